Context: an optimization exercise on an open-source flow, tuned for small area, a short achievable clock period and few clock cycles per item. The choices shown serve that exercise and are no tape-out recipe. At most, simulation tests tie the RTL to the original design; equivalence was not proved. Runs are listed by start time; runs that overlapped did not see each other's results, and the first one shown may already differ from the original design. The series may have gaps, and a smaller design here may also do less where the tests do not look. No functional check of the RTL was part of runs 2 to 4 and 7. Power and IR drop assume default switching activity.

**flow/run.sh**
```bash
#!/bin/bash
# synth_recipe.tcl (not shown) runs the flow's synth.tcl, then flattens the netlist and writes it again
# the make line also repeats each setting of config.mk as NAME=value (left out here)
make -C /OpenROAD-flow-scripts/flow DESIGN_CONFIG=/design/flow/config.mk WORK_HOME=/design/flow/orfs CLKGATE_MAP_FILE= SYNTH_SCRIPT=/design/flow/synth_recipe.tcl finish
```
**flow/design.v**
```verilog
package dmem_pkg;
    localparam logic [1:0] SIZE_BYTE = 2'b00;
    localparam logic [1:0] SIZE_HALF = 2'b01;
    localparam logic [1:0] SIZE_WORD = 2'b10;
    localparam logic [1:0] SIZE_ILL  = 2'b11;
    typedef enum logic [1:0] {
        CLEAR = 2'b00,
        IDLE  = 2'b01,
        BUSY  = 2'b10,
        RESP  = 2'b11
    } dmem_state_t;
endpackage
module dmem_lane_align
(
    input  logic [1:0]  off,
    input  logic [1:0]  size,
    input  logic        uns,
    input  logic [31:0] word,
    output logic [31:0] rdata
);
    logic [7:0]  b;
    logic [15:0] h;
    always_comb begin
        case (off)
            2'd0: b = word[7:0];
            2'd1: b = word[15:8];
            2'd2: b = word[23:16];
            default: b = word[31:24];
        endcase
        h = off[1] ? word[31:16] : word[15:0];
        case (size)
            dmem_pkg::SIZE_BYTE: rdata = {{24{b[7] & !uns}}, b};
            dmem_pkg::SIZE_HALF: rdata = {{16{h[15] & !uns}}, h};
            default:             rdata = word;
        endcase
    end
endmodule
module dmem_read_or
#(
    parameter int N = 32
) (
    input  logic [N-1:0]    sel,
    input  logic [N*32-1:0] words,
    output logic [31:0]     word
);
    localparam int NG = (N + 2) / 3;
    logic [3*NG-1:0] s;
    logic [NG*32-1:0] gn;    
    assign s = (3*NG)'(sel);
    for (genvar b = 0; b < 32; b++) begin : g_bit
        logic [3*NG-1:0] d;
        for (genvar w = 0; w < 3*NG; w++) begin : g_w
            if (w < N) assign d[w] = words[32*w + b];
            else       assign d[w] = 1'b0;
        end
        for (genvar g = 0; g < NG; g++) begin : g_grp
            dmem_aoi222 u_g (.a(s[3*g +: 3]), .b(d[3*g +: 3]), .y(gn[NG*b + g]));
        end
        assign word[b] = ~&gn[NG*b +: NG];
    end
endmodule
module dmem_aoi222
(
    input  logic [2:0] a,
    input  logic [2:0] b,
    output logic       y
);
    assign y = ~|(a & b);
endmodule
module data_memory_bytelane
#(
    parameter int DEPTH   = 128,
    parameter int LATENCY = 1,
    localparam int ADDR_W = $clog2(DEPTH) + 2
) (
    input  logic              clk,
    input  logic              reset,
    input  logic              req_valid,
    output logic              req_ready,
    input  logic              req_write,
    input  logic [1:0]        req_size,
    input  logic              req_unsigned,
    input  logic [ADDR_W-1:0] req_addr,
    input  logic [31:0]       req_wdata,
    output logic              rsp_valid,
    output logic [31:0]       rsp_rdata,
    output logic              rsp_error,
    output logic              init_done
);
    localparam int IDX_W = ADDR_W - 2;
    localparam int NQ    = 4;                  
    localparam int QD    = DEPTH / NQ;         
    localparam int QW    = $clog2(QD);
    localparam int LO_W  = IDX_W / 2;          
    localparam int HI_W  = IDX_W - LO_W;
    localparam int NLO   = 1 << LO_W;
    localparam int NHI   = 1 << HI_W;
    logic [DEPTH*32-1:0] mem;
    logic             accept, ill;
    logic [IDX_W-1:0] idx;
    logic [3:0]       lanes;
    logic [31:0]      wrep;
    logic [NHI-1:0]   hi_dec;
    logic [NLO-1:0]   lo_dec;
    logic [QD-1:0]    qsel;
    logic [NQ*32-1:0] qword;
    assign req_ready = init_done;
    assign accept    = req_valid && init_done;
    assign ill       = (req_size == dmem_pkg::SIZE_ILL);
    assign idx       = req_addr[ADDR_W-1:2];
    always_comb begin
        case (req_size)
            dmem_pkg::SIZE_BYTE: lanes = 4'b0001 << req_addr[1:0];
            dmem_pkg::SIZE_HALF: lanes = req_addr[1] ? 4'b1100 : 4'b0011;
            dmem_pkg::SIZE_WORD: lanes = 4'b1111;
            default:             lanes = 4'b0000;
        endcase
        case (req_size)
            dmem_pkg::SIZE_BYTE: wrep = {4{req_wdata[7:0]}};
            dmem_pkg::SIZE_HALF: wrep = {2{req_wdata[15:0]}};
            default:             wrep = req_wdata;
        endcase
        for (int j = 0; j < NHI; j++) hi_dec[j] = (idx[IDX_W-1 -: HI_W] == HI_W'(j));
        for (int k = 0; k < NLO; k++) lo_dec[k] = (idx[LO_W-1:0] == LO_W'(k));
        for (int w = 0; w < QD; w++)  qsel[w]   = (idx[QW-1:0] == QW'(w));
    end
    for (genvar q = 0; q < NQ; q++) begin : g_quarter
        dmem_read_or #(.N(QD)) u_read (
            .sel   (qsel),
            .words (mem[32*QD*q +: 32*QD]),
            .word  (qword[32*q +: 32])
        );
    end
    logic             s1_valid, s1_load, s1_error, s1_uns;
    logic [1:0]       s1_size, s1_off;
    logic [IDX_W-1:0] s1_idx;
    logic [NHI-1:0]   s1_hi;
    logic [NLO-1:0]   s1_lo;
    logic [3:0]       s1_lanes;
    logic [31:0]      s1_wdata;
    logic [NQ*32-1:0] s1_qword;
    logic [NQ-1:0]    s1_q;
    logic [3:0]       s1_fwd;
    logic [31:0]      s1_fdata;
    always_ff @(posedge clk) begin
        init_done <= !reset;
        s1_valid  <= !reset && accept;
        s1_load   <= !req_write && !ill;
        s1_error  <= ill;
        s1_uns    <= req_unsigned;
        s1_size   <= req_size;
        s1_off    <= req_addr[1:0];
        s1_idx    <= idx;
        s1_qword  <= qword;
        for (int q = 0; q < NQ; q++) s1_q[q] <= (idx[IDX_W-1:QW] == (IDX_W-QW)'(q));
        s1_fwd    <= (s1_idx == idx) ? s1_lanes : 4'b0000;
        s1_fdata  <= s1_wdata;
        if (reset) begin
            s1_hi    <= '1;
            s1_lo    <= '1;
            s1_lanes <= 4'b1111;
            s1_wdata <= 32'h0;
        end else begin
            s1_hi    <= hi_dec;
            s1_lo    <= lo_dec;
            s1_lanes <= (accept && req_write) ? lanes : 4'b0000;
            s1_wdata <= wrep;
        end
    end
    for (genvar i = 0; i < DEPTH; i++) begin : g_word
        for (genvar l = 0; l < 4; l++) begin : g_lane
            always_ff @(posedge clk)
                if (s1_hi[i / NLO] && s1_lo[i % NLO] && s1_lanes[l])
                    mem[32*i + 8*l +: 8] <= s1_wdata[8*l +: 8];
        end
    end
    logic [31:0] word, cur, load_val;
    always_comb begin
        word = '0;
        for (int q = 0; q < NQ; q++)
            word = word | (s1_qword[32*q +: 32] & {32{s1_q[q]}});
        for (int l = 0; l < 4; l++)
            cur[8*l +: 8] = s1_fwd[l] ? s1_fdata[8*l +: 8] : word[8*l +: 8];
    end
    dmem_lane_align u_align (
        .off   (s1_off),
        .size  (s1_size),
        .uns   (s1_uns),
        .word  (cur),
        .rdata (load_val)
    );
    always_ff @(posedge clk) begin
        rsp_valid <= !reset && s1_valid;
        rsp_rdata <= s1_load ? load_val : 32'h0;
        rsp_error <= s1_error;
    end
endmodule
```
**flow/config.mk**
```make
export PLATFORM = sky130hd
export DESIGN_NAME = data_memory_bytelane
export DESIGN_NICKNAME = data_memory_bytelane
export VERILOG_FILES = /design/flow/design.v
export SDC_FILE = /design/flow/constraint.sdc
export NUM_CORES = 4
export LEC_CHECK = 0
export CAP_MARGIN = 20
export CORE_MARGIN = 2
export CORE_UTILIZATION = 55
export CTS_CLUSTER_DIAMETER = 120
export CTS_CLUSTER_SIZE = 25
export SETUP_SLACK_MARGIN = 2.5
export SLEW_MARGIN = 20
export SYNTH_HIERARCHICAL = 1
export SYNTH_MINIMUM_KEEP_SIZE = 0
```
**flow/constraint.sdc**
```tcl
create_clock -name core_clock -period 5.0 [get_ports {clk}]
set_input_delay 1.0000 -clock core_clock [delete_from_list [all_inputs] [get_ports {clk}]]
set_output_delay 1.0000 -clock core_clock [all_outputs]
set_load 0.01 [all_outputs]
```
==> summary.md, run 1 <==
| Metric | Value |
|---|---|
| CP Max Fanout | 11 |
| Vias in the first global route | 81,500 |
| Total chip power | 65.0 mW |
| Fillers | 19,700 |
| Fraction of layout cells with a size suffix above 1 | 8.47% |
| R2r startpoint | s1_q[3] |
| Gpl congestion | 0.882 |
| Sequential area share after synthesis | 84.1% |
| Hold_ws | 0.237 ns |
| Top Ports | 84 |
| Die Wd | 531 µm |
| First-pass iteration count of the detailed router | 11 |
| Largest net degree at the start of global routing | 129 |
| Worst vdd ir | 0.000348 V |
| Final instance area | 168,000 µm² |
| Via count | 86,800 |
| # DRC | 0 |
| Worst-Margin Slew | 1.23 ns |
| Reg2Reg Depth | 8 |
| WL/cell | 38.9 µm |
| Layout Utilization | 60.7% |
| CP endpoint kind | flop |
| Clock skew | 0.0430 ns |
| First-pass GRT wire length | 638 mm |
| Max-capacitance violation count | 0 |
| Post-synth EDFFs | 4,096 |
| Post-Syn Area | 153,000 µm² |
| Outcome | timing/DRC/antenna clean |
| LEAKAGE | 56.8 nW |
| Clock sinks | 4,374 |
| Initial antenna violation count | 36 |
| Worst Path Buf+Inv | 1 |
| Final slew viol count | 0 |
| Final #Nets | 8,120 |
| WL final | 466 mm |
| Capture point of the worst reg-to-reg path | rsp_rdata[3] |
| Hold Path Sink | s1_idx[3] |
| CTS tree | done |
| Detail Route Antenna Nets | 0 |
| Fin cells | 12,000 |
| CTS Buffer Depth | 4 |
| Avg Inst Size Synth | 20.4 µm² |
| Dpl cells | 11,500 |
| I/O Buffers | 83 |
| Cts bufs inserted | 196 |
| Initial DRC Count | 18,600 |
| Core area | 276,000 µm² |
| Setup WS pre-CTS | 0.484 ns |
| Final period utilization | 52.3% |
| Fmax | 383 MHz |
| P&R area growth vs syn | 9.89% |
| Post-DP HPWL | 264 mm |
| Critical path class | reg -> reg |
| CP max-delay cell | dfxtp_4 |
| Yosys reg bits | 4,374 |
| Worst hold start | req_addr[5] |
| Reg2Reg Setup Slack | 2.39 ns |
| Die height | 531 µm |
| Total stage count of the critical path | 8 |
| Yosys warns | 8 |
| DIE AREA | 282,000 µm² |
| Initial Utilization | 55.3% |
| Mapped Cells | 7,485 |
| H-Tree Level Count | 4 |
| RSZ-0062 raised after global routing | true |
| CP top delay family | multiplexers |
| Tmin final | 2.61 ns |
| Async set-reset flop share out of synthesis | 0% |
| GR Overflow Total | 0 |
| Worst-path cell chain | buf_4 -> a22oi_1 -> nand2_1 -> mux2_2 -> nor2b_1 -> mux2i_4 -> o22a_1 -> and2_1 |
| Area after DPL | 161,000 µm² |
| Netlist cell types | 46 |
| Rel. slew slack | 17.7% |
| Hold Vio Cnt, Final | 0 |
| All-Layer GR Usage | 32.3% |
| CP Data Required Time | 5.83 ns |
| Hold WC Path Type | in -> reg |
| PD cells | 387 nW/µm² |
| Final setup margin | 2.39 ns |
| Clock transition at the registers of the reported paths | 0.11 ns |
| CP max stage delay | 0.58 ns |
| Clk latency of the worst-skew pair | 0.94 ns |
| Vias/cell | 7.25 |
| Ys flop type | edfxtp_1 |
| Row cnt | 193 |
| WP data arrival | 3.45 ns |
| Endpoints failing setup | 0 |
| Root buffer cell | clkbuf_16 |
| Setup_tns | 0 ns |
| WHS Path Cells | 1 |
| Critical path launch point type | flop |
## layout by cell type (no fill, tap or decap), types with 8 or more instances in the layout
master	instances
and2_1	31
a22oi_1	60
nand4_1	257
o21ai_1	11
mux2_2	27
buf_4	155
buf_12	62
nand2_1	73
buf_16	18
nor2b_1	31
a222oi_1	1408
dfxtp_4	48
nor2_4	33
dfxtp_2	25
or3_1	128
conb_1	256
mux2i_1	19
and3_1	512
dfxtp_1	205
clkbuf_16	203
diode_2	38
mux2i_4	8
mux2_1	8
nand3_1	128
clkbuf_1	158
nor2_1	24
clkdlybuf4s50_1	39
edfxtp_1	4096
mux2_4	8
a21oi_1	50
buf_6	21
buf_2	42
## timing repair
action,CTS,global route
endpoints found under the setup margin,574,231
gates resized for setup,233,49
hold buffers,0,0
setup buffers,36,34
pin swaps,71,37
cloned,15,3
## synthesized netlist by cell type (11+ instances only)
cell type,instances,area [µm²]
edfxtp_1,4096,123000
buf_2,42,210
a222oi_1,1408,14100
mux2_2,33,372
nor2b_1,32,200
clkbuf_1,160,601
nand3_1,130,651
a21oi_1,50,250
a22oi_1,64,480
and3_1,512,3200
or3_1,128,801
nand4_1,257,1610
nand2_1,78,293
o21ai_1,11,55.1
dfxtp_1,278,5570
mux2i_1,30,300
nor2_1,56,210
and2_1,32,200
## cell families (layout without fill, tap and decap cells)
logic type                Yosys count  in the layout  share of synthesized area, %
and+or+nand+nor                  1244           1247                          4.78
buffers and inverters             221            717                         0.607
AOI/OAI and AO/OA                1562           1563                          9.90
other                               4            294                       0.00982
DFF                              4374           4374                          84.1
xor gates and xnor gates            7              7                        0.0401
muxes                              73             73                         0.518
## layout make-up
class	instances	area [µm²]	share of cell area [%]
antenna	38	95.1	0.0566
tap	3705	4640	2.76
multi-input combinational	3146	24800	14.8
clock buffer	359	5620	3.35
clock inverter	4	35.0	0.0209
inverter	8	30.0	0.0179
sequential	4374	129000	76.7
timing repair buffer	346	3950	2.35
## worst max-delay path by stage
stage                          endpoint         from  slack [ns]
after CTS                  rsp_rdata[6]      s1_q[1]        2.44
after global routing       s1_qword[32]  req_addr[2]        2.46
final                      rsp_rdata[3]      s1_q[3]        2.39
after global placement     s1_qword[92]  req_addr[3]        0.52
after floorplan           s1_qword[100]  req_addr[3]        1.46
after detailed placement   s1_qword[76]  req_addr[6]        0.48
## sequential cells by signal (all words and copies together) (netlist names), 2 cells and up
name,flops
mem,4096
s1_lo,8
s1_idx,7
s1_wdata,32
s1_hi,16
s1_fdata,32
s1_size,2
s1_fwd,4
s1_lanes,4
s1_q,4
s1_off,2
rsp_rdata,32
s1_qword,128
## where the power goes
group	internal (mW)	switching (mW)	leakage, nW
clock network	7.69	10.9	2.68
logic	0.851	2.62	11.2
registers	41.7	1.16	42.9
total	50.3	14.7	56.8
## layer usage
| layer | global-route usage (%) | wire length [µm] |
|---|---|---|
| met5 | 0 | 28 |
| met4 | 13.7 | 22500 |
| met3 | 5.75 | 55700 |
| met2 | 49.7 | 216000 |
| met1 | 46.1 | 172000 |
## per-module statistics from Yosys (local to each module, per instance), excerpt
module / area [µm²] / cells inside / times used / flip-flops and latches
dmem_lane_align: 820 / 122 / 1 / 0
dmem_aoi222: 10.0 / 1 / 1408 / 0
data_memory_bytelane: 135000 / 5439 / 1 / 4374
Testbench counts, summed over its fixed seeds: cycles 48,024, items 48,000.
==> inputs of run 2 (changes only) <==
--- a/flow/design.v
+++ b/flow/design.v
@@ -43,21 +43,33 @@
     input  logic [N*32-1:0] words,
     output logic [31:0]     word
 );
-    localparam int NG = (N + 2) / 3;
-    logic [3*NG-1:0] s;
-    logic [NG*32-1:0] gn;    
-    assign s = (3*NG)'(sel);
+    localparam int N3 = N / 3;              
+    localparam int NR = N - 3 * N3;         
+    localparam int NG = N3 + (NR != 0);
     for (genvar b = 0; b < 32; b++) begin : g_bit
-        logic [3*NG-1:0] d;
-        for (genvar w = 0; w < 3*NG; w++) begin : g_w
-            if (w < N) assign d[w] = words[32*w + b];
-            else       assign d[w] = 1'b0;
-        end
-        for (genvar g = 0; g < NG; g++) begin : g_grp
-            dmem_aoi222 u_g (.a(s[3*g +: 3]), .b(d[3*g +: 3]), .y(gn[NG*b + g]));
-        end
-        assign word[b] = ~&gn[NG*b +: NG];
-    end
+        logic [N-1:0]  d;
+        logic [NG-1:0] gn;                  
+        for (genvar w = 0; w < N; w++) begin : g_w
+            assign d[w] = words[32*w + b];
+        end
+        for (genvar g = 0; g < N3; g++) begin : g_grp
+            dmem_aoi222 u_g (.a(sel[3*g +: 3]), .b(d[3*g +: 3]), .y(gn[g]));
+        end
+        if (NR == 2) begin : g_r2
+            dmem_aoi22 u_r (.a(sel[3*N3 +: 2]), .b(d[3*N3 +: 2]), .y(gn[N3]));
+        end else if (NR == 1) begin : g_r1
+            assign gn[N3] = ~(sel[3*N3] & d[3*N3]);
+        end
+        assign word[b] = ~&gn;
+    end
+endmodule
+module dmem_aoi22
+(
+    input  logic [1:0] a,
+    input  logic [1:0] b,
+    output logic       y
+);
+    assign y = ~|(a & b);
 endmodule
 module dmem_aoi222
 (
@@ -66,6 +78,14 @@
     output logic       y
 );
     assign y = ~|(a & b);
+endmodule
+module dmem_nor2
+(
+    input  logic a,
+    input  logic b,
+    output logic y
+);
+    assign y = ~(a | b);
 endmodule
 module data_memory_bytelane
 #(
@@ -100,10 +120,6 @@
     logic [IDX_W-1:0] idx;
     logic [3:0]       lanes;
     logic [31:0]      wrep;
-    logic [NHI-1:0]   hi_dec;
-    logic [NLO-1:0]   lo_dec;
-    logic [QD-1:0]    qsel;
-    logic [NQ*32-1:0] qword;
     assign req_ready = init_done;
     assign accept    = req_valid && init_done;
     assign ill       = (req_size == dmem_pkg::SIZE_ILL);
@@ -120,28 +136,14 @@
             dmem_pkg::SIZE_HALF: wrep = {2{req_wdata[15:0]}};
             default:             wrep = req_wdata;
         endcase
-        for (int j = 0; j < NHI; j++) hi_dec[j] = (idx[IDX_W-1 -: HI_W] == HI_W'(j));
-        for (int k = 0; k < NLO; k++) lo_dec[k] = (idx[LO_W-1:0] == LO_W'(k));
-        for (int w = 0; w < QD; w++)  qsel[w]   = (idx[QW-1:0] == QW'(w));
-    end
-    for (genvar q = 0; q < NQ; q++) begin : g_quarter
-        dmem_read_or #(.N(QD)) u_read (
-            .sel   (qsel),
-            .words (mem[32*QD*q +: 32*QD]),
-            .word  (qword[32*q +: 32])
-        );
     end
     logic             s1_valid, s1_load, s1_error, s1_uns;
     logic [1:0]       s1_size, s1_off;
     logic [IDX_W-1:0] s1_idx;
-    logic [NHI-1:0]   s1_hi;
-    logic [NLO-1:0]   s1_lo;
+    logic [QD-1:0]    s1_qsel;
+    logic [NQ-1:0]    s1_q;
     logic [3:0]       s1_lanes;
     logic [31:0]      s1_wdata;
-    logic [NQ*32-1:0] s1_qword;
-    logic [NQ-1:0]    s1_q;
-    logic [3:0]       s1_fwd;
-    logic [31:0]      s1_fdata;
     always_ff @(posedge clk) begin
         init_done <= !reset;
         s1_valid  <= !reset && accept;
@@ -151,47 +153,73 @@
         s1_size   <= req_size;
         s1_off    <= req_addr[1:0];
         s1_idx    <= idx;
-        s1_qword  <= qword;
-        for (int q = 0; q < NQ; q++) s1_q[q] <= (idx[IDX_W-1:QW] == (IDX_W-QW)'(q));
-        s1_fwd    <= (s1_idx == idx) ? s1_lanes : 4'b0000;
-        s1_fdata  <= s1_wdata;
+        for (int w = 0; w < QD; w++) s1_qsel[w] <= (idx[QW-1:0] == QW'(w));
+        for (int q = 0; q < NQ; q++) s1_q[q]    <= (idx[IDX_W-1:QW] == (IDX_W-QW)'(q));
         if (reset) begin
-            s1_hi    <= '1;
-            s1_lo    <= '1;
             s1_lanes <= 4'b1111;
             s1_wdata <= 32'h0;
         end else begin
-            s1_hi    <= hi_dec;
-            s1_lo    <= lo_dec;
             s1_lanes <= (accept && req_write) ? lanes : 4'b0000;
             s1_wdata <= wrep;
         end
     end
+    logic [NHI-1:0]   whi;
+    logic [NLO-1:0]   wlo;
+    logic [DEPTH-1:0] wsel_n;
+    logic [3:0]       lanes_n;
+    always_comb begin
+        for (int j = 0; j < NHI; j++) whi[j] = !init_done || (s1_idx[IDX_W-1 -: HI_W] == HI_W'(j));
+        for (int k = 0; k < NLO; k++) wlo[k] = !init_done || (s1_idx[LO_W-1:0] == LO_W'(k));
+        for (int i = 0; i < DEPTH; i++) wsel_n[i] = !(whi[i / NLO] && wlo[i % NLO]);
+        lanes_n = ~s1_lanes;
+    end
     for (genvar i = 0; i < DEPTH; i++) begin : g_word
         for (genvar l = 0; l < 4; l++) begin : g_lane
+            logic we;
+            dmem_nor2 u_we (.a(wsel_n[i]), .b(lanes_n[l]), .y(we));
             always_ff @(posedge clk)
-                if (s1_hi[i / NLO] && s1_lo[i % NLO] && s1_lanes[l])
+                if (we)
                     mem[32*i + 8*l +: 8] <= s1_wdata[8*l +: 8];
         end
     end
-    logic [31:0] word, cur, load_val;
+    logic [NQ*32-1:0] qword;
+    for (genvar q = 0; q < NQ; q++) begin : g_quarter
+        dmem_read_or #(.N(QD)) u_read (
+            .sel   (s1_qsel),
+            .words (mem[32*QD*q +: 32*QD]),
+            .word  (qword[32*q +: 32])
+        );
+    end
+    logic             s2_valid, s2_load, s2_error, s2_uns;
+    logic [1:0]       s2_size, s2_off;
+    logic [NQ-1:0]    s2_q;
+    logic [NQ*32-1:0] s2_qword;
+    always_ff @(posedge clk) begin
+        s2_valid <= !reset && s1_valid;
+        s2_load  <= s1_load;
+        s2_error <= s1_error;
+        s2_uns   <= s1_uns;
+        s2_size  <= s1_size;
+        s2_off   <= s1_off;
+        s2_q     <= s1_q;
+        s2_qword <= qword;
+    end
+    logic [31:0] word, load_val;
     always_comb begin
         word = '0;
         for (int q = 0; q < NQ; q++)
-            word = word | (s1_qword[32*q +: 32] & {32{s1_q[q]}});
-        for (int l = 0; l < 4; l++)
-            cur[8*l +: 8] = s1_fwd[l] ? s1_fdata[8*l +: 8] : word[8*l +: 8];
+            word = word | (s2_qword[32*q +: 32] & {32{s2_q[q]}});
     end
     dmem_lane_align u_align (
-        .off   (s1_off),
-        .size  (s1_size),
-        .uns   (s1_uns),
-        .word  (cur),
+        .off   (s2_off),
+        .size  (s2_size),
+        .uns   (s2_uns),
+        .word  (word),
         .rdata (load_val)
     );
     always_ff @(posedge clk) begin
-        rsp_valid <= !reset && s1_valid;
-        rsp_rdata <= s1_load ? load_val : 32'h0;
-        rsp_error <= s1_error;
-    end
-endmodule
+        rsp_valid <= !reset && s2_valid;
+        rsp_rdata <= s2_load ? load_val : 32'h0;
+        rsp_error <= s2_error;
+    end
+endmodule
--- a/flow/config.mk
+++ b/flow/config.mk
@@ -8,8 +8,8 @@
 export CAP_MARGIN = 20
 export CORE_MARGIN = 2
 export CORE_UTILIZATION = 55
-export CTS_CLUSTER_DIAMETER = 120
-export CTS_CLUSTER_SIZE = 25
+export CTS_CLUSTER_DIAMETER = 100
+export CTS_CLUSTER_SIZE = 20
 export SETUP_SLACK_MARGIN = 2.5
 export SLEW_MARGIN = 20
 export SYNTH_HIERARCHICAL = 1
==> run 2 against run 1 <==
Critical endpoint is now mem[1578]. Clock skew up 0.032 ns. Sequential share of layout area down 1.4 points. Still clean. Area after synthesis down 1.2%.
==> summary.md, run 2 <==
| Metric | Value |
|---|---|
| LEAKAGE | 55.4 nW (was 56.8 nW) |
| Simple-gate share of the synthesized area | 4.25% (was 4.78%) |
| Mapped Cells | 7,389 (was 7,485) |
| CP top delay family | simple AND/OR/NAND/NOR gates (was multiplexers) |
| CTS tree | done (unchanged) |
| CP max stage delay | 0.96 ns (was 0.58 ns) |
| RSZ-0062 raised after global routing | true (unchanged) |
| Clock sinks | 4,358 (was 4,374) |
| Fraction of layout cells with a size suffix above 1 | 18.1% (was 8.47%) |
| Total stage count of the critical path | 3 (was 8) |
| Worst Path Buf+Inv | 2 (was 1) |
| Vias/cell | 7.40 (was 7.25) |
| Most common cell after layout, fill and taps aside | edfxtp_1 (unchanged) |
| Worst-path cell chain | clkinvlp_4 -> buf_12 -> nor2_1 (was buf_4 -> a22oi_1 -> nand2_1 -> mux2_2 -> nor2b_1 -> mux2i_4 -> o22a_1 -> and2_1) |
| Mux contribution to synthesized area | 0.286% (was 0.518%) |
| Top reg by flops | mem (unchanged) |
| Post-DP HPWL | 298 mm (was 264 mm) |
| First-pass iteration count of the detailed router | 10 (was 11) |
| Hold_ws | 0.316 ns (was 0.237 ns) |
| Hold Vio Cnt, Final | 0 (unchanged) |
| Post-Syn Area | 151,000 µm² (was 153,000 µm²) |
| Area of the multi-input gates | 25,900 µm² (was 24,800 µm²) |
| Netlist cell types | 42 (was 46) |
| Layout Utilization | 62.4% (was 60.7%) |
| Sequential area share after synthesis | 84.9% (was 84.1%) |
| Reg2Reg Depth | 3 (was 8) |
| Initial antenna violation count | 47 (was 36) |
| Clock skew | 0.0747 ns (was 0.0430 ns) |
| PD cells | 393 nW/µm² (was 387 nW/µm²) |
| Fillers | 19,000 (was 19,700) |
| Die height | 528 µm (was 531 µm) |
| Async set-reset flop share out of synthesis | 0% (unchanged) |
| I/O Buffers | 83 (unchanged) |
| XOR/XNOR Fraction of Synth Area | 0% (was 0.0401%) |
| GR Overflow Total | 0 (unchanged) |
| Root buffer cell | clkbuf_16 (unchanged) |
| Post-synth top cells | edfxtp_1 (4,096), a222oi_1 (1,280), nor2_1 (567) (was edfxtp_1 (4,096), a222oi_1 (1,408), and3_1 (512)) |
| Cts bufs inserted | 239 (was 196) |
| Worst vdd ir | 0.000357 V (was 0.000348 V) |
| Initial DRC Count | 19,800 (was 18,600) |
| Via count | 87,100 (was 86,800) |
| Most frequent cell after synthesis | edfxtp_1 (unchanged) |
| Row cnt | 192 (was 193) |
| Adder-cell share of the synthesized area | 0% (unchanged) |
| Yosys reg bits | 4,358 (was 4,374) |
| Core area | 273,000 µm² (was 276,000 µm²) |
| Worst-Margin Slew | 1.22 ns (was 1.23 ns) |
| CP Data Required Time | 5.62 ns (was 5.83 ns) |
| H-Tree Level Count | 4 (unchanged) |
| WL/cell | 41.7 µm (was 38.9 µm) |
| Hold WC Path Type | reg -> reg (was in -> reg) |
| Outcome | timing/DRC/antenna clean (unchanged) |
| Combinational family with the most area after synthesis | compound AO/OA/AOI/OAI gates (unchanged) |
| Gpl congestion | 0.914 (was 0.882) |
| Setup_tns | 0 ns (unchanged) |
| First-pass GRT wire length | 659 mm (was 638 mm) |
| Post-synth EDFFs | 4,096 (unchanged) |
| Ys flop type | edfxtp_1 (unchanged) |
| Hold bufs inserted after CTS | 0 (unchanged) |
| Critical path launch point type | flop (unchanged) |
| WHS Path Cells | 0 (was 1) |
| Biggest regs | mem x4096, s2_qword x128 (was mem x4096, s1_qword x128) |
| Yosys warns | 8 (unchanged) |
| # DRC | 0 (unchanged) |
| CP endpoint kind | flop (unchanged) |
| Largest area contributor in the netlist | edfxtp_1 (unchanged) |
| Vias in the first global route | 80,600 (was 81,500) |
| Most frequent cells in the layout | edfxtp_1 (4,096), a222oi_1 (1,280), nor2_4 (333) (was edfxtp_1 (4,096), a222oi_1 (1,408), and3_1 (512)) |
| Detail Route Antenna Nets | 0 (unchanged) |
| CTS Buffer Depth | 4 (unchanged) |
| Fmax | 360 MHz (was 383 MHz) |
| Largest net degree at the start of global routing | 129 (unchanged) |
| CP max-delay cell | nor2_1 (was dfxtp_4) |
| Max-capacitance violation count | 0 (unchanged) |
| Total chip power | 67.0 mW (was 65.0 mW) |
| Clk latency of the worst-skew pair | 0.98 ns (was 0.94 ns) |
| DIE AREA | 279,000 µm² (was 282,000 µm²) |
| CP Max Fanout | 62 (was 11) |
| Top Ports | 84 (unchanged) |
| WL final | 491 mm (was 466 mm) |
| P&R area growth vs syn | 13.0% (was 9.89%) |
| Register area | 129,000 µm² (about the same) |
| Rel. slew slack | 18.3% (was 17.7%) |
| Tmin final | 2.78 ns (was 2.61 ns) |
| Final period utilization | 55.6% (was 52.3%) |
| Critical path class | reg -> reg (unchanged) |
| Main area contributors after synthesis | edfxtp_1 (81%), a222oi_1 (8.5%), dfxtp_1 (3.5%) (was edfxtp_1 (80%), a222oi_1 (9.2%), dfxtp_1 (3.6%)) |
| All-Layer GR Usage | 34.3% (was 32.3%) |
| Die Wd | 528 µm (was 531 µm) |
| Max FFs per register | 4,096 (unchanged) |
| WP data arrival | 3.40 ns (was 3.45 ns) |
| Clock transition at the registers of the reported paths | 0.08 ns (was 0.11 ns) |
| Avg Inst Size Synth | 20.4 µm² (about the same) |
| Final slew viol count | 0 (unchanged) |
| Initial Utilization | 55.2% (was 55.3%) |
| Final #Nets | 8,009 (was 8,120) |
| Yosys top cell area share | 81.5% (was 80.5%) |
| Endpoints failing setup | 0 (unchanged) |
| Post-synthesis compound-gate area fraction | 10.3% (was 9.90%) |
-- run 2: cell count changes in the layout (fill, tap and decap cells not counted), moves of 41 or more --
cell	before	now
nor2_4	33	333
nor2_2	3	170
dfxtp_1	205	164
dfxtp_4	48	94
a222oi_1	1408	1280
a22oi_2	5	132
nand2_2	3	75
and3_1	512	0
conb_1	256	0
-- run 2: final cells by class --
| cell class | instances | area share, % |
|---|---|---|
| inverter | 9 | 0.0286 |
| sequential | 4358 | 75.3 |
| timing repair inverter | 2 | 0.00880 |
| multi-input combinational | 2970 | 15.2 |
| clock buffer | 431 | 3.98 |
| timing repair buffer | 381 | 2.78 |
| tap | 3589 | 2.63 |
| clock inverter | 6 | 0.0396 |
| antenna | 22 | 0.0323 |
-- run 2: kinds of logic after synthesis --
family,after synthesis
mux,41
flops,4358
buf+inv,62
compound gates,1579
simple gates,1349
-- run 2: per-layer routing --
metal / track usage (%) / routed length, µm / vias up
met5: 0 / 123 / -
met4: 12.9 / 20300 / 18
met3: 7.41 / 69600 / 719
met2: 51.2 / 221000 / 6853
met1: 50.1 / 180000 / 45200
li1: - / - / 34300
-- run 2: per-stage QoR --
stage / cell area, µm² / cells / setup slack [ns]
2_1_floorplan: 151000 / 7389 / 2.40
3_3_place_gp: 158000 / 11200 / 1.40
3_5_place_dp: 158000 / 11200 / 1.68
4_1_cts: 169000 / 11700 / 2.26
5_1_grt: 171000 / 11700 / 2.34
6_report: 171000 / 11800 / 2.22
-- run 2: path summary, 6_finish.rpt --
path	from	to	slack [ns]
min reg2reg	s1_error	s2_error	0.32
min	s1_error	s2_error	0.32
max	s1_lanes[1]	mem[1578]	2.22
max reg2reg	s1_lanes[1]	mem[1578]	2.22
-- run 2: what timing repair did --
action,in CTS,in global routing
pin swaps,63,51
gates resized for setup,1016,243
endpoints found under the setup margin,4191,2716
setup buffers,68,58
gates cloned,6,0
-- run 2: worst reg2reg max path, stage by stage (launching register included) --
cell and delay, ns:
dfxtp_1 0.61, clkinvlp_4 0.26, buf_12 0.24, nor2_1 1.35
-- run 2: report_power, final --
| group | switching (mW) | internal (mW) |
|---|---|---|
| Combinational | 3.23 | 0.898 |
| Clock | 11.3 | 9.19 |
| Sequential | 0.920 | 41.5 |
| Total | 15.4 | 51.6 |
-- run 2: modules after synthesis (local to each module, per instance), a selection --
| module | area (µm²) | cells | copies in the design |
|---|---|---|---|
| dmem_aoi22 | 12.5 | 1 | 128 |
| dmem_lane_align | 820 | 122 | 1 |
| data_memory_bytelane | 131000 | 4835 | 1 |
| dmem_aoi222 | 10.0 | 1 | 1280 |
| dmem_nor2 | 3.75 | 1 | 512 |
==> inputs of run 3 (changes only) <==
--- a/flow/design.v
+++ b/flow/design.v
@@ -78,14 +78,6 @@
     output logic       y
 );
     assign y = ~|(a & b);
-endmodule
-module dmem_nor2
-(
-    input  logic a,
-    input  logic b,
-    output logic y
-);
-    assign y = ~(a | b);
 endmodule
 module data_memory_bytelane
 #(
@@ -139,7 +131,8 @@
     end
     logic             s1_valid, s1_load, s1_error, s1_uns;
     logic [1:0]       s1_size, s1_off;
-    logic [IDX_W-1:0] s1_idx;
+    logic [NHI-1:0]   s1_hi;
+    logic [NLO-1:0]   s1_lo;
     logic [QD-1:0]    s1_qsel;
     logic [NQ-1:0]    s1_q;
     logic [3:0]       s1_lanes;
@@ -152,33 +145,24 @@
         s1_uns    <= req_unsigned;
         s1_size   <= req_size;
         s1_off    <= req_addr[1:0];
-        s1_idx    <= idx;
         for (int w = 0; w < QD; w++) s1_qsel[w] <= (idx[QW-1:0] == QW'(w));
         for (int q = 0; q < NQ; q++) s1_q[q]    <= (idx[IDX_W-1:QW] == (IDX_W-QW)'(q));
         if (reset) begin
+            s1_hi    <= '1;
+            s1_lo    <= '1;
             s1_lanes <= 4'b1111;
             s1_wdata <= 32'h0;
         end else begin
+            for (int j = 0; j < NHI; j++) s1_hi[j] <= (idx[IDX_W-1 -: HI_W] == HI_W'(j));
+            for (int k = 0; k < NLO; k++) s1_lo[k] <= (idx[LO_W-1:0] == LO_W'(k));
             s1_lanes <= (accept && req_write) ? lanes : 4'b0000;
             s1_wdata <= wrep;
         end
     end
-    logic [NHI-1:0]   whi;
-    logic [NLO-1:0]   wlo;
-    logic [DEPTH-1:0] wsel_n;
-    logic [3:0]       lanes_n;
-    always_comb begin
-        for (int j = 0; j < NHI; j++) whi[j] = !init_done || (s1_idx[IDX_W-1 -: HI_W] == HI_W'(j));
-        for (int k = 0; k < NLO; k++) wlo[k] = !init_done || (s1_idx[LO_W-1:0] == LO_W'(k));
-        for (int i = 0; i < DEPTH; i++) wsel_n[i] = !(whi[i / NLO] && wlo[i % NLO]);
-        lanes_n = ~s1_lanes;
-    end
     for (genvar i = 0; i < DEPTH; i++) begin : g_word
         for (genvar l = 0; l < 4; l++) begin : g_lane
-            logic we;
-            dmem_nor2 u_we (.a(wsel_n[i]), .b(lanes_n[l]), .y(we));
             always_ff @(posedge clk)
-                if (we)
+                if (s1_hi[i / NLO] && s1_lo[i % NLO] && s1_lanes[l])
                     mem[32*i + 8*l +: 8] <= s1_wdata[8*l +: 8];
         end
     end
--- a/flow/config.mk
+++ b/flow/config.mk
@@ -8,8 +8,8 @@
 export CAP_MARGIN = 20
 export CORE_MARGIN = 2
 export CORE_UTILIZATION = 55
-export CTS_CLUSTER_DIAMETER = 100
-export CTS_CLUSTER_SIZE = 20
+export CTS_CLUSTER_DIAMETER = 120
+export CTS_CLUSTER_SIZE = 25
 export SETUP_SLACK_MARGIN = 2.5
 export SLEW_MARGIN = 20
 export SYNTH_HIERARCHICAL = 1
==> run 3 against run 2 <==
Clock skew down 0.0044 ns. Via count shrank 2.8%. Cell count down 1.4%. Clock-buffer cell count is 84 lower. Die area grew 1.0%. Wire length is 8.3% lower. Largest cell class unchanged. Final area decreased by 3.0%. Sequential share of layout area grew 2.6 points. Hold slack got worse by 0.012 ns. Utilization is 2.5 points lower. Fmax rose by 8.1%. Critical path type unchanged. Sequential cell count grew 17.
==> summary.md, run 3 <==
| Metric | Value |
|---|---|
| Outcome | timing/DRC/antenna clean (unchanged) |
| Initial DRC Count | 16,800 (was 19,800) |
| All-Layer GR Usage | 31.0% (was 34.3%) |
| Clock skew | 0.0703 ns (was 0.0747 ns) |
| Tmin final | 2.57 ns (was 2.78 ns) |
| Top reg by flops | mem (unchanged) |
| Fraction of layout cells with a size suffix above 1 | 9.09% (was 18.1%) |
| I/O Buffers | 83 (unchanged) |
| Clk latency of the worst-skew pair | 0.94 ns (was 0.98 ns) |
| Most common cell after layout, fill and taps aside | edfxtp_1 (unchanged) |
| Post-Syn Area | 153,000 µm² (was 151,000 µm²) |
| LEAKAGE | 55.5 nW (was 55.4 nW) |
| WP data arrival | 3.36 ns (was 3.40 ns) |
| CP top delay family | compound AO/OA/AOI/OAI gates (was simple AND/OR/NAND/NOR gates) |
| Yosys top cell area share | 80.6% (was 81.5%) |
| CP Data Required Time | 5.78 ns (was 5.62 ns) |
| Layout Utilization | 60.0% (was 62.4%) |
| Reg2Reg Setup Slack | 2.43 ns (was 2.22 ns) |
| Worst hold start | s1_q[0] (was s1_error) |
| Total chip power | 64.4 mW (was 67.0 mW) |
| PD cells | 389 nW/µm² (was 393 nW/µm²) |
| Most frequent cell after synthesis | edfxtp_1 (unchanged) |
| Post-synth top cells | edfxtp_1 (4,096), a222oi_1 (1,280), and3_1 (512) (was edfxtp_1 (4,096), a222oi_1 (1,280), nor2_1 (567)) |
| DIE AREA | 282,000 µm² (was 279,000 µm²) |
| First-pass GRT wire length | 614 mm (was 659 mm) |
| Max FFs per register | 4,096 (unchanged) |
| Clock sinks | 4,375 (was 4,358) |
| Sequential area share after synthesis | 84.3% (was 84.9%) |
| Final instance area | 166,000 µm² (was 171,000 µm²) |
| Most frequent cells in the layout | edfxtp_1 (4,096), a222oi_1 (1,280), and3_1 (512) (was edfxtp_1 (4,096), a222oi_1 (1,280), nor2_4 (333)) |
| CP Max Fanout | 66 (was 62) |
| CP endpoint kind | flop (unchanged) |
| CTS tree | done (unchanged) |
| Fmax | 389 MHz (was 360 MHz) |
| Main area contributors after synthesis | edfxtp_1 (81%), a222oi_1 (8.4%), dfxtp_1 (3.7%) (was edfxtp_1 (81%), a222oi_1 (8.5%), dfxtp_1 (3.5%)) |
| Detail Route Antenna Nets | 0 (unchanged) |
| Largest net degree at the start of global routing | 105 (was 129) |
| First-pass iteration count of the detailed router | 10 (unchanged) |
| Dpl cells | 11,200 (about the same) |
| Max-capacitance violation count | 0 (unchanged) |
| Final period utilization | 51.4% (was 55.6%) |
| Area after DPL | 159,000 µm² (was 158,000 µm²) |
| WL/cell | 38.8 µm (was 41.7 µm) |
| RSZ-0062 raised after global routing | true (unchanged) |
| Row cnt | 193 (was 192) |
| Reg2Reg Depth | 4 (was 3) |
| Avg Inst Size Synth | 20.5 µm² (was 20.4 µm²) |
| R2r startpoint | s1_qsel[17] (was s1_lanes[1]) |
| Critical path launch point type | flop (unchanged) |
| Initial Utilization | 55.2% (about the same) |
| Worst vdd ir | 0.000349 V (was 0.000357 V) |
| Via count | 84,600 (was 87,100) |
| Final #Nets | 7,753 (was 8,009) |
| Final setup margin | 2.43 ns (was 2.22 ns) |
| CP max-delay cell | a222oi_1 (was nor2_1) |
| Core area | 276,000 µm² (was 273,000 µm²) |
| H-Tree Level Count | 4 (unchanged) |
| Hold Vio Cnt, Final | 0 (unchanged) |
| Post-DP HPWL | 257 mm (was 298 mm) |
| Cts bufs inserted | 197 (was 239) |
| Setup WS pre-CTS | 1.75 ns (was 1.68 ns) |
| Mapped Cells | 7,439 (was 7,389) |
| WL final | 450 mm (was 491 mm) |
| Async set-reset flop share out of synthesis | 0% (unchanged) |
| Worst Path Buf+Inv | 1 (was 2) |
| WHS Path Cells | 0 (unchanged) |
| Hold_ws | 0.305 ns (was 0.316 ns) |
| Yosys reg bits | 4,375 (was 4,358) |
| Critical path class | reg -> reg (unchanged) |
| Ys flop type | edfxtp_1 (unchanged) |
| Worst-Margin Slew | 1.19 ns (was 1.22 ns) |
| Gpl congestion | 0.834 (was 0.914) |
| Final slew viol count | 0 (unchanged) |
| Initial antenna violation count | 42 (was 47) |
| Netlist cell types | 39 (was 42) |
| Fin cells | 11,600 (was 11,800) |
| Largest area contributor in the netlist | edfxtp_1 (unchanged) |
| Hold WC Path Type | reg -> reg (unchanged) |
| CP max stage delay | 0.67 ns (was 0.96 ns) |
| Top Ports | 84 (unchanged) |
| Die Wd | 531 µm (was 528 µm) |
| Setup_tns | 0 ns (unchanged) |
| # DRC | 0 (unchanged) |
| Yosys warns | 8 (unchanged) |
| Endpoints failing setup | 0 (unchanged) |
| Root buffer cell | clkbuf_16 (unchanged) |
| CTS Buffer Depth | 4 (unchanged) |
| Worst-path cell chain | buf_12 -> a222oi_1 -> nand4_1 -> or3_1 (was clkinvlp_4 -> buf_12 -> nor2_1) |
| Die height | 531 µm (was 528 µm) |
| Vias/cell | 7.29 (was 7.40) |
| GR Overflow Total | 0 (unchanged) |
| Clock transition at the registers of the reported paths | 0.10 ns (was 0.08 ns) |
| Rel. slew slack | 20.6% (was 18.3%) |
| Biggest regs | mem x4096, s2_qword x128 (unchanged) |
| Hold Path Sink | s2_q[0] (was s2_error) |
| Vias in the first global route | 79,300 (was 80,600) |
| Post-synth EDFFs | 4,096 (unchanged) |
| Fillers | 19,900 (was 19,000) |
| P&R area growth vs syn | 8.56% (was 13.0%) |
| Capture point of the worst reg-to-reg path | s2_qword[94] (was mem[1578]) |
-- run 3: cells by family after synthesis --
family,count (synthesis),synth area share (%)
DFF,4375,84.3
AOI/OAI and AO/OA,1568,10.1
and+or+nand+nor,1251,4.80
buffers and inverters,212,0.551
muxes,33,0.230
-- run 3: Yosys stat by module (local to each module, per instance), excerpt --
module,flip-flops and latches,cells inside
dmem_aoi222,0,1
data_memory_bytelane,4375,5397
dmem_lane_align,0,122
dmem_aoi22,0,1
-- run 3: routing by layer --
metal | track usage (%) | vias to the layer above | wire (µm)
li1 | - | 34100 | -
met1 | 45.0 | 44300 | 170000
met2 | 48.8 | 5688 | 212000
met3 | 4.51 | 578 | 52400
met4 | 10.1 | 4 | 15300
met5 | 0 | - | 19
-- run 3: worst max-delay path by stage --
stage / from / end / slack [ns] / cells past startpoint
after floorplan: s1_wdata[0] / mem[0] / 2.65 / 0
after global placement: s2_q[0] / rsp_rdata[8] / 1.78 / 6
after detailed placement: s2_q[0] / rsp_rdata[9] / 1.75 / 6
after CTS: rsp_rdata[10] / rsp_rdata[10] / 2.47 / 1
after global routing: s1_qsel[24] / s2_qword[25] / 2.47 / 4
final: s1_qsel[17] / s2_qword[94] / 2.43 / 4
-- run 3: area by class of cell --
class / count / area [µm²] / area share, %
Antenna cell: 36 / 90.1 / 0.0544
Clock buffer: 347 / 5540 / 3.34
Clock inverter: 9 / 90.1 / 0.0544
Inverter: 5 / 18.8 / 0.0113
Multi-Input combinational cell: 2853 / 23200 / 14.0
Sequential cell: 4375 / 129000 / 77.9
Tap cell: 3705 / 4640 / 2.80
Timing Repair Buffer: 273 / 3070 / 1.85
-- run 3: repair_timing --
action / in CTS / in global routing
resized for setup: 250 / 2
gates cloned: 1 / 1
setup endpoints to repair: 732 / 47
hold buffers: 0 / 0
pin swaps: 6 / 9
setup buffers: 13 / 19
-- run 3: where the power goes --
group / total, mW / switching (mW) / internal, mW
sequential: 42.8 / 1.16 / 41.7
combinational: 3.01 / 2.29 / 0.712
clock: 18.6 / 10.9 / 7.62
total: 64.4 / 14.4 / 50.0
==> inputs of run 4 (changes only) <==
--- a/flow/config.mk
+++ b/flow/config.mk
@@ -7,9 +7,10 @@
 export LEC_CHECK = 0
 export CAP_MARGIN = 20
 export CORE_MARGIN = 2
-export CORE_UTILIZATION = 55
+export CORE_UTILIZATION = 68
 export CTS_CLUSTER_DIAMETER = 120
 export CTS_CLUSTER_SIZE = 25
+export PLACE_DENSITY = 0.74
 export SETUP_SLACK_MARGIN = 2.5
 export SLEW_MARGIN = 20
 export SYNTH_HIERARCHICAL = 1
==> run 4 against run 3 <==
Still clean. Utilization increased by 14 points. Sequential cell count unchanged. Clock power decreased by 2%. Global-route usage increased by 4.3 points. Die area decreased by 19%. Clock-buffer cell count increased by 10. Sequential share of layout area increased by 0.78 points. Wire length decreased by 8.0%. Area after synthesis unchanged. Via count increased by 0.99%. Largest power group unchanged.
==> summary.md, run 4 <==
| Metric | Value |
|---|---|
| Outcome | timing/DRC/antenna clean (unchanged) |
| Clock skew | 0.0325 ns (was 0.0703 ns) |
| Final period utilization | 52.5% (was 51.4%) |
| First-pass iteration count of the detailed router | 13 (was 10) |
| Async set-reset flop share out of synthesis | 0% (unchanged) |
| Top reg by flops | mem (unchanged) |
| CP endpoint kind | flop (unchanged) |
| Max FFs per register | 4,096 (unchanged) |
| Worst-path cell chain | a22oi_1 -> nand2_1 -> mux2i_1 -> mux2i_1 -> o22a_1 -> and2_1 (was buf_12 -> a222oi_1 -> nand4_1 -> or3_1) |
| Critical path launch point type | flop (unchanged) |
| Initial Utilization | 68.5% (was 55.2%) |
| Avg Inst Size Synth | 20.5 µm² (unchanged) |
| Yosys top cell area share | 80.6% (unchanged) |
| Yosys warns | 8 (unchanged) |
| Post-synth top cells | edfxtp_1 (4,096), a222oi_1 (1,280), and3_1 (512) (unchanged) |
| CP top delay family | compound AO/OA/AOI/OAI gates (unchanged) |
| I/O Buffers | 83 (unchanged) |
| Via count | 85,500 (was 84,600) |
| CP max stage delay | 0.59 ns (was 0.67 ns) |
| Endpoints failing setup | 0 (unchanged) |
| Row cnt | 173 (was 193) |
| Largest area contributor in the netlist | edfxtp_1 (unchanged) |
| CP Data Required Time | 5.78 ns (about the same) |
| Area after DPL | 158,000 µm² (was 159,000 µm²) |
| Crit-path most repeated cell | mux2i_1 |
| Sequential area share after synthesis | 84.3% (unchanged) |
| WL/cell | 38.2 µm (was 38.8 µm) |
| Initial antenna violation count | 33 (was 42) |
| Gpl congestion | 0.864 (was 0.834) |
| Top Ports | 84 (unchanged) |
| Rel. slew slack | 16.6% (was 20.6%) |
| Met1 Resource Use GR | 50.7% (was 45.0%) |
| GR peak layer | met2 (unchanged) |
| Die Wd | 478 µm (was 531 µm) |
| All-Layer GR Usage | 35.3% (was 31.0%) |
| Detail Route Antenna Nets | 0 (unchanged) |
| Hold Vio Cnt, Final | 0 (unchanged) |
| Grt met3 use | 6.61% (was 4.51%) |
| Critical path class | reg -> reg (unchanged) |
| Met2 global-route usage | 54.1% (was 48.8%) |
| Mapped Cells | 7,439 (unchanged) |
| LEAKAGE | 55.2 nW (was 55.5 nW) |
| Most frequent cells in the layout | edfxtp_1 (4,096), a222oi_1 (1,280), and3_1 (512) (unchanged) |
| Clk latency of the worst-skew pair | 0.89 ns (was 0.94 ns) |
| Clock sinks | 4,375 (unchanged) |
| Hold WC Path Type | reg -> reg (unchanged) |
| WP data arrival | 3.41 ns (was 3.36 ns) |
| CP Max Fanout | 32 (was 66) |
| DIE AREA | 228,000 µm² (was 282,000 µm²) |
| Post-Syn Area | 153,000 µm² (unchanged) |
| P&R area growth vs syn | 7.49% (was 8.56%) |
| Final instance area | 164,000 µm² (was 166,000 µm²) |
| Initial DRC Count | 19,600 (was 16,800) |
| RSZ-0062 raised after global routing | true (unchanged) |
| Post-DP HPWL | 236 mm (was 257 mm) |
| Final slew viol count | 0 (unchanged) |
| Netlist cell types | 39 (unchanged) |
| Biggest regs | mem x4096, s2_qword x128 (unchanged) |
| Setup_tns | 0 ns (unchanged) |
| Post-synth EDFFs | 4,096 (unchanged) |
| Cts bufs inserted | 192 (was 197) |
| PD cells | 389 nW/µm² (about the same) |
| # DRC | 0 (unchanged) |
| CTS tree | done (unchanged) |
| H-Tree Level Count | 4 (unchanged) |
| Root buffer cell | clkbuf_16 (unchanged) |
| CTS Buffer Depth | 3 (was 4) |
| Max-capacitance violation count | 0 (unchanged) |
| CP max-delay cell | dfxtp_4 (was a222oi_1) |
| Worst-Margin Slew | 1.25 ns (was 1.19 ns) |
| Die height | 478 µm (was 531 µm) |
| Worst vdd ir | 0.000341 V (was 0.000349 V) |
| Most frequent cell after synthesis | edfxtp_1 (unchanged) |
| Yosys reg bits | 4,375 (unchanged) |
| Total chip power | 63.8 mW (was 64.4 mW) |
| Final #Nets | 7,702 (was 7,753) |
| First-pass GRT wire length | 576 mm (was 614 mm) |
| Worst Path Buf+Inv | 0 (was 1) |
| Main area contributors after synthesis | edfxtp_1 (81%), a222oi_1 (8.4%), dfxtp_1 (3.7%) (unchanged) |
| GR Overflow Total | 0 (unchanged) |
| Hold bufs inserted after CTS | 0 (unchanged) |
| Clock transition at the registers of the reported paths | 0.10 ns (about the same) |
| Core area | 223,000 µm² (was 276,000 µm²) |
| Largest net degree at the start of global routing | 105 (unchanged) |
| Vias in the first global route | 80,000 (was 79,300) |
| Ys flop type | edfxtp_1 (unchanged) |
| Fmax | 381 MHz (was 389 MHz) |
| Vias/cell | 7.90 (was 7.29) |
| Most common cell after layout, fill and taps aside | edfxtp_1 (unchanged) |
| Fraction of layout cells with a size suffix above 1 | 8.57% (was 9.09%) |
| Tmin final | 2.63 ns (was 2.57 ns) |
| WL final | 414 mm (was 450 mm) |
run 4: cell count changes in the layout (fill, tap and decap cells not counted), moves of 9 or more:
cell      before  now
buf_4        131   99
buf_2          6   34
buf_6         35   10
buf_12        44   29
clkbuf_1     148  157
diode_2       36   27
run 4: per-layer routing:
layer	up-vias	routed length, µm
li1	34000	-
met1	43300	141000
met2	7265	191000
met3	873	61200
met4	6	21100
met5	-	41
run 4: cells by family (layout without fill, tap and decap cells):
family / count (synthesis) / after routing / synth area share [%]
AOI/OAI and AO/OA: 1568 / 1569 / 10.1
buffers and inverters: 212 / 592 / 0.551
DFF: 4375 / 4375 / 84.3
muxes: 33 / 33 / 0.230
other: 0 / 27 / 0
and+or+nand+nor: 1251 / 1251 / 4.80
run 4: area by class of cell:
class                           count  area, µm²
Antenna cell                       27       67.6
Timing Repair Buffer              227       2310
Sequential cell                  4375     129000
Clock inverter                      3       45.0
Multi-Input combinational cell   2853      23200
Tap cell                         2975       3720
Inverter                            5       18.8
Fill cell                       12600      58800
Clock buffer                      357       5590
run 4: what timing repair did:
item,4_1_cts,5_1_grt
cloned,1,0
setup endpoints to repair,69,331
setup buffers,2,20
pin swaps,4,15
resized for setup,223,15
run 4: final timing paths:
| check | startpoint | end | slack, ns | cells past startpoint |
|---|---|---|---|---|
| hold / removal | s1_q[1] | s2_q[1] | 0.33 | 0 |
| setup / recovery | s2_q[0] | rsp_rdata[2] | 2.37 | 6 |
| hold reg to reg | s1_q[1] | s2_q[1] | 0.33 | 0 |
| setup reg to reg | s2_q[0] | rsp_rdata[2] | 2.37 | 6 |
run 4: per-stage QoR:
step                      instances  hold WS (ns)  setup WS (ns)  utilization [%]
after detailed placement      10400         0.314           1.98             70.9
after CTS                     10800         0.330           2.43             73.4
final                         10800         0.332           2.37             73.6
after global routing          10800         0.335           2.48             73.6
after floorplan                7439         0.310           2.65                -
after global placement        10400         0.311           2.00             70.8
run 4: modules after synthesis, one instance, submodules excluded, a selection:
module,cells,area [µm²]
data_memory_bytelane,5397,134000
dmem_aoi22,1,12.5
dmem_lane_align,122,820
dmem_aoi222,1,10.0
run 4: power by group:
group / switching [mW] / internal, mW / total (mW)
Clock: 10.6 / 7.62 / 18.2
Combinational: 2.13 / 0.663 / 2.79
Sequential: 1.20 / 41.7 / 42.9
Total: 13.9 / 49.9 / 63.8
==> inputs of run 5 (changes only) <==
--- a/flow/design.v
+++ b/flow/design.v
@@ -45,7 +45,7 @@
 );
     localparam int N3 = N / 3;              
     localparam int NR = N - 3 * N3;         
-    localparam int NG = N3 + (NR != 0);
+    localparam int NG = N3 + NR;
     for (genvar b = 0; b < 32; b++) begin : g_bit
         logic [N-1:0]  d;
         logic [NG-1:0] gn;                  
@@ -55,21 +55,11 @@
         for (genvar g = 0; g < N3; g++) begin : g_grp
             dmem_aoi222 u_g (.a(sel[3*g +: 3]), .b(d[3*g +: 3]), .y(gn[g]));
         end
-        if (NR == 2) begin : g_r2
-            dmem_aoi22 u_r (.a(sel[3*N3 +: 2]), .b(d[3*N3 +: 2]), .y(gn[N3]));
-        end else if (NR == 1) begin : g_r1
-            assign gn[N3] = ~(sel[3*N3] & d[3*N3]);
+        for (genvar r = 0; r < NR; r++) begin : g_rest
+            dmem_nand2 u_r (.a(sel[3*N3 + r]), .b(d[3*N3 + r]), .y(gn[N3 + r]));
         end
         assign word[b] = ~&gn;
     end
-endmodule
-module dmem_aoi22
-(
-    input  logic [1:0] a,
-    input  logic [1:0] b,
-    output logic       y
-);
-    assign y = ~|(a & b);
 endmodule
 module dmem_aoi222
 (
@@ -78,6 +68,14 @@
     output logic       y
 );
     assign y = ~|(a & b);
+endmodule
+module dmem_nand2
+(
+    input  logic a,
+    input  logic b,
+    output logic y
+);
+    assign y = ~(a & b);
 endmodule
 module data_memory_bytelane
 #(
--- a/flow/config.mk
+++ b/flow/config.mk
@@ -7,10 +7,9 @@
 export LEC_CHECK = 0
 export CAP_MARGIN = 20
 export CORE_MARGIN = 2
-export CORE_UTILIZATION = 68
+export CORE_UTILIZATION = 55
 export CTS_CLUSTER_DIAMETER = 120
 export CTS_CLUSTER_SIZE = 25
-export PLACE_DENSITY = 0.74
 export SETUP_SLACK_MARGIN = 2.5
 export SLEW_MARGIN = 20
 export SYNTH_HIERARCHICAL = 1
==> run 5 against run 4 <==
Power is 0.86% higher. Global-route usage is 4.7 points lower. Area after synthesis is 0.31% lower. Setup slack better by 0.034 ns. Sequential share of layout area is 0.35 points lower. Still clean. Critical path type unchanged. Via count is 1.1% lower. Non-clock buffer count is 21 higher. Combinational power is 6% higher.
==> summary.md, run 5 <==
| Metric | Value |
|---|---|
| Initial Utilization | 55.1% (was 68.5%) |
| WP data arrival | 3.40 ns (was 3.41 ns) |
| First-pass GRT wire length | 604 mm (was 576 mm) |
| Setup_tns | 0 ns (unchanged) |
| RSZ-0062 raised after global routing | true (unchanged) |
| Largest net degree at the start of global routing | 104 (was 105) |
| Fraction of layout cells with a size suffix above 1 | 7.09% (was 8.57%) |
| Largest area contributor in the netlist | edfxtp_1 (unchanged) |
| Via count | 84,600 (was 85,500) |
| Critical path launch point type | flop (unchanged) |
| Worst-path cell chain | a22oi_1 -> nand2_1 -> mux2i_1 -> mux2i_1 -> o22a_1 -> and2_1 (unchanged) |
| Final period utilization | 51.9% (was 52.5%) |
| Clock sinks | 4,375 (unchanged) |
| Hold Vio Cnt, Final | 0 (unchanged) |
| R2r startpoint | s2_q[0] (unchanged) |
| Most frequent cell after synthesis | edfxtp_1 (unchanged) |
| Final instance area | 165,000 µm² (was 164,000 µm²) |
| Cts bufs inserted | 196 (was 192) |
| Clk latency of the worst-skew pair | 0.93 ns (was 0.89 ns) |
| Area of the multi-input gates | 22,700 µm² (was 23,200 µm²) |
| Yosys warns | 8 (unchanged) |
| Post-synth top cells | edfxtp_1 (4,096), a222oi_1 (1,280), and3_1 (512) (unchanged) |
| Most common cell after layout, fill and taps aside | edfxtp_1 (unchanged) |
| Final slew viol count | 0 (unchanged) |
| Critical path class | reg -> reg (unchanged) |
| DIE AREA | 281,000 µm² (was 228,000 µm²) |
| P&R area growth vs syn | 8.31% (was 7.49%) |
| GR Overflow Total | 0 (unchanged) |
| Sequential area share after synthesis | 84.5% (was 84.3%) |
| Most frequent cells in the layout | edfxtp_1 (4,096), a222oi_1 (1,280), and3_1 (512) (unchanged) |
| Rel. slew slack | 19.0% (was 16.6%) |
| Worst hold start | s1_q[1] (unchanged) |
| Gpl congestion | 0.859 (was 0.864) |
| Die Wd | 530 µm (was 478 µm) |
| Core area | 276,000 µm² (was 223,000 µm²) |
| I/O Buffers | 83 (unchanged) |
| Top reg by flops | mem (unchanged) |
| CP max-delay cell | a22oi_1 (was dfxtp_4) |
| Post-DP HPWL | 253 mm (was 236 mm) |
| Outcome | timing/DRC/antenna clean (unchanged) |
| Ys flop type | edfxtp_1 (unchanged) |
| Max FFs per register | 4,096 (unchanged) |
| LEAKAGE | 55.2 nW (about the same) |
| Post-Syn Area | 152,000 µm² (was 153,000 µm²) |
| Die height | 530 µm (was 478 µm) |
| Hold WC Path Type | reg -> reg (unchanged) |
| WL/cell | 37.6 µm (was 38.2 µm) |
| All-Layer GR Usage | 30.5% (was 35.3%) |
| Crit-path most repeated cell | mux2i_1 (unchanged) |
| # DRC | 0 (unchanged) |
| Reg2Reg Depth | 6 (unchanged) |
| Max-capacitance violation count | 0 (unchanged) |
| Top Ports | 84 (unchanged) |
| Clock skew | 0.0490 ns (was 0.0325 ns) |
| Area after DPL | 158,000 µm² (about the same) |
| CP max stage delay | 0.68 ns (was 0.59 ns) |
| Worst-Margin Slew | 1.22 ns (was 1.25 ns) |
| Hold Path Sink | s2_q[1] (unchanged) |
| Fmax | 386 MHz (was 381 MHz) |
| Vias in the first global route | 79,400 (was 80,000) |
| CP top delay family | compound AO/OA/AOI/OAI gates (unchanged) |
| Tmin final | 2.59 ns (was 2.63 ns) |
| Endpoints failing setup | 0 (unchanged) |
| Capture point of the worst reg-to-reg path | rsp_rdata[0] (was rsp_rdata[2]) |
| Clock transition at the registers of the reported paths | 0.10 ns (about the same) |
| H-Tree Level Count | 4 (unchanged) |
| Reg2Reg Setup Slack | 2.41 ns (was 2.37 ns) |
| Yosys top cell area share | 80.9% (was 80.6%) |
| Mapped Cells | 7,567 (was 7,439) |
| Root buffer cell | clkbuf_16 (unchanged) |
| Yosys reg bits | 4,375 (unchanged) |
| Initial DRC Count | 17,300 (was 19,600) |
| Fillers | 20,000 (was 12,600) |
| Main area contributors after synthesis | edfxtp_1 (81%), a222oi_1 (8.4%), dfxtp_1 (3.7%) (unchanged) |
| WHS Path Cells | 0 (unchanged) |
| Detail Route Antenna Nets | 0 (unchanged) |
| Initial antenna violation count | 45 (was 33) |
| Biggest regs | mem x4096, s2_qword x128 (unchanged) |
| CP endpoint kind | flop (unchanged) |
| Post-synth EDFFs | 4,096 (unchanged) |
| Avg Inst Size Synth | 20.1 µm² (was 20.5 µm²) |
| Async set-reset flop share out of synthesis | 0% (unchanged) |
| Worst Path Buf+Inv | 0 (unchanged) |
| CP Data Required Time | 5.81 ns (was 5.78 ns) |
| Vias/cell | 7.22 (was 7.90) |
| Register area | 129,000 µm² (about the same) |
| Worst vdd ir | 0.000315 V (was 0.000341 V) |
| CP Max Fanout | 17 (was 32) |
| WL final | 440 mm (was 414 mm) |
| Row cnt | 193 (was 173) |
| CTS Buffer Depth | 4 (was 3) |
| First-pass iteration count of the detailed router | 9 (was 13) |
| Netlist cell types | 38 (was 39) |
| Final #Nets | 7,855 (was 7,702) |
| PD cells | 391 nW/µm² (was 389 nW/µm²) |
| CTS tree | done (unchanged) |
run 5: changes by cell type in the layout (fill, tap and decap cells not counted), moves of 4 or more:
cell and change:
nand4_1 +128, diode_2 +6, buf_2 -19, buf_4 +16
nand3_1 -128, buf_6 +27, nand2_1 +256, a22oi_2 -130
clkbuf_1 -4
run 5: timing repair:
action	4_1_cts	5_1_grt
endpoints found under the setup margin	433	753
setup buffers	9	8
cloned	1	0
gates resized for setup	251	12
hold buffers	0	0
pin swaps	9	9
run 5: cells by family after synthesis:
family,count (synthesis),synth area share [%]
buf+inv,212,0.553
compound gates,1440,9.12
flops,4375,84.5
mux,33,0.231
simple gates,1507,5.55
run 5: per-layer routing:
metal | routed length [µm] | GRT usage [%] | vias up
li1 | - | - | 34300
met1 | 164000 | 44.3 | 44000
met2 | 209000 | 48.1 | 5680
met3 | 52700 | 4.62 | 581
met4 | 14600 | 9.86 | 4
met5 | 32 | 0 | -
run 5: area by class of cell:
cell class	instances	share of cell area, %
tap	3705	2.81
sequential	4375	78.3
antenna	33	0.0501
inverter	5	0.0114
clock buffer	356	3.43
multi-input combinational	2981	13.8
clock inverter	4	0.0281
timing repair buffer	248	1.55
run 5: where the power goes:
part | internal, mW | leakage (nW) | switching (mW)
registers | 41.7 | 43.1 | 1.15
clock network | 7.75 | 2.71 | 10.9
logic | 0.684 | 9.43 | 2.27
total | 50.1 | 55.2 | 14.3
run 5: through the flow:
stage	utilization, %	std cells	total power [mW]	worst slack, ns	hold WS [ns]
after CTS	59.6	11700	64.5	2.47	0.332
after global placement	57.4	11300	46.3	1.79	0.311
after global routing	59.7	11700	66.0	2.50	0.333
after detailed placement	57.4	11300	46.5	1.78	0.315
final	59.7	11700	64.4	2.41	0.327
after floorplan	-	7567	44.5	2.65	0.310
run 5: Yosys stat by module, one instance, submodules excluded, a selection:
module / flops+latches / copies in the design / cells
data_memory_bytelane: 4375 / 1 / 5397
dmem_aoi222: 0 / 1280 / 1
dmem_lane_align: 0 / 1 / 122
dmem_nand2: 0 / 256 / 1
run 5: worst max path at each step:
stage                 from           end  slack [ns]  depth (start not counted)
6_report           s2_q[0]  rsp_rdata[0]        2.41                          6
5_1_grt        s1_qsel[12]  s2_qword[67]        2.50                          4
4_1_cts          init_done     req_ready        2.47                          1
3_5_place_dp       s2_q[0]  rsp_rdata[9]        1.78                          6
3_3_place_gp       s2_q[0]  rsp_rdata[8]        1.79                          6
2_1_floorplan  s1_wdata[0]        mem[0]        2.65                          0
Testbench counts for the RTL of run 5, summed over its fixed seeds: cycles 48,032, items 48,000.
==> inputs of run 6 (changes only) <==
--- a/flow/config.mk
+++ b/flow/config.mk
@@ -10,7 +10,7 @@
 export CORE_UTILIZATION = 55
 export CTS_CLUSTER_DIAMETER = 120
 export CTS_CLUSTER_SIZE = 25
-export SETUP_SLACK_MARGIN = 2.5
+export SETUP_SLACK_MARGIN = 2.65
 export SLEW_MARGIN = 20
 export SYNTH_HIERARCHICAL = 1
 export SYNTH_MINIMUM_KEEP_SIZE = 0
==> run 6 against run 5 <==
Setup slack improved by 0.13 ns. Critical path depth shrank 2. Global-route usage is 0.94 points higher. Final area increased by 0.61%. Area after synthesis did not move. Highest routed layer unchanged.
==> summary.md, run 6 <==
| Metric | Value |
|---|---|
| Register area | 129,000 µm² (about the same) |
| Worst vdd ir | 0.000316 V (was 0.000315 V) |
| Outcome | timing/DRC/antenna clean (unchanged) |
| Die Wd | 530 µm (unchanged) |
| Ys flop type | edfxtp_1 (unchanged) |
| Clock skew | 0.0449 ns (was 0.0490 ns) |
| Sequential area share after synthesis | 84.5% (unchanged) |
| Detail Route Antenna Nets | 0 (unchanged) |
| Fillers | 19,900 (was 20,000) |
| Fraction of layout cells with a size suffix above 1 | 7.85% (was 7.09%) |
| PD cells | 389 nW/µm² (was 391 nW/µm²) |
| Top reg by flops | mem (unchanged) |
| Total chip power | 64.5 mW (was 64.4 mW) |
| Clock sinks | 4,375 (unchanged) |
| WL/cell | 38.7 µm (was 37.6 µm) |
| Final period utilization | 49.3% (was 51.9%) |
| Critical path class | reg -> reg (unchanged) |
| Hold bufs inserted after CTS | 0 (unchanged) |
| Max-capacitance violation count | 0 (unchanged) |
| Core area | 276,000 µm² (unchanged) |
| Async set-reset flop share out of synthesis | 0% (unchanged) |
| Final slew viol count | 0 (unchanged) |
| Rel. slew slack | 17.5% (was 19.0%) |
| Initial Utilization | 55.1% (unchanged) |
| Setup_tns | 0 ns (unchanged) |
| Most frequent cells in the layout | edfxtp_1 (4,096), a222oi_1 (1,280), and3_1 (512) (unchanged) |
| Critical path launch point type | flop (unchanged) |
| RSZ-0062 raised after global routing | true (unchanged) |
| Hold WC Path Type | reg -> reg (unchanged) |
| Die height | 530 µm (unchanged) |
| GR peak layer | met2 (unchanged) |
| Final #Nets | 7,901 (was 7,855) |
| Hold Vio Cnt, Final | 0 (unchanged) |
| Biggest regs | mem x4096, s2_qword x128 (unchanged) |
| I/O Buffers | 83 (unchanged) |
| Endpoints failing setup | 0 (unchanged) |
| Hold_ws | 0.332 ns (was 0.327 ns) |
| # DRC | 0 (unchanged) |
| Reg2Reg Setup Slack | 2.54 ns (was 2.41 ns) |
| Most frequent cell after synthesis | edfxtp_1 (unchanged) |
| Root buffer cell | clkbuf_16 (unchanged) |
| Fmax | 406 MHz (was 386 MHz) |
| Yosys top cell area share | 80.9% (unchanged) |
| Main area contributors after synthesis | edfxtp_1 (81%), a222oi_1 (8.4%), dfxtp_1 (3.7%) (unchanged) |
| GR Overflow Total | 0 (unchanged) |
| CP Max Fanout | 48 (was 17) |
| Cts bufs inserted | 196 (unchanged) |
| Yosys warns | 8 (unchanged) |
| All-Layer GR Usage | 31.5% (was 30.5%) |
| Mapped Cells | 7,567 (unchanged) |
| Largest net degree at the start of global routing | 104 (unchanged) |
| Post-Syn Area | 152,000 µm² (unchanged) |
| Most common cell after layout, fill and taps aside | edfxtp_1 (unchanged) |
| First-pass GRT wire length | 619 mm (was 604 mm) |
| P&R area growth vs syn | 8.97% (was 8.31%) |
| Avg Inst Size Synth | 20.1 µm² (unchanged) |
| Via count | 85,400 (was 84,600) |
| First-pass iteration count of the detailed router | 13 (was 9) |
| Grt met3 use | 5.79% (was 4.62%) |
| CTS tree | done (unchanged) |
| Gpl congestion | 0.859 (unchanged) |
| CP endpoint kind | flop (unchanged) |
| Tmin final | 2.46 ns (was 2.59 ns) |
| Post-DP HPWL | 253 mm (unchanged) |
| Largest area contributor in the netlist | edfxtp_1 (unchanged) |
| Netlist cell types | 38 (unchanged) |
| Post-synth top cells | edfxtp_1 (4,096), a222oi_1 (1,280), and3_1 (512) (unchanged) |
| LEAKAGE | 55.6 nW (was 55.2 nW) |
| WL final | 455 mm (was 440 mm) |
| Top Ports | 84 (unchanged) |
| Clk latency of the worst-skew pair | 0.93 ns (about the same) |
| Clock transition at the registers of the reported paths | 0.10 ns (about the same) |
| CP Data Required Time | 5.79 ns (was 5.81 ns) |
| WP data arrival | 3.25 ns (was 3.40 ns) |
| Met2 global-route usage | 48.9% (was 48.1%) |
| Worst-Margin Slew | 1.24 ns (was 1.22 ns) |
| H-Tree Level Count | 4 (unchanged) |
| Met1 Resource Use GR | 45.1% (was 44.3%) |
| Area of the multi-input gates | 22,800 µm² (was 22,700 µm²) |
| DIE AREA | 281,000 µm² (unchanged) |
| Post-synth EDFFs | 4,096 (unchanged) |
| Yosys reg bits | 4,375 (unchanged) |
| Initial DRC Count | 18,200 (was 17,300) |
| Initial antenna violation count | 54 (was 45) |
| Row cnt | 193 (unchanged) |
| Max FFs per register | 4,096 (unchanged) |
| Vias/cell | 7.25 (was 7.22) |
| Vias in the first global route | 80,100 (was 79,400) |
| CTS Buffer Depth | 4 (unchanged) |
==> run 6: where the power goes <==
group	internal [mW]	switching [mW]	total (mW)
Sequential	41.7	1.11	42.8
Combinational	0.735	2.38	3.11
Clock	7.75	10.9	18.7
Total	50.1	14.4	64.5
==> run 6: what timing repair did <==
item	4_1_cts	5_1_grt
setup endpoints to repair	2123	523
resized for setup	289	34
pin swaps	26	33
gates cloned	1	1
setup buffers	37	25
hold endpoints to repair	0	0
==> run 6: cell families (layout without fill, tap and decap cells) <==
kind of cell / Yosys count / in the layout / share of synthesized area (%)
flip-flops: 4375 / 4375 / 84.5
multiplexers: 33 / 33 / 0.231
buffers and inverters: 212 / 659 / 0.553
AND/OR/NAND/NOR: 1507 / 1507 / 5.55
other: 0 / 50 / 0
AO/OA/AOI/OAI: 1440 / 1441 / 9.12
==> run 6: final timing paths <==
check	startpoint	endpoint	cells after the start
max	s1_qsel[16]	s2_qword[116]	4
min	s1_q[2]	s2_q[2]	0
max reg2reg	s1_qsel[16]	s2_qword[116]	4
min reg2reg	s1_q[2]	s2_q[2]	0
==> run 6: area by class of cell <==
| class | instances | share of cell area, % |
|---|---|---|
| flip-flops and latches | 4375 | 77.9 |
| multi-input cells | 2981 | 13.8 |
| clock buffers | 356 | 3.41 |
| well taps | 3705 | 2.80 |
| repair buffers | 294 | 2.06 |
| diodes | 50 | 0.0755 |
| clock inverters | 4 | 0.0279 |
| inverters | 5 | 0.0113 |
==> run 6: per-module statistics from Yosys (local to each module, per instance), excerpt <==
module	flip-flops and latches	cell area, µm²	times used
dmem_lane_align	0	820	1
dmem_aoi222	0	10.0	1280
data_memory_bytelane	4375	134000	1
dmem_nand2	0	3.75	256
==> run 6: worst max-delay path, cell delays in order, from the launching register on <==
cell	delay, ns
dfxtp_4	0.59
buf_8	0.30
a222oi_1	0.52
nand4_1	0.25
or3_1	0.48
==> run 6: per-layer routing <==
layer / vias up / part of all wire [%]
met1: 44500 / 37
met5: - / 0.0077
met4: 6 / 3.8
li1: 34400 / -
met3: 678 / 13
met2: 5764 / 47
==> run 6: per-stage QoR <==
| step | cell area [µm²] | setup WS, ns | std cells | util, % |
|---|---|---|---|---|
| 5_1_grt | 166000 | 2.53 | 11700 | 60.1 |
| 3_3_place_gp | 158000 | 1.79 | 11300 | 57.4 |
| 6_report | 166000 | 2.54 | 11800 | 60.1 |
| 2_1_floorplan | 152000 | 2.65 | 7567 | - |
| 3_5_place_dp | 158000 | 1.78 | 11300 | 57.4 |
| 4_1_cts | 165000 | 2.49 | 11700 | 59.9 |
==> inputs of run 7 (changes only) <==
--- a/flow/design.v
+++ b/flow/design.v
@@ -10,38 +10,13 @@
         RESP  = 2'b11
     } dmem_state_t;
 endpackage
-module dmem_lane_align
-(
-    input  logic [1:0]  off,
-    input  logic [1:0]  size,
-    input  logic        uns,
-    input  logic [31:0] word,
-    output logic [31:0] rdata
-);
-    logic [7:0]  b;
-    logic [15:0] h;
-    always_comb begin
-        case (off)
-            2'd0: b = word[7:0];
-            2'd1: b = word[15:8];
-            2'd2: b = word[23:16];
-            default: b = word[31:24];
-        endcase
-        h = off[1] ? word[31:16] : word[15:0];
-        case (size)
-            dmem_pkg::SIZE_BYTE: rdata = {{24{b[7] & !uns}}, b};
-            dmem_pkg::SIZE_HALF: rdata = {{16{h[15] & !uns}}, h};
-            default:             rdata = word;
-        endcase
-    end
-endmodule
 module dmem_read_or
 #(
     parameter int N = 32
 ) (
     input  logic [N-1:0]    sel,
     input  logic [N*32-1:0] words,
-    output logic [31:0]     word
+    output logic [31:0]     word_n
 );
     localparam int N3 = N / 3;              
     localparam int NR = N - 3 * N3;         
@@ -58,7 +33,7 @@
         for (genvar r = 0; r < NR; r++) begin : g_rest
             dmem_nand2 u_r (.a(sel[3*N3 + r]), .b(d[3*N3 + r]), .y(gn[N3 + r]));
         end
-        assign word[b] = ~&gn;
+        assign word_n[b] = &gn;
     end
 endmodule
 module dmem_aoi222
@@ -110,6 +85,10 @@
     logic [IDX_W-1:0] idx;
     logic [3:0]       lanes;
     logic [31:0]      wrep;
+    logic             ld;
+    logic [3:0]       c_b0, c_sg;
+    logic [1:0]       c_b1;
+    logic             c_w, c_x1;
     assign req_ready = init_done;
     assign accept    = req_valid && init_done;
     assign ill       = (req_size == dmem_pkg::SIZE_ILL);
@@ -126,9 +105,40 @@
             dmem_pkg::SIZE_HALF: wrep = {2{req_wdata[15:0]}};
             default:             wrep = req_wdata;
         endcase
-    end
-    logic             s1_valid, s1_load, s1_error, s1_uns;
-    logic [1:0]       s1_size, s1_off;
+        ld   = !req_write && !ill;
+        c_b0 = '0;                 
+        c_b1 = '0;                 
+        c_w  = 1'b0;               
+        c_x1 = 1'b0;               
+        c_sg = '0;                 
+        case (req_size)
+            dmem_pkg::SIZE_BYTE: begin
+                c_b0 = 4'b0001 << req_addr[1:0];
+                c_x1 = 1'b1;
+                c_sg = req_unsigned ? 4'b0000 : 4'b0001 << req_addr[1:0];
+            end
+            dmem_pkg::SIZE_HALF: begin
+                c_b0 = req_addr[1] ? 4'b0100 : 4'b0001;
+                c_b1 = req_addr[1] ? 2'b10 : 2'b01;
+                c_sg = req_unsigned ? 4'b0000 : (req_addr[1] ? 4'b1000 : 4'b0010);
+            end
+            dmem_pkg::SIZE_WORD: begin
+                c_b0 = 4'b0001;
+                c_b1 = 2'b01;
+                c_w  = 1'b1;
+            end
+            default: ;
+        endcase
+        if (!ld) begin
+            c_b0 = '0;
+            c_b1 = '0;
+            c_w  = 1'b0;
+            c_sg = '0;
+        end
+    end
+    logic             s1_valid, s1_error, s1_w, s1_x1;
+    logic [3:0]       s1_b0, s1_sg;
+    logic [1:0]       s1_b1;
     logic [NHI-1:0]   s1_hi;
     logic [NLO-1:0]   s1_lo;
     logic [QD-1:0]    s1_qsel;
@@ -138,11 +148,12 @@
     always_ff @(posedge clk) begin
         init_done <= !reset;
         s1_valid  <= !reset && accept;
-        s1_load   <= !req_write && !ill;
         s1_error  <= ill;
-        s1_uns    <= req_unsigned;
-        s1_size   <= req_size;
-        s1_off    <= req_addr[1:0];
+        s1_b0     <= c_b0;
+        s1_b1     <= c_b1;
+        s1_w      <= c_w;
+        s1_x1     <= c_x1;
+        s1_sg     <= c_sg;
         for (int w = 0; w < QD; w++) s1_qsel[w] <= (idx[QW-1:0] == QW'(w));
         for (int q = 0; q < NQ; q++) s1_q[q]    <= (idx[IDX_W-1:QW] == (IDX_W-QW)'(q));
         if (reset) begin
@@ -164,44 +175,47 @@
                     mem[32*i + 8*l +: 8] <= s1_wdata[8*l +: 8];
         end
     end
-    logic [NQ*32-1:0] qword;
+    logic [NQ*32-1:0] qword_n;
     for (genvar q = 0; q < NQ; q++) begin : g_quarter
         dmem_read_or #(.N(QD)) u_read (
             .sel   (s1_qsel),
             .words (mem[32*QD*q +: 32*QD]),
-            .word  (qword[32*q +: 32])
+            .word_n (qword_n[32*q +: 32])
         );
     end
-    logic             s2_valid, s2_load, s2_error, s2_uns;
-    logic [1:0]       s2_size, s2_off;
+    logic             s2_valid, s2_error, s2_w, s2_x1;
+    logic [3:0]       s2_b0, s2_sg;
+    logic [1:0]       s2_b1;
     logic [NQ-1:0]    s2_q;
-    logic [NQ*32-1:0] s2_qword;
+    logic [NQ*32-1:0] s2_qword_n;    
     always_ff @(posedge clk) begin
         s2_valid <= !reset && s1_valid;
-        s2_load  <= s1_load;
         s2_error <= s1_error;
-        s2_uns   <= s1_uns;
-        s2_size  <= s1_size;
-        s2_off   <= s1_off;
+        s2_b0    <= s1_b0;
+        s2_b1    <= s1_b1;
+        s2_w     <= s1_w;
+        s2_x1    <= s1_x1;
+        s2_sg    <= s1_sg;
         s2_q     <= s1_q;
-        s2_qword <= qword;
-    end
-    logic [31:0] word, load_val;
+        s2_qword_n <= qword_n;
+    end
+    logic [31:0] word, rdata;
+    logic        sign;
     always_comb begin
         word = '0;
         for (int q = 0; q < NQ; q++)
-            word = word | (s2_qword[32*q +: 32] & {32{s2_q[q]}});
-    end
-    dmem_lane_align u_align (
-        .off   (s2_off),
-        .size  (s2_size),
-        .uns   (s2_uns),
-        .word  (word),
-        .rdata (load_val)
-    );
+            word = word | (~s2_qword_n[32*q +: 32] & {32{s2_q[q]}});
+        sign = |(s2_sg & {word[31], word[23], word[15], word[7]});
+        rdata[7:0] = '0;
+        for (int l = 0; l < 4; l++)
+            rdata[7:0] = rdata[7:0] | (word[8*l +: 8] & {8{s2_b0[l]}});
+        rdata[15:8]  = (word[15:8]  & {8{s2_b1[0]}}) | (word[31:24] & {8{s2_b1[1]}}) |
+                       {8{sign && s2_x1}};
+        rdata[31:16] = (word[31:16] & {16{s2_w}}) | {16{sign}};
+    end
     always_ff @(posedge clk) begin
         rsp_valid <= !reset && s2_valid;
-        rsp_rdata <= s2_load ? load_val : 32'h0;
+        rsp_rdata <= rdata;
         rsp_error <= s2_error;
     end
 endmodule
--- a/flow/config.mk
+++ b/flow/config.mk
@@ -10,7 +10,7 @@
 export CORE_UTILIZATION = 55
 export CTS_CLUSTER_DIAMETER = 120
 export CTS_CLUSTER_SIZE = 25
-export SETUP_SLACK_MARGIN = 2.65
+export SETUP_SLACK_MARGIN = 2.7
 export SLEW_MARGIN = 20
 export SYNTH_HIERARCHICAL = 1
 export SYNTH_MINIMUM_KEEP_SIZE = 0
==> run 7 against run 6 <==
Global-route usage rose by 0.36 points. Utilization barely moved. Sequential cell count grew 12. Setup slack got worse by 0.12 ns. Power up 0.28%. Fmax shrank 4.5%. Critical endpoint is now init_done. Largest power group unchanged. Highest routed layer unchanged.
==> summary.md, run 7 <==
| Metric | Value |
|---|---|
| Max FFs per register | 4,096 (unchanged) |
| CTS Buffer Depth | 4 (unchanged) |
| Hold Path Sink | s2_q[1] (was s2_q[2]) |
| CP Max Fanout | 3 (was 48) |
| Vias/cell | 7.23 (was 7.25) |
| First-pass GRT wire length | 623 mm (was 619 mm) |
| P&R area growth vs syn | 8.88% (was 8.97%) |
| # DRC | 0 (unchanged) |
| Final instance area | 166,000 µm² (about the same) |
| Reg2Reg Depth | 4 (unchanged) |
| Total chip power | 64.7 mW (was 64.5 mW) |
| Met2 global-route usage | 50.8% (was 48.9%) |
| Grt met3 use | 5.08% (was 5.79%) |
| Largest area contributor in the netlist | edfxtp_1 (unchanged) |
| R2r startpoint | s1_qsel[11] (was s1_qsel[16]) |
| Clock sinks | 4,387 (was 4,375) |
| CP max stage delay | 0.37 ns (was 0.59 ns) |
| Netlist cell types | 44 (was 38) |
| Largest net degree at the start of global routing | 129 (was 104) |
| Critical path launch point type | flop (unchanged) |
| Initial Utilization | 55.2% (was 55.1%) |
| Worst hold start | s1_q[1] (was s1_q[2]) |
| Biggest regs | mem x4096, s2_qword_n x128 (was mem x4096, s2_qword x128) |
| Top reg by flops | mem (unchanged) |
| Cts bufs inserted | 197 (was 196) |
| I/O Buffers | 83 (unchanged) |
| Post-synth EDFFs | 4,096 (unchanged) |
| Row cnt | 193 (unchanged) |
| Core area | 276,000 µm² (about the same) |
| Outcome | timing/DRC/antenna clean (unchanged) |
| WL/cell | 39.7 µm (was 38.7 µm) |
| Initial DRC Count | 17,700 (was 18,200) |
| Most common cell after layout, fill and taps aside | edfxtp_1 (unchanged) |
| Initial antenna violation count | 56 (was 54) |
| Worst-Margin Slew | 1.24 ns (about the same) |
| CTS tree | done (unchanged) |
| Setup_tns | 0 ns (unchanged) |
| Top Ports | 84 (unchanged) |
| Tmin final | 2.58 ns (was 2.46 ns) |
| Async set-reset flop share out of synthesis | 0% (unchanged) |
| Hold_ws | 0.334 ns (was 0.332 ns) |
| Post-DP HPWL | 253 mm (about the same) |
| Ys flop type | edfxtp_1 (unchanged) |
| Clock skew | 0.0391 ns (was 0.0449 ns) |
| Most frequent cell after synthesis | edfxtp_1 (unchanged) |
| Met1 Resource Use GR | 44.2% (was 45.1%) |
| Via count | 84,700 (was 85,400) |
| Yosys reg bits | 4,387 (was 4,375) |
| CP endpoint kind | output port (was flop) |
| Worst vdd ir | 0.000292 V (was 0.000316 V) |
| Area after DPL | 159,000 µm² (was 158,000 µm²) |
| Clk latency of the worst-skew pair | 0.94 ns (was 0.93 ns) |
| PD cells | 390 nW/µm² (was 389 nW/µm²) |
| Main area contributors after synthesis | edfxtp_1 (81%), a222oi_1 (8.4%), dfxtp_1 (3.8%) (was edfxtp_1 (81%), a222oi_1 (8.4%), dfxtp_1 (3.7%)) |
| Layout Utilization | 60.1% (about the same) |
| H-Tree Level Count | 4 (unchanged) |
| Root buffer cell | clkbuf_16 (unchanged) |
| WP data arrival | 1.58 ns (was 3.25 ns) |
| Yosys top cell area share | 80.6% (was 80.9%) |
| Fraction of layout cells with a size suffix above 1 | 8.89% (was 7.85%) |
| WL final | 465 mm (was 455 mm) |
| Critical path class | reg -> out (was reg -> reg) |
| RSZ-0062 raised after global routing | true (unchanged) |
| GR Overflow Total | 0 (unchanged) |
| CP Data Required Time | 4.00 ns (was 5.79 ns) |
| Hold bufs inserted after CTS | 0 (unchanged) |
| Post-synth top cells | edfxtp_1 (4,096), a222oi_1 (1,280), and3_1 (513) (was edfxtp_1 (4,096), a222oi_1 (1,280), and3_1 (512)) |
| Final #Nets | 7,861 (was 7,901) |
| Vias in the first global route | 79,300 (was 80,100) |
| Detail Route Antenna Nets | 0 (unchanged) |
| Endpoints failing setup | 0 (unchanged) |
| Final slew viol count | 0 (unchanged) |
| Post-Syn Area | 153,000 µm² (was 152,000 µm²) |
| Most frequent cells in the layout | edfxtp_1 (4,096), a222oi_1 (1,280), and3_1 (513) (was edfxtp_1 (4,096), a222oi_1 (1,280), and3_1 (512)) |
| Final period utilization | 51.6% (was 49.3%) |
| Fmax | 388 MHz (was 406 MHz) |
| Hold WC Path Type | reg -> reg (unchanged) |
| First-pass iteration count of the detailed router | 14 (was 13) |
| LEAKAGE | 55.2 nW (was 55.6 nW) |
| Mapped Cells | 7,543 (was 7,567) |
| Die height | 531 µm (was 530 µm) |
| WHS Path Cells | 0 (unchanged) |
| Reg2Reg Setup Slack | 2.58 ns (was 2.54 ns) |
| Rel. slew slack | 17.0% (was 17.5%) |
| Max-capacitance violation count | 0 (unchanged) |
| Sequential area share after synthesis | 84.5% (about the same) |
| Yosys warns | 7 (was 8) |
| Avg Inst Size Synth | 20.2 µm² (was 20.1 µm²) |
| Hold Vio Cnt, Final | 0 (unchanged) |
| Die Wd | 531 µm (was 530 µm) |
| Clock transition at the registers of the reported paths | 0.10 ns (about the same) |
| Fillers | 20,000 (was 19,900) |
| GR peak layer | met2 (unchanged) |
| Capture point of the worst reg-to-reg path | s2_qword_n[38] (was s2_qword[116]) |
| Worst-path cell chain | buf_12 -> buf_6 (was buf_8 -> a222oi_1 -> nand4_1 -> or3_1) |
| All-Layer GR Usage | 31.8% (was 31.5%) |
| CP max-delay cell | dfxtp_4 (unchanged) |
| Gpl congestion | 0.859 (about the same) |
| DIE AREA | 282,000 µm² (was 281,000 µm²) |
-- run 7: cell types whose count changed in the layout (fill, tap and decap cells not counted), sizes merged, moves of 37 or more --
cell    previous run  this run
or3              129         1
a21oi             61        20
buf              248       211
a22oi             66         8
nand2b             3        66
nor3               0       133
-- run 7: area by class of cell --
type	instances	area (µm²)	area share, %
tap	3705	4640	2.79
timing repair inverter	1	7.51	0.00452
clock inverter	6	58.8	0.0354
antenna	36	90.1	0.0542
timing repair buffer	261	3300	1.98
multi-input combinational	2949	23000	13.9
inverter	12	52.6	0.0316
sequential	4387	129000	77.8
clock buffer	358	5680	3.42
-- run 7: modules after synthesis, one instance, submodules excluded, excerpt --
module                cell area (µm²)  cells  copies in the design  flops+latches
data_memory_bytelane           135000   5495                     1           4387
dmem_aoi222                      10.0      1                  1280              0
dmem_nand2                       3.75      1                   256              0
-- run 7: worst max path at each step --
stage,from,to,slack [ns],depth (start not counted)
global route,init_done,init_done,2.38,2
CTS,init_done,init_done,2.38,2
finish,init_done,init_done,2.42,2
global placement,req_size[0],s1_wdata[26],1.79,6
detailed placement,req_size[0],s1_wdata[21],1.73,6
floorplan,req_size[0],s1_wdata[29],2.85,6
-- run 7: what timing repair did --
item,CTS,global route
resized for setup,278,14
setup endpoints to repair,2441,455
setup buffers,41,21
pin swaps,8,14
cloned,1,3
-- run 7: layer usage --
layer | up-vias | wire length [µm]
li1 | 34300 | -
met3 | 699 | 52300
met2 | 5480 | 222000
met4 | 8 | 21000
met5 | - | 51
met1 | 44300 | 169000
-- run 7: worst max-delay path, delay by kind of cell, from the launching register on --
family	cells	cell delay [ns]
flops	1	0.37
buf+inv	2	0.27
-- run 7: kinds of logic (layout without fill, tap and decap cells) --
group / Yosys count / count (layout) / synth area share (%)
adders and majority gates: 4 / 4 / 0.0328
DFF: 4387 / 4387 / 84.5
AOI/OAI and AO/OA: 1397 / 1397 / 8.96
buffers and inverters: 207 / 638 / 0.522
and+or+nand+nor: 1548 / 1548 / 6.03
other: 0 / 36 / 0
-- run 7: report_power, final --
group          internal (mW)  switching (mW)
sequential              41.8            1.19
combinational          0.691            2.31
clock                   7.79            11.0
total                   50.2            14.5
-- run 7: through the flow --
stage          std cells  worst slack [ns]
4_1_cts            11700              2.38
6_report           11700              2.42
3_5_place_dp       11200              1.73
3_3_place_gp       11200              1.79
2_1_floorplan       7543              2.85
5_1_grt            11700              2.38
==> inputs of run 8 (changes only) <==
--- a/flow/design.v
+++ b/flow/design.v
@@ -10,6 +10,31 @@
         RESP  = 2'b11
     } dmem_state_t;
 endpackage
+module dmem_lane_align
+(
+    input  logic [1:0]  off,
+    input  logic [1:0]  size,
+    input  logic        uns,
+    input  logic [31:0] word,
+    output logic [31:0] rdata
+);
+    logic [7:0]  b;
+    logic [15:0] h;
+    always_comb begin
+        case (off)
+            2'd0: b = word[7:0];
+            2'd1: b = word[15:8];
+            2'd2: b = word[23:16];
+            default: b = word[31:24];
+        endcase
+        h = off[1] ? word[31:16] : word[15:0];
+        case (size)
+            dmem_pkg::SIZE_BYTE: rdata = {{24{b[7] & !uns}}, b};
+            dmem_pkg::SIZE_HALF: rdata = {{16{h[15] & !uns}}, h};
+            default:             rdata = word;
+        endcase
+    end
+endmodule
 module dmem_read_or
 #(
     parameter int N = 32
@@ -85,10 +110,6 @@
     logic [IDX_W-1:0] idx;
     logic [3:0]       lanes;
     logic [31:0]      wrep;
-    logic             ld;
-    logic [3:0]       c_b0, c_sg;
-    logic [1:0]       c_b1;
-    logic             c_w, c_x1;
     assign req_ready = init_done;
     assign accept    = req_valid && init_done;
     assign ill       = (req_size == dmem_pkg::SIZE_ILL);
@@ -105,40 +126,9 @@
             dmem_pkg::SIZE_HALF: wrep = {2{req_wdata[15:0]}};
             default:             wrep = req_wdata;
         endcase
-        ld   = !req_write && !ill;
-        c_b0 = '0;                 
-        c_b1 = '0;                 
-        c_w  = 1'b0;               
-        c_x1 = 1'b0;               
-        c_sg = '0;                 
-        case (req_size)
-            dmem_pkg::SIZE_BYTE: begin
-                c_b0 = 4'b0001 << req_addr[1:0];
-                c_x1 = 1'b1;
-                c_sg = req_unsigned ? 4'b0000 : 4'b0001 << req_addr[1:0];
-            end
-            dmem_pkg::SIZE_HALF: begin
-                c_b0 = req_addr[1] ? 4'b0100 : 4'b0001;
-                c_b1 = req_addr[1] ? 2'b10 : 2'b01;
-                c_sg = req_unsigned ? 4'b0000 : (req_addr[1] ? 4'b1000 : 4'b0010);
-            end
-            dmem_pkg::SIZE_WORD: begin
-                c_b0 = 4'b0001;
-                c_b1 = 2'b01;
-                c_w  = 1'b1;
-            end
-            default: ;
-        endcase
-        if (!ld) begin
-            c_b0 = '0;
-            c_b1 = '0;
-            c_w  = 1'b0;
-            c_sg = '0;
-        end
-    end
-    logic             s1_valid, s1_error, s1_w, s1_x1;
-    logic [3:0]       s1_b0, s1_sg;
-    logic [1:0]       s1_b1;
+    end
+    logic             s1_valid, s1_load, s1_error, s1_uns;
+    logic [1:0]       s1_size, s1_off;
     logic [NHI-1:0]   s1_hi;
     logic [NLO-1:0]   s1_lo;
     logic [QD-1:0]    s1_qsel;
@@ -148,12 +138,11 @@
     always_ff @(posedge clk) begin
         init_done <= !reset;
         s1_valid  <= !reset && accept;
+        s1_load   <= !req_write && !ill;
         s1_error  <= ill;
-        s1_b0     <= c_b0;
-        s1_b1     <= c_b1;
-        s1_w      <= c_w;
-        s1_x1     <= c_x1;
-        s1_sg     <= c_sg;
+        s1_uns    <= req_unsigned;
+        s1_size   <= req_size;
+        s1_off    <= req_addr[1:0];
         for (int w = 0; w < QD; w++) s1_qsel[w] <= (idx[QW-1:0] == QW'(w));
         for (int q = 0; q < NQ; q++) s1_q[q]    <= (idx[IDX_W-1:QW] == (IDX_W-QW)'(q));
         if (reset) begin
@@ -183,39 +172,36 @@
             .word_n (qword_n[32*q +: 32])
         );
     end
-    logic             s2_valid, s2_error, s2_w, s2_x1;
-    logic [3:0]       s2_b0, s2_sg;
-    logic [1:0]       s2_b1;
+    logic             s2_valid, s2_load, s2_error, s2_uns;
+    logic [1:0]       s2_size, s2_off;
     logic [NQ-1:0]    s2_q;
     logic [NQ*32-1:0] s2_qword_n;    
     always_ff @(posedge clk) begin
         s2_valid <= !reset && s1_valid;
+        s2_load  <= s1_load;
         s2_error <= s1_error;
-        s2_b0    <= s1_b0;
-        s2_b1    <= s1_b1;
-        s2_w     <= s1_w;
-        s2_x1    <= s1_x1;
-        s2_sg    <= s1_sg;
+        s2_uns   <= s1_uns;
+        s2_size  <= s1_size;
+        s2_off   <= s1_off;
         s2_q     <= s1_q;
         s2_qword_n <= qword_n;
     end
-    logic [31:0] word, rdata;
-    logic        sign;
+    logic [31:0] word, load_val;
     always_comb begin
         word = '0;
         for (int q = 0; q < NQ; q++)
             word = word | (~s2_qword_n[32*q +: 32] & {32{s2_q[q]}});
-        sign = |(s2_sg & {word[31], word[23], word[15], word[7]});
-        rdata[7:0] = '0;
-        for (int l = 0; l < 4; l++)
-            rdata[7:0] = rdata[7:0] | (word[8*l +: 8] & {8{s2_b0[l]}});
-        rdata[15:8]  = (word[15:8]  & {8{s2_b1[0]}}) | (word[31:24] & {8{s2_b1[1]}}) |
-                       {8{sign && s2_x1}};
-        rdata[31:16] = (word[31:16] & {16{s2_w}}) | {16{sign}};
-    end
+    end
+    dmem_lane_align u_align (
+        .off   (s2_off),
+        .size  (s2_size),
+        .uns   (s2_uns),
+        .word  (word),
+        .rdata (load_val)
+    );
     always_ff @(posedge clk) begin
         rsp_valid <= !reset && s2_valid;
-        rsp_rdata <= rdata;
+        rsp_rdata <= s2_load ? load_val : 32'h0;
         rsp_error <= s2_error;
     end
 endmodule
==> run 8 against run 7 <==
Fmax increased by 2.1%. Area after synthesis about the same. Non-clock buffer count increased by 55. First-iteration DRC count decreased by 1.4%. Die area about the same.
==> summary.md, run 8 <==
| Metric | Value |
|---|---|
| Endpoints failing setup | 0 (unchanged) |
| Post-synth EDFFs | 4,096 (unchanged) |
| Simple-gate share of the synthesized area | 5.90% (was 6.03%) |
| Hold WC Path Type | reg -> reg (unchanged) |
| Yosys warns | 8 (was 7) |
| Fmax | 396 MHz (was 388 MHz) |
| CP endpoint kind | output port (unchanged) |
| Worst-Margin Slew | 1.32 ns (was 1.24 ns) |
| Max FFs per register | 4,096 (unchanged) |
| Initial DRC Count | 17,500 (was 17,700) |
| Biggest regs | mem x4096, s2_qword_n x128 (unchanged) |
| WL/cell | 40.3 µm (was 39.7 µm) |
| Setup_tns | 0 ns (unchanged) |
| P&R area growth vs syn | 9.28% (was 8.88%) |
| CP Max Fanout | 1 (was 3) |
| WL final | 475 mm (was 465 mm) |
| Post-synthesis compound-gate area fraction | 9.04% (was 8.96%) |
| GR Overflow Total | 0 (unchanged) |
| Netlist cell types | 39 (was 44) |
| Avg Inst Size Synth | 20.2 µm² (about the same) |
| Core area | 276,000 µm² (unchanged) |
| Mux contribution to synthesized area | 0.230% (was 0%) |
| XOR/XNOR Fraction of Synth Area | 0% (unchanged) |
| Top Ports | 84 (unchanged) |
| CP max stage delay | 0.43 ns (was 0.37 ns) |
| Yosys reg bits | 4,375 (was 4,387) |
| H-Tree Level Count | 4 (unchanged) |
| Sequential area share after synthesis | 84.3% (was 84.5%) |
| CTS Buffer Depth | 4 (unchanged) |
| Largest area contributor in the netlist | edfxtp_1 (unchanged) |
| Reg2Reg Setup Slack | 2.58 ns (about the same) |
| Adder-cell share of the synthesized area | 0% (was 0.0328%) |
| Async set-reset flop share out of synthesis | 0% (unchanged) |
| Initial antenna violation count | 48 (was 56) |
| Register area | 129,000 µm² (about the same) |
| CTS tree | done (unchanged) |
| Largest net degree at the start of global routing | 97 (was 129) |
| PD cells | 388 nW/µm² (was 390 nW/µm²) |
| First-pass iteration count of the detailed router | 12 (was 14) |
| Fraction of layout cells with a size suffix above 1 | 9.55% (was 8.89%) |
| Initial Utilization | 55.2% (about the same) |
| Worst-path cell chain | buf_6 (was buf_12 -> buf_6) |
| I/O Buffers | 83 (unchanged) |
| Detail Route Antenna Nets | 0 (unchanged) |
| Post-Syn Area | 153,000 µm² (about the same) |
| Rel. slew slack | 12.2% (was 17.0%) |
| All-Layer GR Usage | 32.9% (was 31.8%) |
| Layout Utilization | 60.4% (was 60.1%) |
| Fillers | 19,900 (was 20,000) |
| Top reg by flops | mem (unchanged) |
| WP data arrival | 1.53 ns (was 1.58 ns) |
| Hold bufs inserted after CTS | 0 (unchanged) |
| Via count | 86,200 (was 84,700) |
| Tmin final | 2.53 ns (was 2.58 ns) |
| LEAKAGE | 55.5 nW (was 55.2 nW) |
| Root buffer cell | clkbuf_16 (unchanged) |
| CP Data Required Time | 4.00 ns (about the same) |
| Row cnt | 193 (unchanged) |
| Most frequent cell after synthesis | edfxtp_1 (unchanged) |
| Most common cell after layout, fill and taps aside | edfxtp_1 (unchanged) |
| Max-capacitance violation count | 0 (unchanged) |
| Ys flop type | edfxtp_1 (unchanged) |
| Area of the multi-input gates | 23,200 µm² (was 23,000 µm²) |
| Vias/cell | 7.31 (was 7.23) |
| Hold Vio Cnt, Final | 0 (unchanged) |
| Mapped Cells | 7,571 (was 7,543) |
| Clock sinks | 4,375 (was 4,387) |
| RSZ-0062 raised after global routing | true (unchanged) |
| Post-synth top cells | edfxtp_1 (4,096), a222oi_1 (1,280), and3_1 (512) (was edfxtp_1 (4,096), a222oi_1 (1,280), and3_1 (513)) |
| Critical path class | reg -> out (unchanged) |
| Clock transition at the registers of the reported paths | 0.10 ns (about the same) |
| DIE AREA | 282,000 µm² (about the same) |
| Worst vdd ir | 0.000363 V (was 0.000292 V) |
| Worst Path Buf+Inv | 1 (was 2) |
| Clock skew | 0.0536 ns (was 0.0391 ns) |
| Setup WS pre-CTS | 1.80 ns (was 1.73 ns) |
| Gpl congestion | 0.860 (was 0.859) |
| Outcome | timing/DRC/antenna clean (unchanged) |
| CP max-delay cell | dfxtp_4 (unchanged) |
| Most frequent cells in the layout | edfxtp_1 (4,096), a222oi_1 (1,280), and3_1 (506) (was edfxtp_1 (4,096), a222oi_1 (1,280), and3_1 (513)) |
| Cts bufs inserted | 196 (was 197) |
| Post-DP HPWL | 258 mm (was 253 mm) |
| CP top delay family | flip-flops (unchanged) |
| Clk latency of the worst-skew pair | 0.97 ns (was 0.94 ns) |
| Final period utilization | 50.6% (was 51.6%) |
| Combinational family with the most area after synthesis | compound AO/OA/AOI/OAI gates (unchanged) |
| # DRC | 0 (unchanged) |
| Die height | 531 µm (about the same) |
| Final setup margin | 2.47 ns (was 2.42 ns) |
| Final slew viol count | 0 (unchanged) |
| Main area contributors after synthesis | edfxtp_1 (81%), a222oi_1 (8.4%), dfxtp_1 (3.7%) (was edfxtp_1 (81%), a222oi_1 (8.4%), dfxtp_1 (3.8%)) |
| Final #Nets | 7,928 (was 7,861) |
| First-pass GRT wire length | 641 mm (was 623 mm) |
| Vias in the first global route | 80,300 (was 79,300) |
| Yosys top cell area share | 80.6% (about the same) |
| Die Wd | 531 µm (about the same) |
| Critical path launch point type | flop (unchanged) |
==> run 8: cell types whose count changed after synthesis, sizes merged, moves of 21 or more <==
cell,change
a21oi,+41
and2,+32
mux2i,+22
nand2,-29
nand2b,-63
o2111ai,-21
o22ai,+51
or2,+34
==> run 8: area by class of cell <==
| type | instances | share of cell area (%) |
|---|---|---|
| clock inverter | 4 | 0.0345 |
| tap | 3705 | 2.78 |
| multi-input combinational | 2981 | 13.9 |
| timing repair inverter | 1 | 0.00525 |
| clock buffer | 348 | 3.35 |
| antenna | 61 | 0.0915 |
| timing repair buffer | 316 | 2.40 |
| inverter | 9 | 0.0495 |
| sequential | 4375 | 77.4 |
==> run 8: final timing paths <==
kind,start,end,depth (start not counted)
worst min register to register,s1_q[0],s2_q[0],0
worst max register to register,s2_q[0],rsp_rdata[5],8
worst min-delay path,s1_q[0],s2_q[0],0
worst max-delay path,rsp_rdata[10],rsp_rdata[10],1
==> run 8: modules after synthesis, one instance, submodules excluded, a selection <==
module / cells / area [µm²] / flip-flops and latches
dmem_aoi222: 1 / 10.0 / 0
data_memory_bytelane: 5401 / 134000 / 4375
dmem_lane_align: 122 / 820 / 0
dmem_nand2: 1 / 3.75 / 0
==> run 8: cell families (layout without fill, tap and decap cells) <==
family | after synthesis | count (layout)
flops | 4375 | 4375
simple gates | 1507 | 1507
compound gates | 1440 | 1441
other cells | 0 | 61
buf+inv | 216 | 678
mux | 33 | 33
==> run 8: metrics by stage <==
step	total power [mW]	area [µm²]	cells	hold slack, ns
final	64.7	167000	11800	0.334
after global routing	66.2	167000	11700	0.336
after CTS	64.7	166000	11700	0.334
after detailed placement	46.6	159000	11300	0.312
after global placement	46.5	159000	11300	0.311
after floorplan	44.6	153000	7571	0.310
==> run 8: routing by layer <==
layer	GRT usage [%]	vias to the layer above	share of wire (%)
li1	-	34500	-
met1	44.5	44800	36
met2	52.6	5992	48
met3	5.83	907	11
met4	15.3	6	5.4
met5	0	-	0.0097
==> run 8: timing repair <==
action,CTS,global route
endpoints found under the setup margin,2815,838
gates cloned,8,1
pin swaps,15,11
setup buffers,69,12
gates resized for setup,303,19
==> run 8: worst register-to-register path, cell delays in order, from the launching register on <==
cell and delay, ns:
dfxtp_2 0.42, bufinv_16 0.24, clkbuf_16 0.20, o22ai_1 0.47, or2_1 0.46, nor2b_1 0.10
mux2i_1 0.18, o22a_1 0.17, and2_1 0.12
==> run 8: power breakdown <==
group          internal, mW  switching (mW)
registers              41.7            1.08
logic                 0.782            2.54
clock network          7.67            11.0
total                  50.1            14.6
Testbench counts for the RTL of run 8, summed over its fixed seeds: cycles 48,032, items 48,000.
==> inputs of run 9 (changes only) <==
--- a/flow/design.v
+++ b/flow/design.v
@@ -10,31 +10,6 @@
         RESP  = 2'b11
     } dmem_state_t;
 endpackage
-module dmem_lane_align
-(
-    input  logic [1:0]  off,
-    input  logic [1:0]  size,
-    input  logic        uns,
-    input  logic [31:0] word,
-    output logic [31:0] rdata
-);
-    logic [7:0]  b;
-    logic [15:0] h;
-    always_comb begin
-        case (off)
-            2'd0: b = word[7:0];
-            2'd1: b = word[15:8];
-            2'd2: b = word[23:16];
-            default: b = word[31:24];
-        endcase
-        h = off[1] ? word[31:16] : word[15:0];
-        case (size)
-            dmem_pkg::SIZE_BYTE: rdata = {{24{b[7] & !uns}}, b};
-            dmem_pkg::SIZE_HALF: rdata = {{16{h[15] & !uns}}, h};
-            default:             rdata = word;
-        endcase
-    end
-endmodule
 module dmem_read_or
 #(
     parameter int N = 32
@@ -110,8 +85,13 @@
     logic [IDX_W-1:0] idx;
     logic [3:0]       lanes;
     logic [31:0]      wrep;
+    logic             ld;
+    logic [3:0]       c_b0, c_sg;
+    logic [1:0]       c_b1;
+    logic             c_w, c_x1;
+    logic rst_q;
     assign req_ready = init_done;
-    assign accept    = req_valid && init_done;
+    assign accept    = req_valid && !rst_q;
     assign ill       = (req_size == dmem_pkg::SIZE_ILL);
     assign idx       = req_addr[ADDR_W-1:2];
     always_comb begin
@@ -126,9 +106,40 @@
             dmem_pkg::SIZE_HALF: wrep = {2{req_wdata[15:0]}};
             default:             wrep = req_wdata;
         endcase
-    end
-    logic             s1_valid, s1_load, s1_error, s1_uns;
-    logic [1:0]       s1_size, s1_off;
+        ld   = !req_write && !ill;
+        c_b0 = '0;                 
+        c_b1 = '0;                 
+        c_w  = 1'b0;               
+        c_x1 = 1'b0;               
+        c_sg = '0;                 
+        case (req_size)
+            dmem_pkg::SIZE_BYTE: begin
+                c_b0 = 4'b0001 << req_addr[1:0];
+                c_x1 = 1'b1;
+                c_sg = req_unsigned ? 4'b0000 : 4'b0001 << req_addr[1:0];
+            end
+            dmem_pkg::SIZE_HALF: begin
+                c_b0 = req_addr[1] ? 4'b0100 : 4'b0001;
+                c_b1 = req_addr[1] ? 2'b10 : 2'b01;
+                c_sg = req_unsigned ? 4'b0000 : (req_addr[1] ? 4'b1000 : 4'b0010);
+            end
+            dmem_pkg::SIZE_WORD: begin
+                c_b0 = 4'b0001;
+                c_b1 = 2'b01;
+                c_w  = 1'b1;
+            end
+            default: ;
+        endcase
+        if (!ld) begin
+            c_b0 = '0;
+            c_b1 = '0;
+            c_w  = 1'b0;
+            c_sg = '0;
+        end
+    end
+    logic             s1_valid, s1_error, s1_w, s1_x1;
+    logic [3:0]       s1_b0, s1_sg;
+    logic [1:0]       s1_b1;
     logic [NHI-1:0]   s1_hi;
     logic [NLO-1:0]   s1_lo;
     logic [QD-1:0]    s1_qsel;
@@ -137,12 +148,14 @@
     logic [31:0]      s1_wdata;
     always_ff @(posedge clk) begin
         init_done <= !reset;
+        rst_q     <= reset;
         s1_valid  <= !reset && accept;
-        s1_load   <= !req_write && !ill;
         s1_error  <= ill;
-        s1_uns    <= req_unsigned;
-        s1_size   <= req_size;
-        s1_off    <= req_addr[1:0];
+        s1_b0     <= c_b0;
+        s1_b1     <= c_b1;
+        s1_w      <= c_w;
+        s1_x1     <= c_x1;
+        s1_sg     <= c_sg;
         for (int w = 0; w < QD; w++) s1_qsel[w] <= (idx[QW-1:0] == QW'(w));
         for (int q = 0; q < NQ; q++) s1_q[q]    <= (idx[IDX_W-1:QW] == (IDX_W-QW)'(q));
         if (reset) begin
@@ -172,36 +185,39 @@
             .word_n (qword_n[32*q +: 32])
         );
     end
-    logic             s2_valid, s2_load, s2_error, s2_uns;
-    logic [1:0]       s2_size, s2_off;
+    logic             s2_valid, s2_error, s2_w, s2_x1;
+    logic [3:0]       s2_b0, s2_sg;
+    logic [1:0]       s2_b1;
     logic [NQ-1:0]    s2_q;
     logic [NQ*32-1:0] s2_qword_n;    
     always_ff @(posedge clk) begin
         s2_valid <= !reset && s1_valid;
-        s2_load  <= s1_load;
         s2_error <= s1_error;
-        s2_uns   <= s1_uns;
-        s2_size  <= s1_size;
-        s2_off   <= s1_off;
+        s2_b0    <= s1_b0;
+        s2_b1    <= s1_b1;
+        s2_w     <= s1_w;
+        s2_x1    <= s1_x1;
+        s2_sg    <= s1_sg;
         s2_q     <= s1_q;
         s2_qword_n <= qword_n;
     end
-    logic [31:0] word, load_val;
+    logic [31:0] word, rdata;
+    logic        sign;
     always_comb begin
         word = '0;
         for (int q = 0; q < NQ; q++)
             word = word | (~s2_qword_n[32*q +: 32] & {32{s2_q[q]}});
-    end
-    dmem_lane_align u_align (
-        .off   (s2_off),
-        .size  (s2_size),
-        .uns   (s2_uns),
-        .word  (word),
-        .rdata (load_val)
-    );
+        sign = |(s2_sg & {word[31], word[23], word[15], word[7]});
+        rdata[7:0] = '0;
+        for (int l = 0; l < 4; l++)
+            rdata[7:0] = rdata[7:0] | (word[8*l +: 8] & {8{s2_b0[l]}});
+        rdata[15:8]  = (word[15:8]  & {8{s2_b1[0]}}) | (word[31:24] & {8{s2_b1[1]}}) |
+                       {8{sign && s2_x1}};
+        rdata[31:16] = (word[31:16] & {16{s2_w}}) | {16{sign}};
+    end
     always_ff @(posedge clk) begin
         rsp_valid <= !reset && s2_valid;
-        rsp_rdata <= s2_load ? load_val : 32'h0;
+        rsp_rdata <= rdata;
         rsp_error <= s2_error;
     end
 endmodule
==> run 9 against run 8 <==
Still clean on timing, DRC and antenna. Synthesized cell count down 0.36%. Clock skew increased by 0.0052 ns. Final area is 0.76% higher. Critical path type unchanged. Largest cell class unchanged.
==> summary.md, run 9 <==
| Metric | Value |
|---|---|
| Sequential Power Share | 65.9% (was 66.1%) |
| First-pass iteration count of the detailed router | 12 (unchanged) |
| WL final | 513 mm (was 475 mm) |
| Setup_tns | 0 ns (unchanged) |
| Clock transition at the registers of the reported paths | 0.10 ns (about the same) |
| Initial antenna violation count | 54 (was 48) |
| Main area contributors after synthesis | edfxtp_1 (81%), a222oi_1 (8.4%), dfxtp_1 (3.8%) (was edfxtp_1 (81%), a222oi_1 (8.4%), dfxtp_1 (3.7%)) |
| GR Overflow Total | 0 (unchanged) |
| Clock skew | 0.0588 ns (was 0.0536 ns) |
| CTS Buffer Depth | 4 (unchanged) |
| Setup WS pre-CTS | 1.77 ns (was 1.80 ns) |
| Final setup margin | 2.46 ns (was 2.47 ns) |
| Vias in the first global route | 82,200 (was 80,300) |
| Post-synth top cells | edfxtp_1 (4,096), a222oi_1 (1,280), and3_1 (512) (unchanged) |
| Int Pwr | 50.3 mW (was 50.1 mW) |
| Final #Nets | 7,962 (was 7,928) |
| CP top delay family | flip-flops (unchanged) |
| Largest net degree at the start of global routing | 105 (was 97) |
| Most common cell after layout, fill and taps aside | edfxtp_1 (unchanged) |
| Initial Utilization | 55.2% (about the same) |
| Total chip power | 65.1 mW (was 64.7 mW) |
| Hold Vio Cnt, Final | 0 (unchanged) |
| CTS tree | done (unchanged) |
| CP Max Fanout | 1 (unchanged) |
| Worst-Margin Slew | 1.25 ns (was 1.32 ns) |
| Fraction of layout cells with a size suffix above 1 | 9.89% (was 9.55%) |
| CP max-delay cell | dfxtp_4 (unchanged) |
| Via count | 88,500 (was 86,200) |
| Total stage count of the critical path | 1 (unchanged) |
| Yosys warns | 7 (was 8) |
| CP Data Required Time | 4.00 ns (about the same) |
| Root buffer cell | clkbuf_16 (unchanged) |
| WL/cell | 43.3 µm (was 40.3 µm) |
| DIE AREA | 282,000 µm² (about the same) |
| Tmin final | 2.54 ns (was 2.53 ns) |
| Max FFs per register | 4,096 (unchanged) |
| Outcome | timing/DRC/antenna clean (unchanged) |
| Final slew viol count | 0 (unchanged) |
| Die Wd | 531 µm (about the same) |
| Worst-path cell chain | buf_6 (unchanged) |
| Rel. slew slack | 16.7% (was 12.2%) |
| Worst Path Buf+Inv | 1 (unchanged) |
| P&R area growth vs syn | 10.1% (was 9.28%) |
| Max-capacitance violation count | 0 (unchanged) |
| Final period utilization | 50.8% (was 50.6%) |
| Gpl congestion | 0.864 (was 0.860) |
| Sequential area share after synthesis | 84.5% (was 84.3%) |
| Top Ports | 84 (unchanged) |
| Most frequent cells in the layout | edfxtp_1 (4,096), a222oi_1 (1,280), and3_1 (506) (unchanged) |
| Die height | 531 µm (about the same) |
| Reg2Reg Depth | 4 (was 8) |
| Cts bufs inserted | 201 (was 196) |
| Hold bufs inserted after CTS | 0 (unchanged) |
| Netlist cell types | 45 (was 39) |
| Core area | 276,000 µm² (unchanged) |
| Power share of the clock group | 28.9% (was 28.8%) |
| Post-Syn Area | 153,000 µm² (about the same) |
| LEAKAGE | 56.1 nW (was 55.5 nW) |
| Clock sinks | 4,388 (was 4,375) |
| Clk latency of the worst-skew pair | 0.95 ns (was 0.97 ns) |
| Combinational power share | 5.2% (was 5.1%) |
| # DRC | 0 (unchanged) |
| Post-synth EDFFs | 4,096 (unchanged) |
| WP data arrival | 1.54 ns (was 1.53 ns) |
| CP max stage delay | 0.47 ns (was 0.43 ns) |
| I/O Buffers | 83 (unchanged) |
| Avg Inst Size Synth | 20.2 µm² (about the same) |
| Ys flop type | edfxtp_1 (unchanged) |
| Row cnt | 193 (unchanged) |
| WHS Path Cells | 0 (unchanged) |
| Switching pwr | 14.7 mW (was 14.6 mW) |
| Post-DP HPWL | 256 mm (was 258 mm) |
| Async set-reset flop share out of synthesis | 0% (unchanged) |
| CP endpoint kind | output port (unchanged) |
| Fmax | 394 MHz (was 396 MHz) |
| Mapped Cells | 7,544 (was 7,571) |
| PD cells | 387 nW/µm² (was 388 nW/µm²) |
| Yosys top cell area share | 80.6% (about the same) |
| RSZ-0062 raised after global routing | true (unchanged) |
| Yosys reg bits | 4,388 (was 4,375) |
| Initial DRC Count | 19,500 (was 17,500) |
| Vias/cell | 7.48 (was 7.31) |
| First-pass GRT wire length | 687 mm (was 641 mm) |
| Critical path launch point type | flop (unchanged) |
| Critical path class | reg -> out (unchanged) |
| Biggest regs | mem x4096, s2_qword_n x128 (unchanged) |
| H-Tree Level Count | 4 (unchanged) |
| Hold_ws | 0.337 ns (was 0.334 ns) |
| Most frequent cell after synthesis | edfxtp_1 (unchanged) |
| Worst vdd ir | 0.000325 V (was 0.000363 V) |
| Switching Share | 22.7% (was 22.5%) |
| Endpoints failing setup | 0 (unchanged) |
| Detail Route Antenna Nets | 0 (unchanged) |
| Hold WC Path Type | reg -> reg (unchanged) |
| All-Layer GR Usage | 36.0% (was 32.9%) |
| Largest area contributor in the netlist | edfxtp_1 (unchanged) |
| Top reg by flops | mem (unchanged) |
-- run 9: power groups by stage --
stage / Sequential (mW) / Clock, mW / Combinational (mW)
after global routing: 43.0 / 20.0 / 3.44
after global placement: 43.7 / 0 / 2.78
after detailed placement: 43.8 / 0 / 2.82
final: 42.9 / 18.8 / 3.36
after CTS: 42.8 / 18.8 / 3.26
after floorplan: 43.3 / 0 / 1.33
-- run 9: modules after synthesis (local to each module, per instance), a selection --
module,flip-flops and latches,area (µm²)
data_memory_bytelane,4388,135000
dmem_aoi222,0,10.0
dmem_nand2,0,3.75
-- run 9: cell type report --
| cell class | count | area [µm²] |
|---|---|---|
| clock buffer | 358 | 5660 |
| inverter | 12 | 52.6 |
| fill | 19800 | 108000 |
| tap | 3705 | 4640 |
| sequential | 4388 | 129000 |
| timing repair buffer | 358 | 5150 |
| clock inverter | 5 | 77.6 |
| multi-input combinational | 2949 | 23000 |
| antenna | 66 | 165 |
-- run 9: worst paths after layout --
kind / startpoint / to / slack, ns
max: rsp_rdata[19] / rsp_rdata[19] / 2.46
max reg2reg: s1_qsel[11] / s2_qword_n[41] / 2.58
min: s1_sg[1] / s2_sg[1] / 0.34
min reg2reg: s1_sg[1] / s2_sg[1] / 0.34
-- run 9: per-layer routing --
| metal | GRT usage (%) | part of all wire, % | up-vias |
|---|---|---|---|
| met2 | 55.5 | 46 | 6827 |
| met5 | 0 | 0.014 | - |
| li1 | - | - | 34500 |
| met1 | 49.1 | 35 | 46200 |
| met4 | 18.8 | 6.3 | 12 |
| met3 | 7.13 | 13 | 1063 |
-- run 9: cells by family after synthesis --
| logic type | count (synthesis) | synth area share (%) |
|---|---|---|
| flops | 4388 | 84.5 |
| simple gates | 1548 | 6.03 |
| compound gates | 1397 | 8.96 |
| buf+inv | 207 | 0.522 |
| fa+ha+maj | 4 | 0.0328 |
-- run 9: per-stage QoR --
stage               std cells  util (%)  cell area, µm²
floorplan                7544         -          153000
global placement        11300      57.5          159000
detailed placement      11300      57.5          159000
CTS                     11800      60.7          168000
global route            11800      60.8          168000
finish                  11800      60.8          168000
-- run 9: timing repair --
item / in CTS / in global routing
setup buffers: 119 / 4
resized for setup: 288 / 21
gates cloned: 25 / 0
pin swaps: 9 / 5
endpoints found under the setup margin: 3082 / 760
-- run 9: worst reg2reg max path, stage by stage (launching register included) --
cell and delay, ns:
dfxtp_4 0.61, buf_8 0.39, a222oi_1 0.70, nand4_1 0.39, nor3_2 0.25
Testbench counts for the RTL of run 9, summed over its fixed seeds: cycles 48,032, items 48,000.
==> inputs of run 10 (changes only) <==
==> flow/design.v: back to that of run 8 <==
--- a/flow/config.mk
+++ b/flow/config.mk
@@ -10,7 +10,7 @@
 export CORE_UTILIZATION = 55
 export CTS_CLUSTER_DIAMETER = 120
 export CTS_CLUSTER_SIZE = 25
-export SETUP_SLACK_MARGIN = 2.7
+export SETUP_SLACK_MARGIN = 2.6
 export SLEW_MARGIN = 20
 export SYNTH_HIERARCHICAL = 1
 export SYNTH_MINIMUM_KEEP_SIZE = 0
==> run 10 against run 9 <==
Still clean on timing, DRC and antenna. Wire length shrank 11%. Global-route usage fell by 4.4 points. Clock skew hardly changed. Critical path type unchanged. Largest cell class unchanged. Largest power group unchanged.
==> summary.md, run 10 <==
| Metric | Value |
|---|---|
| Main area contributors after synthesis | edfxtp_1 (81%), a222oi_1 (8.4%), dfxtp_1 (3.7%) (was edfxtp_1 (81%), a222oi_1 (8.4%), dfxtp_1 (3.8%)) |
| Post-Syn Area | 153,000 µm² (about the same) |
| Fillers | 20,000 (was 19,800) |
| CP top delay family | flip-flops (unchanged) |
| Core area | 276,000 µm² (unchanged) |
| Most common cell after layout, fill and taps aside | edfxtp_1 (unchanged) |
| Biggest regs | mem x4096, s2_qword_n x128 (unchanged) |
| CTS tree | done (unchanged) |
| Critical path launch point type | flop (unchanged) |
| Critical path class | reg -> out (unchanged) |
| CP Max Fanout | 1 (unchanged) |
| I/O Buffers | 83 (unchanged) |
| Root buffer cell | clkbuf_16 (unchanged) |
| Max-capacitance violation count | 0 (unchanged) |
| Initial DRC Count | 17,700 (was 19,500) |
| WL/cell | 38.6 µm (was 43.3 µm) |
| Row cnt | 193 (unchanged) |
| Yosys top cell area share | 80.6% (about the same) |
| Clock sinks | 4,375 (was 4,388) |
| Vias in the first global route | 80,000 (was 82,200) |
| Initial antenna violation count | 46 (was 54) |
| Simple-gate share of the synthesized area | 5.90% (was 6.03%) |
| Clock skew | 0.0592 ns (was 0.0588 ns) |
| Avg Inst Size Synth | 20.2 µm² (about the same) |
| Post-synth EDFFs | 4,096 (unchanged) |
| P&R area growth vs syn | 8.59% (was 10.1%) |
| Netlist cell types | 39 (was 45) |
| Worst hold start | s1_off[1] (was s1_sg[1]) |
| Ys flop type | edfxtp_1 (unchanged) |
| WL final | 455 mm (was 513 mm) |
| All-Layer GR Usage | 31.6% (was 36.0%) |
| Async set-reset flop share out of synthesis | 0% (unchanged) |
| Worst-path cell chain | buf_6 (unchanged) |
| Clock transition at the registers of the reported paths | 0.10 ns (about the same) |
| XOR/XNOR Fraction of Synth Area | 0% (unchanged) |
| Via count | 85,100 (was 88,500) |
| Gpl congestion | 0.860 (was 0.864) |
| RSZ-0062 raised after global routing | true (unchanged) |
| Final period utilization | 50.5% (was 50.8%) |
| Largest net degree at the start of global routing | 100 (was 105) |
| Adder-cell share of the synthesized area | 0% (was 0.0328%) |
| Largest area contributor in the netlist | edfxtp_1 (unchanged) |
| Reg2Reg Depth | 4 (unchanged) |
| Post-synth top cells | edfxtp_1 (4,096), a222oi_1 (1,280), and3_1 (512) (unchanged) |
| Endpoints failing setup | 0 (unchanged) |
| Vias/cell | 7.23 (was 7.48) |
| Die Wd | 531 µm (about the same) |
| Hold WC Path Type | reg -> reg (unchanged) |
| LEAKAGE | 55.2 nW (was 56.1 nW) |
| Total chip power | 64.6 mW (was 65.1 mW) |
| R2r startpoint | s1_qsel[9] (was s1_qsel[11]) |
| Post-DP HPWL | 264 mm (was 256 mm) |
| Most frequent cells in the layout | edfxtp_1 (4,096), a222oi_1 (1,280), and3_1 (512) (was edfxtp_1 (4,096), a222oi_1 (1,280), and3_1 (506)) |
| WP data arrival | 1.53 ns (was 1.54 ns) |
| Fin cells | 11,800 (about the same) |
| Worst-Margin Slew | 1.22 ns (was 1.25 ns) |
| Most frequent cell after synthesis | edfxtp_1 (unchanged) |
| Mux contribution to synthesized area | 0.230% (was 0%) |
| Combinational family with the most area after synthesis | compound AO/OA/AOI/OAI gates (unchanged) |
| Setup_tns | 0 ns (unchanged) |
| Worst Setup SP | rsp_rdata[0] (was rsp_rdata[19]) |
| Clk latency of the worst-skew pair | 0.95 ns (about the same) |
| CP endpoint kind | output port (unchanged) |
| Worst Path Buf+Inv | 1 (unchanged) |
| CP max stage delay | 0.45 ns (was 0.47 ns) |
| Reg2Reg Setup Slack | 2.55 ns (was 2.58 ns) |
| First-pass iteration count of the detailed router | 11 (was 12) |
| # DRC | 0 (unchanged) |
| Worst vdd ir | 0.000416 V (was 0.000325 V) |
| Die height | 531 µm (about the same) |
| Post-synthesis compound-gate area fraction | 9.04% (was 8.96%) |
| CP max-delay cell | dfxtp_4 (unchanged) |
| Rel. slew slack | 18.8% (was 16.7%) |
| Dpl cells | 11,300 (about the same) |
| Fmax | 396 MHz (was 394 MHz) |
| Hold Path Sink | s2_off[1] (was s2_sg[1]) |
| H-Tree Level Count | 4 (unchanged) |
| Cts bufs inserted | 197 (was 201) |
| Top reg by flops | mem (unchanged) |
| Final slew viol count | 0 (unchanged) |
| PD cells | 390 nW/µm² (was 387 nW/µm²) |
| Mapped Cells | 7,571 (was 7,544) |
| CTS Buffer Depth | 4 (unchanged) |
| Initial Utilization | 55.2% (about the same) |
| Hold Vio Cnt, Final | 0 (unchanged) |
| Fraction of layout cells with a size suffix above 1 | 9.13% (was 9.89%) |
| Yosys warns | 8 (was 7) |
| Final #Nets | 7,898 (was 7,962) |
| DIE AREA | 282,000 µm² (about the same) |
| CP Data Required Time | 4.00 ns (about the same) |
| Top Ports | 84 (unchanged) |
| Capture point of the worst reg-to-reg path | s2_qword_n[46] (was s2_qword_n[41]) |
| Tmin final | 2.53 ns (was 2.54 ns) |
| Yosys reg bits | 4,375 (was 4,388) |
| Sequential area share after synthesis | 84.3% (was 84.5%) |
| First-pass GRT wire length | 623 mm (was 687 mm) |
| Detail Route Antenna Nets | 0 (unchanged) |
| Max FFs per register | 4,096 (unchanged) |
| Outcome | timing/DRC/antenna clean (unchanged) |
| WHS Path Cells | 0 (unchanged) |
| GR Overflow Total | 0 (unchanged) |
## run 10: power by group
group / switching [mW] / internal [mW] / total, mW
Sequential: 1.10 / 41.7 / 42.8
Clock: 11.0 / 7.66 / 18.6
Combinational: 2.43 / 0.738 / 3.17
## run 10: worst max-delay path by stage
| stage | to | slack [ns] | cells past startpoint |
|---|---|---|---|
| detailed placement | rsp_rdata[14] | 1.96 | 7 |
| finish | rsp_rdata[0] | 2.47 | 1 |
| global placement | rsp_rdata[8] | 1.98 | 7 |
| floorplan | mem[0] | 2.65 | 0 |
| global route | rsp_rdata[0] | 2.46 | 1 |
| CTS | rsp_rdata[9] | 2.41 | 1 |
## run 10: cells by family (layout without fill, tap and decap cells)
group,Yosys count,after routing
buffers and inverters,216,662
AO/OA/AOI/OAI,1440,1441
multiplexers,33,33
flip-flops,4375,4375
other,0,43
AND/OR/NAND/NOR,1507,1507
## run 10: final cells by class
| type | instances | area, µm² | share of cell area (%) |
|---|---|---|---|
| Antenna cell | 43 | 108 | 0.0649 |
| Clock buffer | 355 | 5570 | 3.36 |
| Clock inverter | 12 | 130 | 0.0785 |
| Inverter | 9 | 61.3 | 0.0370 |
| Multi-Input combinational cell | 2981 | 23200 | 14.0 |
| Sequential cell | 4375 | 129000 | 77.8 |
| Tap cell | 3705 | 4640 | 2.80 |
| Timing Repair Buffer | 286 | 3050 | 1.84 |
## run 10: stage by stage
step	utilization [%]	cell area (µm²)	setup slack, ns	hold WS, ns
after floorplan	-	153000	2.65	0.310
after global placement	57.6	159000	1.98	0.311
after detailed placement	57.6	159000	1.96	0.312
after CTS	59.8	165000	2.41	0.309
after global routing	59.9	166000	2.46	0.312
final	60.0	166000	2.47	0.304
## run 10: modules after synthesis (local to each module, per instance), excerpt
module	cells inside	cell area, µm²	times used
data_memory_bytelane	5401	134000	1
dmem_aoi222	1	10.0	1280
dmem_lane_align	122	820	1
dmem_nand2	1	3.75	256
## run 10: layer usage
layer | wire, µm | vias up | global-route usage, %
met5 | 25 | - | 0
met4 | 21000 | 4 | 13.2
met3 | 49400 | 685 | 4.52
met2 | 215000 | 5555 | 49.6
met1 | 169000 | 44400 | 44.9
li1 | - | 34400 | -
## run 10: what timing repair did
| item | CTS | global route |
|---|---|---|
| hold buffers | 0 | 0 |
| pin swaps | 8 | 13 |
| gates cloned | 2 | 0 |
| setup endpoints to repair | 1432 | 88 |
| gates resized for setup | 271 | 14 |
| setup buffers | 17 | 14 |
Testbench counts for the RTL of run 10, summed over its fixed seeds: cycles 48,032, items 48,000.
==> inputs of run 11 (changes only) <==
==> flow/design.v: back to that of run 9 <==
==> run 11 against run 10 <==
Still clean on timing, DRC and antenna. Non-clock buffer count down 58. First-iteration DRC count decreased by 3.3%. Utilization shrank 0.16 points. Global-route usage is 0.38 points lower. Cell count is 0.72% lower. Fmax down 1.3%. Clock power hardly changed. Sequential share of layout area is 0.39 points higher. Area after synthesis hardly changed. Sequential cell count up 13. Wire length fell by 1.5%. Setup slack lost 0.033 ns. Largest cell class unchanged.
==> summary.md, run 11 <==
| Metric | Value |
|---|---|
| Outcome | timing/DRC/antenna clean (unchanged) |
| GR Overflow Total | 0 (unchanged) |
| Power share of the clock group | 28.9% (about the same) |
| Gpl congestion | 0.869 (was 0.860) |
| Final setup margin | 2.44 ns (was 2.47 ns) |
| Worst Path Buf+Inv | 1 (unchanged) |
| Async set-reset flop share out of synthesis | 0% (unchanged) |
| P&R area growth vs syn | 8.32% (was 8.59%) |
| DIE AREA | 282,000 µm² (about the same) |
| Hold Vio Cnt, Final | 0 (unchanged) |
| Vias in the first global route | 79,800 (was 80,000) |
| Fmax | 391 MHz (was 396 MHz) |
| CP max-delay cell | dfxtp_4 (unchanged) |
| Setup_tns | 0 ns (unchanged) |
| Worst-path cell chain | buf_6 (unchanged) |
| Detail Route Antenna Nets | 0 (unchanged) |
| Tmin final | 2.56 ns (was 2.53 ns) |
| All-Layer GR Usage | 31.2% (was 31.6%) |
| Yosys reg bits | 4,388 (was 4,375) |
| Netlist cell types | 45 (was 39) |
| I/O Buffers | 83 (unchanged) |
| Final slew viol count | 0 (unchanged) |
| Vias/cell | 7.26 (was 7.23) |
| Top Ports | 84 (unchanged) |
| CP top delay family | flip-flops (unchanged) |
| Final #Nets | 7,829 (was 7,898) |
| CP max stage delay | 0.48 ns (was 0.45 ns) |
| Switching pwr | 14.4 mW (was 14.5 mW) |
| Largest area contributor in the netlist | edfxtp_1 (unchanged) |
| Setup WS pre-CTS | 1.78 ns (was 1.96 ns) |
| Main area contributors after synthesis | edfxtp_1 (81%), a222oi_1 (8.4%), dfxtp_1 (3.8%) (was edfxtp_1 (81%), a222oi_1 (8.4%), dfxtp_1 (3.7%)) |
| Clk latency of the worst-skew pair | 0.94 ns (was 0.95 ns) |
| CTS Buffer Depth | 4 (unchanged) |
| Clock transition at the registers of the reported paths | 0.10 ns (about the same) |
| H-Tree Level Count | 4 (unchanged) |
| Clock skew | 0.0449 ns (was 0.0592 ns) |
| Die Wd | 531 µm (about the same) |
| Post-synth top cells | edfxtp_1 (4,096), a222oi_1 (1,280), and3_1 (512) (unchanged) |
| Fraction of layout cells with a size suffix above 1 | 8.43% (was 9.13%) |
| # DRC | 0 (unchanged) |
| First-pass iteration count of the detailed router | 10 (was 11) |
| CP Max Fanout | 2 (was 1) |
| WL/cell | 38.4 µm (was 38.6 µm) |
| Clock sinks | 4,388 (was 4,375) |
| Yosys top cell area share | 80.6% (about the same) |
| Die height | 531 µm (about the same) |
| Initial DRC Count | 17,100 (was 17,700) |
| Root buffer cell | clkbuf_16 (unchanged) |
| Max FFs per register | 4,096 (unchanged) |
| Top reg by flops | mem (unchanged) |
| Post-synth EDFFs | 4,096 (unchanged) |
| Combinational power share | 4.5% (was 4.9%) |
| Most frequent cells in the layout | edfxtp_1 (4,096), a222oi_1 (1,280), and3_1 (512) (unchanged) |
| Mapped Cells | 7,544 (was 7,571) |
| Hold WC Path Type | reg -> reg (unchanged) |
| Critical path class | reg -> out (unchanged) |
| First-pass GRT wire length | 618 mm (was 623 mm) |
| CTS tree | done (unchanged) |
| Initial Utilization | 55.2% (about the same) |
| Post-DP HPWL | 258 mm (was 264 mm) |
| Most common cell after layout, fill and taps aside | edfxtp_1 (unchanged) |
| Sequential Power Share | 66.6% (was 66.2%) |
| Hold bufs inserted after CTS | 0 (unchanged) |
| Final instance area | 165,000 µm² (was 166,000 µm²) |
| WL final | 448 mm (was 455 mm) |
| Final period utilization | 51.2% (was 50.5%) |
| RSZ-0062 raised after global routing | true (unchanged) |
| Critical path launch point type | flop (unchanged) |
| CP endpoint kind | output port (unchanged) |
| Biggest regs | mem x4096, s2_qword_n x128 (unchanged) |
| Hold_ws | 0.335 ns (was 0.304 ns) |
| Total chip power | 64.5 mW (was 64.6 mW) |
| CP Data Required Time | 4.00 ns (about the same) |
| Sequential area share after synthesis | 84.5% (was 84.3%) |
| Int Pwr | 50.1 mW (about the same) |
| Core area | 276,000 µm² (unchanged) |
| Most frequent cell after synthesis | edfxtp_1 (unchanged) |
| WP data arrival | 1.56 ns (was 1.53 ns) |
| Initial antenna violation count | 37 (was 46) |
| Worst-Margin Slew | 1.19 ns (was 1.22 ns) |
| Area after DPL | 159,000 µm² (about the same) |
| Endpoints failing setup | 0 (unchanged) |
| Max-capacitance violation count | 0 (unchanged) |
| Row cnt | 193 (unchanged) |
| Switching Share | 22.3% (was 22.5%) |
| Yosys warns | 7 (was 8) |
| LEAKAGE | 54.8 nW (was 55.2 nW) |
| Ys flop type | edfxtp_1 (unchanged) |
| Rel. slew slack | 20.5% (was 18.8%) |
| Worst vdd ir | 0.000342 V (was 0.000416 V) |
| Avg Inst Size Synth | 20.2 µm² (about the same) |
| Via count | 84,800 (was 85,100) |
| Post-Syn Area | 153,000 µm² (about the same) |
| Cts bufs inserted | 197 (unchanged) |
| PD cells | 390 nW/µm² (about the same) |
| Largest net degree at the start of global routing | 105 (was 100) |
run 11: final timing paths:
path	from	to	slack, ns	cells after the start
setup reg to reg	s1_qsel[27]	s2_qword_n[83]	2.51	4
setup / recovery	init_done	init_done	2.44	1
hold / removal	s1_sg[0]	s2_sg[0]	0.33	0
hold reg to reg	s1_sg[0]	s2_sg[0]	0.33	0
run 11: per-layer routing:
| metal | share of wire (%) | global-route usage [%] | vias up |
|---|---|---|---|
| met4 | 4.0 | 11.4 | 4 |
| met5 | 0.0085 | 0.0684 | - |
| met1 | 37 | 44.1 | 44400 |
| li1 | - | - | 34200 |
| met2 | 48 | 50.0 | 5515 |
| met3 | 11 | 4.52 | 648 |
run 11: area by class of cell:
cell class	instances	area, µm²
timing repair inverter	1	5.00
timing repair buffer	228	2520
sequential	4388	129000
antenna	42	105
clock buffer	350	5590
clock inverter	6	75.1
tap	3705	4640
fill	20000	111000
inverter	12	52.6
multi-input combinational	2949	23000
run 11: cells by family (layout without fill, tap and decap cells):
logic type,Yosys count,in the layout,synth area share (%)
simple gates,1548,1548,6.03
buf+inv,207,597,0.522
compound gates,1397,1397,8.96
other cells,0,42,0
fa+ha+maj,4,4,0.0328
flops,4388,4388,84.5
run 11: Yosys stat by module, one instance, submodules excluded, a selection:
module                times used  cells inside  cell area, µm²  flops+latches
dmem_aoi222                 1280             1            10.0              0
data_memory_bytelane           1          5496          135000           4388
dmem_nand2                   256             1            3.75              0
run 11: per-stage QoR:
step	utilization (%)	std cells
final	59.8	11700
after CTS	59.7	11600
after detailed placement	57.5	11300
after global routing	59.8	11600
after floorplan	-	7544
after global placement	57.5	11300
run 11: worst reg2reg max path, cell delays in order (launching register included):
cell and delay, ns:
dfxtp_4 0.54, buf_12 0.28, a222oi_1 0.99, nand4_1 0.38, nor3_2 0.21
run 11: power by group through the flow:
stage,Combinational (mW),Clock [mW],Sequential [mW]
2_1_floorplan,1.33,0,43.3
3_3_place_gp,2.71,0,43.8
3_5_place_dp,2.76,0,43.8
4_1_cts,2.86,18.8,43.0
5_1_grt,3.04,20.0,43.1
6_report,2.90,18.6,43.0
run 11: what timing repair did:
item | CTS | global route
resized for setup | 269 | 8
gates cloned | 1 | 0
endpoints found under the setup margin | 1176 | 458
pin swaps | 2 | 5
setup buffers | 12 | 5
Testbench counts for the RTL of run 11, summed over its fixed seeds: cycles 48,032, items 48,000.

## separate check: timing with driven ports
Ports are ideal in the flow. The routed layouts listed here were re-timed in OpenROAD. Step 1 (the two cells are an assumption about what drives the block):
set clk [get_ports {clk}]
set_driving_cell -lib_cell sky130_fd_sc_hd__clkbuf_16 $clk
set_driving_cell -lib_cell sky130_fd_sc_hd__buf_2 [delete_from_list [all_inputs] $clk]
Step 2 also shifts input and output timing later by t, the mid clock arrival at the registers, as if the neighbouring blocks saw the same clock. a / b / c = ideal / step 1 / step 2; a / b = the first two.
| run | shift t [ns] | setup WS [ns] | worst register clock-pin slew, ns | cell pins on the clock port's net |
|---|---|---|---|---|
| run 1 | 1.022 | 2.386 / 2.386 / 1.392 | 0.11 / 0.11 | 1 |
| run 2 | 1.046 | 2.222 / 2.222 / 2.031 | 0.09 / 0.09 | 1 |
| run 3 | 1.002 | 2.429 / 2.429 / 1.766 | 0.10 / 0.10 | 1 |
| run 4 | 0.966 | 2.373 / 2.373 / 2.037 | 0.10 / 0.10 | 1 |
| run 5 | 1.000 | 2.407 / 2.407 / 1.840 | 0.11 / 0.11 | 1 |
| run 6 | 1.006 | 2.536 / 2.448 / 1.839 | 0.10 / 0.10 | 1 |
| run 7 | 1.018 | 2.419 / 2.323 / 1.793 | 0.11 / 0.11 | 1 |
| run 8 | 1.030 | 2.472 / 2.387 / 1.873 | 0.11 / 0.11 | 1 |
| run 9 | 1.022 | 2.459 / 2.362 / 1.957 | 0.11 / 0.11 | 1 |
| run 10 | 1.014 | 2.473 / 2.377 / 2.103 | 0.10 / 0.10 | 1 |
| run 11 | 1.016 | 2.439 / 2.346 / 1.996 | 0.11 / 0.11 | 1 |
After both steps setup and hold are still met in every run listed. For run 1, which loses most, drivers alone change the setup slack by 0.000 ns; drivers and shift together by -0.994 ns.
